From an optimization exercise on the open Yosys and OpenROAD flow, aimed at a short achievable clock period and few clock cycles per item; shortcuts taken in it are not production practice.
In this exercise RTL edits were held to simulation tests only and were not proved equivalent to the original.
Runs are listed by start time; runs that overlapped did not see each other's results, and the first one shown may already differ from the original design.
Some runs may be left out. An edit can pass the tests and still lose a function that they never use.
No activity file was given, so power comes from the tool's default toggle rates.

$ cat flow/config.mk
export PLATFORM = sky130hd
export DESIGN_NAME = two_stack_integer_vm
export DESIGN_NICKNAME = two_stack_integer_vm
export VERILOG_FILES = /design/flow/design.v
export SDC_FILE = /design/flow/constraint.sdc
export NUM_CORES = 4
export LEC_CHECK = 0
export CAP_MARGIN = 20
export CORE_MARGIN = 2
export CORE_UTILIZATION = 40
export SLEW_MARGIN = 20
$ cat flow/constraint.sdc
create_clock -name core_clock -period 10.0 [get_ports {clk_i}]
set_input_delay 2.0000 -clock core_clock [delete_from_list [all_inputs] [get_ports {clk_i}]]
set_output_delay 2.0000 -clock core_clock [all_outputs]
set_load 0.01 [all_outputs]
$ cat flow/design.v
`default_nettype none
package tsvm_pkg;
  localparam int StackDepth = 16;
  localparam int DataWidth  = 32;
  localparam logic [3:0] KindPush   = 4'd0;
  localparam logic [3:0] KindIstore = 4'd1;
  localparam logic [3:0] KindPrint  = 4'd2;
  localparam logic [3:0] KindNot    = 4'd3;
  localparam logic [3:0] KindLt     = 4'd4;
  localparam logic [3:0] KindGt     = 4'd5;
  localparam logic [3:0] KindAdd    = 4'd6;
  localparam logic [3:0] KindSub    = 4'd7;
  localparam logic [3:0] KindMul    = 4'd8;
  localparam logic [3:0] KindDiv    = 4'd9;
  localparam logic [3:0] KindOr     = 4'd10;
  localparam logic [3:0] KindEq     = 4'd11;
  localparam logic [3:0] KindAnd    = 4'd12;
  localparam logic [1:0] StOk      = 2'd0;
  localparam logic [1:0] StUnder   = 2'd1;
  localparam logic [1:0] StOver    = 2'd2;
  localparam logic [1:0] StDivZero = 2'd3;
endpackage
`default_nettype wire
`default_nettype none
module tsvm_front (
  input  wire logic        clk_i,
  input  wire logic        rst_ni,
  input  wire logic        push_i,
  input  wire logic [3:0]  kind_i,
  input  wire logic [31:0] imm_i,
  output logic             full_o,
  output logic             iv_o,      
  output logic [3:0]       ik_o,
  output logic [31:0]      iim_o,
  input  wire logic        take_i     
);
  logic        jv_q;
  logic [3:0]  jk_q;
  logic [31:0] jim_q;
  logic        iv_q;
  logic [3:0]  ik_q;
  logic [31:0] iim_q;
  logic        acc, known, head_free;
  assign full_o    = jv_q;
  assign known     = ~(kind_i[3] & kind_i[2] & (kind_i[1] | kind_i[0]));
  assign acc       = push_i & ~jv_q & known;
  assign head_free = ~iv_q | take_i;
  assign iv_o      = iv_q;
  assign ik_o      = ik_q;
  assign iim_o     = iim_q;
  always_ff @(posedge clk_i or negedge rst_ni) begin
    if (!rst_ni) begin
      iv_q <= 1'b0;
      jv_q <= 1'b0;
    end else begin
      if (head_free) begin
        iv_q <= jv_q | acc;
        jv_q <= 1'b0;
      end else if (acc) begin
        jv_q <= 1'b1;
      end
    end
  end
  always_ff @(posedge clk_i) begin
    if (!jv_q) begin
      jk_q  <= kind_i;
      jim_q <= imm_i;
    end
    if (head_free) begin
      ik_q  <= jv_q ? jk_q  : kind_i;
      iim_q <= jv_q ? jim_q : imm_i;
    end
  end
endmodule
`default_nettype wire
`default_nettype none
module tsvm_cmd_q (
  input  wire logic        clk_i,
  input  wire logic        rst_ni,
  input  wire logic        push_i,
  input  wire logic [31:0] value_i,
  input  wire logic [1:0]  status_i,
  output logic             full_o,
  input  wire logic        pop_i,
  output logic             empty_o,
  output logic [31:0]      value_o,
  output logic [1:0]       status_o
);
  logic        hv_q, kv_q, head_free;
  logic [31:0] hval_q, kval_q;
  logic [1:0]  hst_q, kst_q;
  assign head_free = ~hv_q | pop_i;
  assign full_o    = kv_q;
  assign empty_o   = ~hv_q;
  assign value_o   = hval_q;
  assign status_o  = hst_q;
  always_ff @(posedge clk_i or negedge rst_ni) begin
    if (!rst_ni) begin
      hv_q <= 1'b0;
      kv_q <= 1'b0;
    end else begin
      if (head_free) begin
        hv_q <= kv_q | push_i;
        kv_q <= 1'b0;
      end else if (push_i) begin
        kv_q <= 1'b1;
      end
    end
  end
  always_ff @(posedge clk_i) begin
    if (!kv_q) begin
      kval_q <= value_i;
      kst_q  <= status_i;
    end
    if (head_free) begin
      hval_q <= kv_q ? kval_q : value_i;
      hst_q  <= kv_q ? kst_q  : status_i;
    end
  end
endmodule
`default_nettype wire
`default_nettype none
module tsvm_div (
  input  wire logic        clk_i,
  input  wire logic        rst_ni,
  input  wire logic        start_i,
  input  wire logic [31:0] dividend_i,
  input  wire logic [31:0] divisor_i,
  output logic             busy_o,
  output logic             done_o,
  output logic [31:0]      quotient_o
);
  localparam logic [2:0] DIdle = 3'd0, DAbs = 3'd1, DLzc = 3'd2, DNorm = 3'd3,
                         DIter = 3'd4, DFin = 3'd5, DDone = 3'd6;
  logic [2:0]  st_q;
  logic [31:0] dl_q, dr_q;     
  logic [31:0] a_q, b_q;       
  logic        neg_q;
  logic [5:0]  za_q, zb_q;     
  logic [31:0] rem_q, bs_q, quo_q, res_q;
  logic [4:0]  cnt_q;
  logic [32:0] diff;
  logic [5:0]  za, zb, nsh;
  function automatic logic [5:0] lzc32(input logic [31:0] x);
    lzc32 = 6'd32;
    for (int i = 0; i < 32; i++) begin
      if (x[i]) lzc32 = 6'(31 - i);
    end
  endfunction
  assign za   = lzc32(a_q);
  assign zb   = lzc32(b_q);
  assign nsh  = zb_q - za_q;
  assign diff = {1'b0, rem_q} - {1'b0, bs_q};
  assign busy_o     = (st_q != DIdle) && (st_q != DDone);
  assign done_o     = (st_q == DDone);
  assign quotient_o = res_q;
  always_ff @(posedge clk_i or negedge rst_ni) begin
    if (!rst_ni) begin
      st_q <= DIdle;
    end else begin
      case (st_q)
        DAbs:  st_q <= DLzc;
        DLzc:  st_q <= DNorm;
        DNorm: st_q <= (zb_q < za_q) ? DFin : DIter;
        DIter: if (cnt_q == 5'd0) st_q <= DFin;
        DFin:  st_q <= DDone;
        default: st_q <= start_i ? DAbs : DIdle;
      endcase
    end
  end
  always_ff @(posedge clk_i) begin
    if (start_i) begin
      dl_q <= dividend_i;
      dr_q <= divisor_i;
    end
    case (st_q)
      DAbs: begin
        a_q   <= dl_q[31] ? (~dl_q + 1'b1) : dl_q;
        b_q   <= dr_q[31] ? (~dr_q + 1'b1) : dr_q;
        neg_q <= dl_q[31] ^ dr_q[31];
      end
      DLzc: begin
        za_q <= za;
        zb_q <= zb;
      end
      DNorm: begin
        rem_q <= a_q;
        bs_q  <= b_q << nsh[4:0];
        cnt_q <= nsh[4:0];
        quo_q <= '0;
      end
      DIter: begin
        if (!diff[32]) rem_q <= diff[31:0];
        quo_q <= {quo_q[30:0], ~diff[32]};
        bs_q  <= {1'b0, bs_q[31:1]};
        cnt_q <= cnt_q - 1'b1;
      end
      DFin: begin
        res_q <= neg_q ? (~quo_q + 1'b1) : quo_q;
      end
      default: ;
    endcase
  end
endmodule
`default_nettype wire
`default_nettype none
import tsvm_pkg::*;
module tsvm_back (
  input  wire logic        clk_i,
  input  wire logic        rst_ni,
  input  wire logic        iv_i,
  input  wire logic [3:0]  ik_i,
  input  wire logic [31:0] iim_i,
  output logic             take_o,
  input  wire logic        rq_full_i,
  output logic             rq_push_o,
  output logic [31:0]      rq_value_o,
  output logic [1:0]       rq_status_o
);
  localparam int D = StackDepth;
  logic [D-1:0][31:0] sd_q, sd_d;    
  logic [D-1:0]       spm_q, spm_d;  
  logic [D-1:0]       spd_q, spd_d;  
  logic [D-1:0][31:0] rd_q, rd_d;    
  logic [D-1:0]       rpm_q, rpm_d;
  logic [D-1:0]       rpd_q, rpd_d;
  logic [D:0]         oc_q, rc_q;    
  logic is_push, is_ist, is_prt, is_not, is_bin, is_mul, is_div, is_alu;
  always_comb begin
    is_push = (ik_i == KindPush);
    is_ist  = (ik_i == KindIstore);
    is_prt  = (ik_i == KindPrint);
    is_not  = (ik_i == KindNot);
    is_mul  = (ik_i == KindMul);
    is_div  = (ik_i == KindDiv);
    is_bin  = (ik_i >= KindLt) && (ik_i <= KindAnd);
    is_alu  = is_bin & ~is_mul & ~is_div;
  end
  logic oc0, oc_lt2, oc_full, rc0, rc_full;
  assign oc0     = oc_q[0];
  assign oc_lt2  = oc_q[0] | oc_q[1];
  assign oc_full = oc_q[D];
  assign rc0     = rc_q[0];
  assign rc_full = rc_q[D];
  logic s0_zero, s0_pend, s1_pend;
  assign s0_zero = ~|sd_q[0];
  assign s0_pend = spm_q[0] | spd_q[0];
  assign s1_pend = spm_q[1] | spd_q[1];
  logic        alu_done_q, mul_done, div_done, div_busy, mul_busy;
  logic [31:0] alu_res, mul_res, div_res;
  logic       stall, go, err, ok;
  logic [1:0] err_st;
  always_comb begin
    stall = ~iv_i | rq_full_i
          | ((is_prt | is_not) & s0_pend)
          | (is_bin & (s0_pend | s1_pend))
          | (is_div & div_busy)
          | (is_mul & mul_busy);
    go = ~stall;
    err    = 1'b0;
    err_st = StOk;
    if (is_push) begin
      if (oc_full) begin err = 1'b1; err_st = StOver; end
    end else if (is_ist) begin
      if (rc0) begin err = 1'b1; err_st = StUnder; end
      else if (oc_full) begin err = 1'b1; err_st = StOver; end
    end else if (is_prt | is_not) begin
      if (oc0) begin err = 1'b1; err_st = StUnder; end
    end else begin
      if (oc_lt2) begin err = 1'b1; err_st = StUnder; end
      else if (rc_full) begin err = 1'b1; err_st = StOver; end
      else if (is_div & s0_zero) begin err = 1'b1; err_st = StDivZero; end
    end
    ok = go & ~err;
  end
  assign take_o      = go;
  assign rq_push_o   = go & (err | is_prt);
  assign rq_value_o  = (is_prt & ~oc0) ? sd_q[0] : 32'd0;
  assign rq_status_o = err_st;
  logic [31:0] al_q, ar_q;       
  logic        acin_q, aeq_q, abl_q, abr_q;
  logic [3:0]  aop_q;
  logic        sub_like;
  assign sub_like = (ik_i == KindSub) | (ik_i == KindLt) | (ik_i == KindGt);
  always_ff @(posedge clk_i) begin
    al_q   <= sd_q[1];
    ar_q   <= sub_like ? ~sd_q[0] : sd_q[0];
    acin_q <= sub_like;
    aeq_q  <= (sd_q[1] == sd_q[0]);
    abl_q  <= |sd_q[1];
    abr_q  <= |sd_q[0];
    aop_q  <= ik_i;
  end
  logic [31:0] asum;
  logic        alt, abit;
  assign asum = al_q + ar_q + {31'd0, acin_q};
  assign alt  = (al_q[31] ^ ~ar_q[31]) ? al_q[31] : asum[31];
  always_comb begin
    case (aop_q)
      KindLt:  abit = alt;
      KindGt:  abit = ~alt & ~aeq_q;
      KindOr:  abit = abl_q | abr_q;
      KindEq:  abit = abl_q == abr_q;
      default: abit = abl_q & abr_q;
    endcase
  end
  assign alu_res = ((aop_q == KindAdd) | (aop_q == KindSub)) ? asum : {31'd0, abit};
  always_ff @(posedge clk_i or negedge rst_ni) begin
    if (!rst_ni) alu_done_q <= 1'b0;
    else         alu_done_q <= ok & is_alu;
  end
  tsvm_mul u_mul (
    .clk_i   (clk_i),
    .rst_ni  (rst_ni),
    .start_i (ok & is_mul),
    .a_i     (sd_q[1]),
    .b_i     (sd_q[0]),
    .busy_o  (mul_busy),
    .done_o  (mul_done),
    .p_o     (mul_res)
  );
  tsvm_div u_div (
    .clk_i      (clk_i),
    .rst_ni     (rst_ni),
    .start_i    (ok & is_div),
    .dividend_i (sd_q[1]),
    .divisor_i  (sd_q[0]),
    .busy_o     (div_busy),
    .done_o     (div_done),
    .quotient_o (div_res)
  );
  logic [D-1:0][31:0] csd, crd;
  logic [D-1:0]       cspm, cspd, crpm, crpd;
  always_comb begin
    for (int i = 0; i < D; i++) begin
      csd[i]  = (spd_q[i] & div_done) ? div_res : sd_q[i];
      cspd[i] = spd_q[i] & ~div_done;
      cspm[i] = spm_q[i];
      crd[i]  = (rpd_q[i] & div_done) ? div_res : rd_q[i];
      crpd[i] = rpd_q[i] & ~div_done;
      crpm[i] = rpm_q[i];
    end
    if (spm_q[0] & mul_done) csd[0] = mul_res;
    cspm[0] = spm_q[0] & ~mul_done;
    for (int i = 0; i < 2; i++) begin
      if (rpm_q[i] & mul_done) crd[i] = mul_res;
      crpm[i] = rpm_q[i] & ~mul_done;
    end
    if (alu_done_q) crd[0] = alu_res;
  end
  logic s_push, s_pop1, s_pop2, s_repl, r_push, r_pop;
  logic [31:0] s_new;
  logic        s_new_pm, s_new_pd;
  assign s_push = ok & (is_push | is_ist);
  assign s_pop1 = ok & is_prt;
  assign s_pop2 = ok & is_bin;
  assign s_repl = ok & is_not;
  assign r_push = ok & is_bin;
  assign r_pop  = ok & is_ist;
  always_comb begin
    if (is_ist) begin
      s_new    = crd[0];
      s_new_pm = crpm[0];
      s_new_pd = crpd[0];
    end else if (is_not) begin
      s_new    = {31'd0, s0_zero};
      s_new_pm = 1'b0;
      s_new_pd = 1'b0;
    end else begin
      s_new    = iim_i;
      s_new_pm = 1'b0;
      s_new_pd = 1'b0;
    end
  end
  always_comb begin
    for (int i = 0; i < D; i++) begin
      sd_d[i]  = csd[i];
      spm_d[i] = cspm[i];
      spd_d[i] = cspd[i];
      if (s_push) begin
        if (i == 0) begin
          sd_d[i] = s_new; spm_d[i] = s_new_pm; spd_d[i] = s_new_pd;
        end else begin
          sd_d[i] = csd[i-1]; spm_d[i] = cspm[i-1]; spd_d[i] = cspd[i-1];
        end
      end else if (s_repl) begin
        if (i == 0) begin
          sd_d[i] = s_new; spm_d[i] = 1'b0; spd_d[i] = 1'b0;
        end
      end else if (s_pop1) begin
        if (i < D-1) begin
          sd_d[i] = csd[i+1]; spm_d[i] = cspm[i+1]; spd_d[i] = cspd[i+1];
        end else begin
          spm_d[i] = 1'b0; spd_d[i] = 1'b0;
        end
      end else if (s_pop2) begin
        if (i < D-2) begin
          sd_d[i] = csd[i+2]; spm_d[i] = cspm[i+2]; spd_d[i] = cspd[i+2];
        end else begin
          spm_d[i] = 1'b0; spd_d[i] = 1'b0;
        end
      end
      rd_d[i]  = crd[i];
      rpm_d[i] = crpm[i];
      rpd_d[i] = crpd[i];
      if (r_push) begin
        if (i == 0) begin
          rd_d[i] = 32'd0; rpm_d[i] = is_mul; rpd_d[i] = is_div;
        end else begin
          rd_d[i] = crd[i-1]; rpm_d[i] = crpm[i-1]; rpd_d[i] = crpd[i-1];
        end
      end else if (r_pop) begin
        if (i < D-1) begin
          rd_d[i] = crd[i+1]; rpm_d[i] = crpm[i+1]; rpd_d[i] = crpd[i+1];
        end else begin
          rpm_d[i] = 1'b0; rpd_d[i] = 1'b0;
        end
      end
    end
  end
  always_ff @(posedge clk_i) begin
    sd_q <= sd_d;
    rd_q <= rd_d;
  end
  always_ff @(posedge clk_i or negedge rst_ni) begin
    if (!rst_ni) begin
      spm_q <= '0;
      spd_q <= '0;
      rpm_q <= '0;
      rpd_q <= '0;
      oc_q  <= {{D{1'b0}}, 1'b1};
      rc_q  <= {{D{1'b0}}, 1'b1};
    end else begin
      spm_q <= spm_d;
      spd_q <= spd_d;
      rpm_q <= rpm_d;
      rpd_q <= rpd_d;
      if (s_push)      oc_q <= {oc_q[D-1:0], 1'b0};
      else if (s_pop1) oc_q <= {1'b0, oc_q[D:1]};
      else if (s_pop2) oc_q <= {2'b00, oc_q[D:2]};
      if (r_push)      rc_q <= {rc_q[D-1:0], 1'b0};
      else if (r_pop)  rc_q <= {1'b0, rc_q[D:1]};
    end
  end
endmodule
`default_nettype wire
`default_nettype none
module tsvm_mul (
  input  wire logic        clk_i,
  input  wire logic        rst_ni,
  input  wire logic        start_i,
  input  wire logic [31:0] a_i,
  input  wire logic [31:0] b_i,
  output logic             busy_o,
  output logic             done_o,
  output logic [31:0]      p_o
);
  logic [31:0] a_q, b_q, s_q, c_q;
  logic        v1_q, v2_q;
  always_ff @(posedge clk_i or negedge rst_ni) begin
    if (!rst_ni) begin
      v1_q <= 1'b0;
      v2_q <= 1'b0;
    end else begin
      v1_q <= start_i;
      v2_q <= v1_q;
    end
  end
  logic [16:0][31:0] pp;
  logic [32:0] bx;
  assign bx = {b_q, 1'b0};
  always_comb begin
    pp[16] = '0;
    for (int j = 0; j < 16; j++) begin
      logic [2:0]  t;
      logic        neg, one, two;
      logic [31:0] m;
      t   = bx[2*j +: 3];
      neg = t[2] & ~(t[1] & t[0]);
      one = t[1] ^ t[0];
      two = (t == 3'b011) | (t == 3'b100);
      m   = one ? a_q : (two ? {a_q[30:0], 1'b0} : 32'd0);
      pp[j] = (m ^ {32{neg}}) << (2*j);
      pp[16][2*j] = neg;
    end
  end
  function automatic logic [63:0] csa(input logic [31:0] x, input logic [31:0] y,
                                      input logic [31:0] z);
    logic [31:0] s, c;
    s = x ^ y ^ z;
    c = (x & y) | (x & z) | (y & z);
    csa = {c[30:0], 1'b0, s};
  endfunction
  logic [11:0][31:0] l1;
  logic [7:0][31:0]  l2;
  logic [5:0][31:0]  l3;
  logic [3:0][31:0]  l4;
  logic [2:0][31:0]  l5;
  logic [1:0][31:0]  l6;
  always_comb begin
    for (int g = 0; g < 5; g++) {l1[2*g+1], l1[2*g]} = csa(pp[3*g], pp[3*g+1], pp[3*g+2]);
    l1[10] = pp[15];
    l1[11] = pp[16];
    for (int g = 0; g < 4; g++) {l2[2*g+1], l2[2*g]} = csa(l1[3*g], l1[3*g+1], l1[3*g+2]);
    for (int g = 0; g < 2; g++) {l3[2*g+1], l3[2*g]} = csa(l2[3*g], l2[3*g+1], l2[3*g+2]);
    l3[4] = l2[6];
    l3[5] = l2[7];
    for (int g = 0; g < 2; g++) {l4[2*g+1], l4[2*g]} = csa(l3[3*g], l3[3*g+1], l3[3*g+2]);
    {l5[1], l5[0]} = csa(l4[0], l4[1], l4[2]);
    l5[2] = l4[3];
    {l6[1], l6[0]} = csa(l5[0], l5[1], l5[2]);
  end
  always_ff @(posedge clk_i) begin
    if (start_i) begin
      a_q <= a_i;
      b_q <= b_i;
    end
    s_q <= l6[0];
    c_q <= l6[1];
  end
  assign busy_o = v1_q;
  assign done_o = v2_q;
  assign p_o    = s_q + c_q;
endmodule
`default_nettype wire
`default_nettype none
module two_stack_integer_vm (
  input  wire logic               clk_i,
  input  wire logic               rst_ni,
  input  wire logic               push,
  output logic                    full,
  input  wire logic [3:0]         kind_i,
  input  wire logic signed [31:0] immediate_i,
  output logic                    empty,
  input  wire logic               pop,
  output logic signed [31:0]      value_o,
  output logic [1:0]              status_o
);
  logic        iv, take;
  logic [3:0]  ik;
  logic [31:0] iim;
  logic        rq_full, rq_push;
  logic [31:0] rq_value, res_value;
  logic [1:0]  rq_status;
  tsvm_front u_front (
    .clk_i  (clk_i),
    .rst_ni (rst_ni),
    .push_i (push),
    .kind_i (kind_i),
    .imm_i  (immediate_i),
    .full_o (full),
    .iv_o   (iv),
    .ik_o   (ik),
    .iim_o  (iim),
    .take_i (take)
  );
  tsvm_back u_back (
    .clk_i       (clk_i),
    .rst_ni      (rst_ni),
    .iv_i        (iv),
    .ik_i        (ik),
    .iim_i       (iim),
    .take_o      (take),
    .rq_full_i   (rq_full),
    .rq_push_o   (rq_push),
    .rq_value_o  (rq_value),
    .rq_status_o (rq_status)
  );
  tsvm_cmd_q u_res_q (
    .clk_i    (clk_i),
    .rst_ni   (rst_ni),
    .push_i   (rq_push),
    .value_i  (rq_value),
    .status_i (rq_status),
    .full_o   (rq_full),
    .pop_i    (pop),
    .empty_o  (empty),
    .value_o  (res_value),
    .status_o (status_o)
  );
  assign value_o = $signed(res_value);
endmodule
`default_nettype wire
$ cat flow/run.sh
#!/bin/bash
# synth_recipe.tcl (not shown) runs the flow's synth.tcl, then flattens the netlist and writes it again
# the make line also repeats each setting of config.mk as NAME=value (left out here)
make -C /OpenROAD-flow-scripts/flow DESIGN_CONFIG=/design/flow/config.mk WORK_HOME=/design/flow/orfs CLKGATE_MAP_FILE= SYNTH_SCRIPT=/design/flow/synth_recipe.tcl finish
==> impl_results.md, run 1 <==
* Slew @ Worst Pin at 1.37 ns
* Hpwl dp at 231000 um
* P_leak at 51.0 nW
* CP arrival at slightly above 7 ns
* Largest area contributor in the netlist: dfxtp_1
* DRT Wirelength at 351000 um
* Crit. End Element: register
* Post-CTS setup buffer count at 0
* Worst slack, placed at 3.78 ns
* I/O Pins at 76
* Cells after Synth at ~12k
* CP max stage delay at approximately 0.7 ns
* Post-synthesis sequential area ratio at 38.4%
* Fmax at roughly 160 MHz
* Global-route wire length before repair at 530000 um
* Worst hold path type: register to register
* Clk sinks at 1741
* Largest net degree at the start of global routing at 249
* Max-Cap Viols at 0
* Top flop regs: u_back.rd_q: 512 flops, u_back.sd_q: 512 flops
* Post-route ant nets at 0
* Avg Inst Size Synth at 8.68 um2
* R2r endpoint: u_back.u_mul.s_q[31]$_DFF_P_
* CTS tree: built
* Critical-path top delay cell: edfxtp_1
* Commonest non-fill, non-tap cell in the layout: nand2_1
* Netlist cell types at 91
* CTS resizes at 0
* Outcome: complete, no violations
* Final Max Tran Viols at 0
* Met2 global-route usage at 38.1%
* Synth top area cells: dfxtp_1 (24%), mux2i_1 (12%), edfxtp_1 (12%)
* Endpoints failing hold at 0
* Share of cells above drive strength 1 at 6.58%
* Power Density at 346 nW/um2
* Clock latency (worst-skew pair) at just under 0.9 ns
* Met1 usage at between 30% and 40%
* #FFs+latches synth at 1741
* Clk_skew at 0.0680 ns
* Initial DRT Pass Iterations at 9
* RSZ-0062 raised after global routing: no
* CP Launch Type: register
* Crit path top cell by count: xnor2_1
* GRT met3 Usage at under 10%
* CP cell instances: clkinv_1, ha_1, o21ai_1, o221ai_1, fa_1, fa_1, fa_1, fa_1, inv_1, fa_1, xnor2_1, xnor2_1, xnor2_1, xnor2_1, xnor2_1, xnor2_1
* DP Area at 106000 um2
* Cts hold-fix bufs at 0
* Worst Hold Path EP: u_back.u_mul.v2_q$_DFF_PN0_
* Starting Density at between 40% and 50%
* H-tree depth at 4
* Crit path max fanout at 24
* Final Core Density at 44.0%
* Period minus WS final at around 6.3 ns
* Max-slew headroom at 8.77%
* Final Instance Area at 113000 um2
* Number of global-route vias before repair at between 80k and 90k
* Worst Path Class, Setup: register to register
* Hold Crit Depth at 0
* Per-cell routed wire length at 23.7 um
* Post-Syn Nets at 12.3k
* FF-to-FF Start: u_back.u_mul.b_q[17]$_DFFE_PP_
* Hold path startpoint: u_back.u_mul.v1_q$_DFF_PN0_
* Post-synth EDFFs at 408
* Predominant post-synthesis flop cell: dfxtp_1
* Via-to-Cell Ratio at 5.94
* Drt initial violations at 11.6k
* Chip Width at 511 um
* Layout net count at 11.7k
* Die area at 261000 um2
* Cell Rows at 186
* Num CTS Buffers at 193
* FFs w/ async S/R, synth at 6.20%
* Final period util at a little under two thirds
* Overflow after GRT at 0
* GP Congestion at roughly 1.0
* Ys Warns at 5
* Worst-path clk slew at approximately 0.070 ns
* Core Box Area at 256000 um2
* Hold WS at ~0.39 ns
* Most frequent cells in the layout: nand2_1 (1708), a21oi_1 (1669), mux2i_1 (1250)
* R2r setup slk at 3.65 ns
* Die height at 511 um
* Setup violators final at 0
* Worst vdd ir at around 230 uV
* Top-area cell type share of the netlist area at 23.8%
* Critical path data required time at 10.77 ns
* Netlist Area Pre-Place at 103000 um2
* Final setup margin at 3.65 ns
* Vias at 88.1k
* Area grow syn2layout at 9.52%
* Residual DRC at 0
* IO buf count at 75
* Fin Setup TNS at 0 ns
* R2R depth at 16
* GRT Total Usage at 25.9%
* Clock root buffer: clkbuf_16
* Initial antenna violation count at 18
* Top Usage Layer GRT: met2
* Clk buf depth at 3
worst max-delay path: cells and delay by family (launching register included):
kind                     cells  cell delay (ns)
buffers and inverters        2             0.48
flip-flops                   1             0.71
adder cells (fa/ha/maj)      6             3.19
XOR/XNOR                     6             0.97
AO/OA/AOI/OAI                2             0.95
cell families (layout without fill, tap and decap cells):
logic type | Yosys count | in the layout | share of synthesized area, %
AO/OA/AOI/OAI | 3299 | 3299 | 19.6
AND/OR/NAND/NOR | 3163 | 3163 | 12.7
flip-flops | 1741 | 1741 | 38.4
buffers and inverters | 1419 | 1004 | 5.41
multiplexers | 1345 | 1345 | 13.3
XOR/XNOR | 470 | 470 | 4.00
adder cells (fa/ha/maj) | 410 | 410 | 6.48
other | 0 | 13 | 0
per-layer routing:
metal  routed length [um]  vias to the layer above
met4                19200                       12
met3                29000                      847
li1                     -                    40900
met2               149000                     3959
met1               154000                    42300
met5                   80                        -
how the worst max path moves through the flow:
| stage | startpoint | end | cells past startpoint |
|---|---|---|---|
| after global placement | u_back.u_mul.b_q[17]$_DFFE_PP_ | u_back.u_mul.s_q[31]$_DFF_P_ | 16 |
| after detailed placement | u_back.u_mul.b_q[17]$_DFFE_PP_ | u_back.u_mul.s_q[31]$_DFF_P_ | 16 |
| after global routing | u_back.u_mul.b_q[17]$_DFFE_PP_ | u_back.u_mul.s_q[31]$_DFF_P_ | 16 |
| after CTS | u_back.u_mul.b_q[17]$_DFFE_PP_ | u_back.u_mul.s_q[31]$_DFF_P_ | 16 |
| final | u_back.u_mul.b_q[17]$_DFFE_PP_ | u_back.u_mul.s_q[31]$_DFF_P_ | 16 |
| after floorplan | u_back.u_mul.b_q[1]$_DFFE_PP_ | u_back.u_mul.s_q[31]$_DFF_P_ | 21 |
synth_stat cells, drive strengths merged (106+ instances only):
library cell  instances
fa                  204
nor2                866
o21ai               304
a21oi              1674
edfxtp              408
a211oi              440
xnor2               340
buf                 300
mux2i              1250
ha                  206
nand2              1740
dfxtp              1225
inv                 331
dfrtp               106
clkbuf              786
a22oi               193
xor2                130
nand3               140
where the power goes:
group | internal, mW | switching, mW
combinational | 6.90 | 12.3
sequential | 10.6 | 1.59
clock | 4.38 | 3.17
per-stage QoR:
| stage | power [mW] | std cells |
|---|---|---|
| final | 39.0 | 14800 |
| after global routing | 41.5 | 14800 |
| after CTS | 38.6 | 14800 |
| after detailed placement | 30.9 | 14400 |
| after global placement | 30.3 | 14400 |
| after floorplan | 24.8 | 11800 |
cell type report:
class / instances / area, um2
fillers: 24800 / 144000
multi-input cells: 8687 / 58100
flip-flops and latches: 1741 / 39500
clock buffers: 277 / 5600
well taps: 3384 / 4230
repair buffers: 308 / 2760
inverters: 333 / 1250
clock inverters: 86 / 1140
diodes: 13 / 32.5
Testbench counts, summed over its fixed seeds: cycles 20,922, items 20,000.
==> run 2: changes to the inputs <==
--- a/flow/design.v
+++ b/flow/design.v
@@ -132,10 +132,7 @@
 );
-  localparam logic [2:0] DIdle = 3'd0, DAbs = 3'd1, DLzc = 3'd2, DNorm = 3'd3,
-                         DIter = 3'd4, DFin = 3'd5, DDone = 3'd6;
-  logic [2:0]  st_q;
-  logic [31:0] dl_q, dr_q;     
+  localparam logic [1:0] DIdle = 2'd0, DNorm = 2'd1, DIter = 2'd2, DDone = 2'd3;
+  logic [1:0]  st_q;
   logic [31:0] a_q, b_q;       
   logic        neg_q;
-  logic [5:0]  za_q, zb_q;     
-  logic [31:0] rem_q, bs_q, quo_q, res_q;
+  logic [31:0] rem_q, bs_q, quo_q, qm_q, res_q;
   logic [4:0]  cnt_q;
@@ -143,2 +140,4 @@
   logic [5:0]  za, zb, nsh;
+  logic        bit_q;
+  logic [31:0] quo_n, qm_n;
   function automatic logic [5:0] lzc32(input logic [31:0] x);
@@ -149,7 +148,10 @@
   endfunction
-  assign za   = lzc32(a_q);
-  assign zb   = lzc32(b_q);
-  assign nsh  = zb_q - za_q;
-  assign diff = {1'b0, rem_q} - {1'b0, bs_q};
-  assign busy_o     = (st_q != DIdle) && (st_q != DDone);
+  assign za    = lzc32(a_q);
+  assign zb    = lzc32(b_q);
+  assign nsh   = zb - za;
+  assign diff  = {1'b0, rem_q} - {1'b0, bs_q};
+  assign bit_q = ~diff[32];
+  assign quo_n = bit_q ? {quo_q[30:0], 1'b1} : {quo_q[30:0], 1'b0};
+  assign qm_n  = bit_q ? {quo_q[30:0], 1'b0} : {qm_q[30:0], 1'b1};
+  assign busy_o     = (st_q == DNorm) || (st_q == DIter);
   assign done_o     = (st_q == DDone);
@@ -161,8 +163,5 @@
       case (st_q)
-        DAbs:  st_q <= DLzc;
-        DLzc:  st_q <= DNorm;
-        DNorm: st_q <= (zb_q < za_q) ? DFin : DIter;
-        DIter: if (cnt_q == 5'd0) st_q <= DFin;
-        DFin:  st_q <= DDone;
-        default: st_q <= start_i ? DAbs : DIdle;
+        DNorm: st_q <= (zb < za) ? DDone : DIter;
+        DIter: if (cnt_q == 5'd0) st_q <= DDone;
+        default: st_q <= start_i ? DNorm : DIdle;
       endcase
@@ -172,15 +171,7 @@
     if (start_i) begin
-      dl_q <= dividend_i;
-      dr_q <= divisor_i;
+      a_q   <= dividend_i[31] ? (~dividend_i + 1'b1) : dividend_i;
+      b_q   <= divisor_i[31]  ? (~divisor_i + 1'b1)  : divisor_i;
+      neg_q <= dividend_i[31] ^ divisor_i[31];
     end
     case (st_q)
-      DAbs: begin
-        a_q   <= dl_q[31] ? (~dl_q + 1'b1) : dl_q;
-        b_q   <= dr_q[31] ? (~dr_q + 1'b1) : dr_q;
-        neg_q <= dl_q[31] ^ dr_q[31];
-      end
-      DLzc: begin
-        za_q <= za;
-        zb_q <= zb;
-      end
       DNorm: begin
@@ -190,11 +181,12 @@
         quo_q <= '0;
+        qm_q  <= '1;
+        res_q <= '0;
       end
       DIter: begin
-        if (!diff[32]) rem_q <= diff[31:0];
-        quo_q <= {quo_q[30:0], ~diff[32]};
+        if (bit_q) rem_q <= diff[31:0];
+        quo_q <= quo_n;
+        qm_q  <= qm_n;
         bs_q  <= {1'b0, bs_q[31:1]};
         cnt_q <= cnt_q - 1'b1;
-      end
-      DFin: begin
-        res_q <= neg_q ? (~quo_q + 1'b1) : quo_q;
+        res_q <= neg_q ? ~qm_n : quo_n;
       end
--- a/flow/config.mk
+++ b/flow/config.mk
@@ -7,2 +7,4 @@
 export LEC_CHECK = 0
+export ABC_AREA = 0
+export ABC_CLOCK_PERIOD_IN_PS = 2500
 export CAP_MARGIN = 20
@@ -10,2 +12,4 @@
 export CORE_UTILIZATION = 40
+export SETUP_SLACK_MARGIN = 5
 export SLEW_MARGIN = 20
+export TNS_END_PERCENT = 100
==> run 2 against run 1 <==
Compared with the run above: still clean; global-route usage increased by 3.6 points; maximum frequency increased by 26%; hold slack got worse by 0.021 ns; clock skew decreased by 0.0011 ns; clock-buffer cell count increased by 18; first-iteration DRC count increased by 12%; critical path type unchanged; largest cell class unchanged.
==> impl_results.md, run 2 <==
* RSZ-0062 raised after global routing: yes (was no)
* Endpoints failing hold at 0 (unchanged)
* Predominant post-synthesis flop cell: dfxtp_1 (unchanged)
* GP Congestion at 0.991 (was 1.05)
* CP arrival at 5.81 ns (was 7.12 ns)
* Largest net degree at the start of global routing at 235 (was 249)
* Top flop regs: u_back.rd_q: 512 flops, u_back.sd_q: 512 flops (unchanged)
* Final Max Tran Viols at 0 (unchanged)
* Largest area contributor in the netlist: dfxtp_1 (unchanged)
* Crit path top cell by count: xnor2_1 (unchanged)
* Share of cells above drive strength 1 at 10.6% (was 6.58%)
* Clk sinks at 1693 (was 1741)
* Max-Cap Viols at 0 (unchanged)
* DP Area at 104000 um2 (was 106000 um2)
* Clk buf depth at 3 (unchanged)
* Overflow after GRT at 0 (unchanged)
* #FFs+latches synth at 1693 (was 1741)
* Post-Syn Nets at 11.8k (was 12.3k)
* Worst-path clk slew at 0.06 ns (was 0.07 ns)
* FFs w/ async S/R, synth at 6.32% (was 6.20%)
* Via-to-Cell Ratio at 6.47 (was 5.94)
* Worst Path Class, Setup: register to register (unchanged)
* Clock latency (worst-skew pair) at 0.90 ns (was 0.87 ns)
* Cells after Synth at 11.4k (was 11.8k)
* Per-cell routed wire length at 27.8 um (was 23.7 um)
* Layout net count at 11.3k (was 11.7k)
* Fin Setup TNS at 0 ns (unchanged)
* Worst hold path type: register to register (unchanged)
* Crit. End Element: register (unchanged)
* Starting Density at 40.2% (was 40.1%)
* Cell Rows at 184 (was 186)
* Hpwl dp at 259000 um (was 231000 um)
* Initial antenna violation count at 24 (was 18)
* Num CTS Buffers at 191 (was 193)
* Initial DRT Pass Iterations at 9 (unchanged)
* Final period util at 50.2% (was 63.5%)
* FF-to-FF Start: u_back.u_mul.b_q[19]$_DFFE_PP_ (was u_back.u_mul.b_q[17]$_DFFE_PP_)
* Synth top area cells: dfxtp_1 (24%), edfxtp_1 (11%), mux2i_1 (8.6%) (was dfxtp_1 (24%), mux2i_1 (12%), edfxtp_1 (12%))
* H-tree depth at 4 (unchanged)
* Netlist Area Pre-Place at 101000 um2 (was 103000 um2)
* Final Core Density at 44.9% (was 44.0%)
* Avg Inst Size Synth at 8.90 um2 (was 8.68 um2)
* Most frequent cells in the layout: dfxtp_1 (1225), nand2_1 (968), a21oi_1 (940) (was nand2_1 (1708), a21oi_1 (1669), mux2i_1 (1250))
* Post-route ant nets at 0 (unchanged)
* Netlist cell types at 94 (was 91)
* Worst setup startpoint: u_back.u_mul.b_q[19]$_DFFE_PP_ (was u_back.u_mul.b_q[17]$_DFFE_PP_)
* Critical path data required time at 10.79 ns (was 10.77 ns)
* I/O Pins at 76 (unchanged)
* Most instantiated cells after synthesis: dfxtp_1 (1225), nand2_1 (998), a21oi_1 (962), nor2_1 (954), mux2i_1 (868) (was nand2_1 (1739), a21oi_1 (1671), mux2i_1 (1250), dfxtp_1 (1225), nor2_1 (864))
* Setup violators final at 0 (unchanged)
* Residual DRC at 0 (unchanged)
* Buf/Inv on CP at 2 (unchanged)
* Hold Crit Depth at 0 (unchanged)
* Die area at 257000 um2 (was 261000 um2)
* DRT Wirelength at 401000 um (was 351000 um)
* Ys Warns at 5 (unchanged)
* IO buf count at 75 (unchanged)
* Cts hold-fix bufs at 0 (unchanged)
* R2r setup slk at 4.98 ns (was 3.65 ns)
* CP Launch Type: register (unchanged)
* Worst slack, placed at 3.73 ns (was 3.78 ns)
* Fmax at 199 MHz (was 158 MHz)
* Clock root buffer: clkbuf_16 (unchanged)
* CP delay by family, top: adder cells (unchanged)
* GRT Total Usage at 29.5% (was 25.9%)
* Slew @ Worst Pin at 1.37 ns (about the same)
* Number of global-route vias before repair at 87.4k (was 80.9k)
* Crit path max fanout at 7 (was 24)
* Global-route wire length before repair at 582000 um (was 530000 um)
* Hold path startpoint: u_back.u_mul.v1_q$_DFF_PN0_ (unchanged)
* Area grow syn2layout at 11.7% (was 9.52%)
* R2R depth at 17 (was 16)
* Post-synth EDFFs at 361 (was 408)
* Drt initial violations at 12.9k (was 11.6k)
* CP max stage delay at 0.63 ns (was 0.71 ns)
* CTS tree: built (unchanged)
* Clk_skew at 0.0670 ns (was 0.0680 ns)
* Die height at 507 um (was 511 um)
* Max-slew headroom at 7.85% (was 8.77%)
* Critical-path top delay cell: fa_2 (was edfxtp_1)
* Vias at 93.3k (was 88.1k)
* Chip Width at 507 um (was 511 um)
* Most instantiated library cell after synthesis: dfxtp_1 (was nand2_1)
* Final Instance Area at 113000 um2 (about the same)
* Post-synthesis sequential area ratio at 37.6% (was 38.4%)
* Period minus WS final at 5.02 ns (was 6.35 ns)
* Final setup margin at 4.98 ns (was 3.65 ns)
* Top-area cell type share of the netlist area at 24.3% (was 23.8%)
* Commonest non-fill, non-tap cell in the layout: dfxtp_1 (was nand2_1)
* CP cell instances: clkinv_4, ha_4, nor2b_4, a21oi_2, o221ai_2, fa_1, fa_2, fa_2, fa_1, inv_2, fa_2, xor2_1, xnor2_1, xnor2_1, xnor2_1, xnor2_1, xnor2_1 (was clkinv_1, ha_1, o21ai_1, o221ai_1, fa_1, fa_1, fa_1, fa_1, inv_1, fa_1, xnor2_1, xnor2_1, xnor2_1, xnor2_1, xnor2_1, xnor2_1)
* Crit path depth at 17 (was 16)
* Core Box Area at 251000 um2 (was 256000 um2)
* Outcome: complete, no violations (unchanged)
==> run 2: worst paths after layout <==
check                                               end
max                        u_back.u_mul.s_q[31]$_DFF_P_
max reg2reg                u_back.u_mul.s_q[31]$_DFF_P_
min in group asynchronous    u_back.spd_q[12]$_DFF_PN0_
min reg2reg                 u_back.u_mul.v2_q$_DFF_PN0_
max in group asynchronous    u_back.rc_q[0]$_DFFE_PN1P_
min                         u_back.u_mul.v2_q$_DFF_PN0_
==> run 2: worst register-to-register path, delay by kind of cell, from the launching register on <==
family | cells | cell delay [ns]
AO/OA/AOI/OAI | 2 | 0.32
XOR/XNOR | 6 | 0.96
adder cells (fa/ha/maj) | 6 | 2.85
buffers and inverters | 2 | 0.14
flip-flops | 1 | 0.47
AND/OR/NAND/NOR | 1 | 0.20
==> run 2: repair_timing <==
item / 4_1_cts / 5_1_grt
endpoints found under the hold margin: 0 / 0
gates cloned: 11 / 7
pin swaps: 24 / 56
resized for setup: 165 / 138
endpoints found under the setup margin: 921 / 583
setup buffers: 52 / 77
==> run 2: final cells by class <==
cell class / count / area, um2
Fill cell: 23900 / 138000
Multi-Input combinational cell: 8120 / 58100
Sequential cell: 1693 / 38000
Clock buffer: 295 / 5690
Timing Repair Buffer: 480 / 4530
Tap cell: 3348 / 4190
Inverter: 411 / 1650
Clock inverter: 61 / 716
Antenna cell: 10 / 25.0
Timing Repair inverter: 1 / 11.3
==> run 2: logic make-up (layout without fill, tap and decap cells) <==
group	count (synthesis)	count (layout)	synth area share, %
and+or+nand+nor	2666	2670	11.3
other	0	10	0
DFF	1693	1693	37.6
AOI/OAI and AO/OA	3653	3655	24.6
adders and majority gates	411	411	6.60
xor gates and xnor gates	430	430	3.72
buffers and inverters	1553	1248	6.35
muxes	954	954	9.81
==> run 2: layer usage <==
layer,GRT usage (%),wire length (um)
met2,44.3,173000
met1,40.0,166000
met4,14.0,20400
met3,6.61,41400
met5,0,288
==> run 2: per-stage QoR <==
step / hold WS [ns] / instances
6_report: 0.366 / 14400
5_1_grt: 0.400 / 14400
4_1_cts: 0.369 / 14300
3_5_place_dp: 0.362 / 13900
3_3_place_gp: 0.358 / 13900
2_1_floorplan: 0.343 / 11400
Testbench counts for the RTL of run 2, summed over its fixed seeds: cycles 20,686, items 20,000.
Power of run 2 is not shown: the default activity estimate is doubtful for this run.
==> run 3: changes to the inputs <==
--- a/flow/design.v
+++ b/flow/design.v
@@ -21,2 +21,15 @@
   localparam logic [1:0] StDivZero = 2'd3;
+  localparam int DPush  = 0;    
+  localparam int DIst   = 1;    
+  localparam int DPrt   = 2;    
+  localparam int DNot   = 3;    
+  localparam int DBin   = 4;    
+  localparam int DMul   = 5;    
+  localparam int DDiv   = 6;    
+  localparam int DAlu   = 7;    
+  localparam int DRd0   = 8;    
+  localparam int DSubl  = 9;    
+  localparam int DSPush = 10;   
+  localparam int DZero  = 11;   
+  localparam int DecW   = 12;
 endpackage
@@ -24,2 +37,3 @@
 `default_nettype none
+import tsvm_pkg::*;
 module tsvm_front (
@@ -32,3 +46,4 @@
   output logic             iv_o,      
-  output logic [3:0]       ik_o,
+  output logic [3:0]       ik_o,      
+  output logic [DecW-1:0]  idec_o,    
   output logic [31:0]      iim_o,
@@ -36,10 +51,12 @@
 );
-  logic        jv_q;
-  logic [3:0]  jk_q;
-  logic [31:0] jim_q;
-  logic        iv_q;
-  logic [3:0]  ik_q;
-  logic [31:0] iim_q;
-  logic        acc, known, head_free;
-  assign full_o    = jv_q;
+  logic            jv_q, full_q;
+  logic [3:0]      jk_q;
+  logic [DecW-1:0] jdec_q;
+  logic [31:0]     jim_q;
+  logic            iv_q;
+  logic [3:0]      ik_q;
+  logic [DecW-1:0] idec_q;
+  logic [31:0]     iim_q;
+  logic            acc, known, head_free;
+  logic [DecW-1:0] dec;
   assign known     = ~(kind_i[3] & kind_i[2] & (kind_i[1] | kind_i[0]));
@@ -47,9 +64,27 @@
   assign head_free = ~iv_q | take_i;
+  assign full_o    = full_q;
   assign iv_o      = iv_q;
   assign ik_o      = ik_q;
+  assign idec_o    = idec_q;
   assign iim_o     = iim_q;
+  always_comb begin
+    dec = '0;
+    dec[DPush] = (kind_i == KindPush);
+    dec[DIst]  = (kind_i == KindIstore);
+    dec[DPrt]  = (kind_i == KindPrint);
+    dec[DNot]  = (kind_i == KindNot);
+    dec[DBin]  = (kind_i >= KindLt) && (kind_i <= KindAnd);
+    dec[DMul]  = (kind_i == KindMul);
+    dec[DDiv]  = (kind_i == KindDiv);
+    dec[DAlu]  = dec[DBin] & ~dec[DMul] & ~dec[DDiv];
+    dec[DRd0]  = dec[DPrt] | dec[DNot] | dec[DBin];
+    dec[DSubl] = (kind_i == KindSub) | (kind_i == KindLt) | (kind_i == KindGt);
+    dec[DSPush] = dec[DPush] | dec[DIst];
+    dec[DZero]  = ~|imm_i;
+  end
   always_ff @(posedge clk_i or negedge rst_ni) begin
     if (!rst_ni) begin
-      iv_q <= 1'b0;
-      jv_q <= 1'b0;
+      iv_q   <= 1'b0;
+      jv_q   <= 1'b0;
+      full_q <= 1'b0;
     end else begin
@@ -61,2 +96,4 @@
       end
+      if (head_free)                        full_q <= 1'b0;
+      else if (push_i & ~full_q & known)    full_q <= 1'b1;
     end
@@ -65,8 +102,10 @@
     if (!jv_q) begin
-      jk_q  <= kind_i;
-      jim_q <= imm_i;
+      jk_q   <= kind_i;
+      jdec_q <= dec;
+      jim_q  <= imm_i;
     end
     if (head_free) begin
-      ik_q  <= jv_q ? jk_q  : kind_i;
-      iim_q <= jv_q ? jim_q : imm_i;
+      ik_q   <= jv_q ? jk_q   : kind_i;
+      idec_q <= jv_q ? jdec_q : dec;
+      iim_q  <= jv_q ? jim_q  : imm_i;
     end
@@ -88,3 +127,3 @@
 );
-  logic        hv_q, kv_q, head_free;
+  logic        hv_q, kv_q, head_free, empty_q;
   logic [31:0] hval_q, kval_q;
@@ -93,3 +132,3 @@
   assign full_o    = kv_q;
-  assign empty_o   = ~hv_q;
+  assign empty_o   = empty_q;
   assign value_o   = hval_q;
@@ -98,5 +137,7 @@
     if (!rst_ni) begin
-      hv_q <= 1'b0;
-      kv_q <= 1'b0;
+      hv_q    <= 1'b0;
+      kv_q    <= 1'b0;
+      empty_q <= 1'b1;
     end else begin
+      if (empty_q | pop_i) empty_q <= ~(kv_q | push_i);
       if (head_free) begin
@@ -130,8 +171,12 @@
   output logic             done_o,
+  output logic             done_next_o,
   output logic [31:0]      quotient_o
 );
-  localparam logic [1:0] DIdle = 2'd0, DNorm = 2'd1, DIter = 2'd2, DDone = 2'd3;
-  logic [1:0]  st_q;
+  localparam logic [2:0] DIdle = 3'd0, DLzc = 3'd1, DNorm = 3'd2, DIter = 3'd3,
+                         DDone = 3'd4;
+  logic [2:0]  st_q, st_d;
+  logic        busy_q, done_q;
   logic [31:0] a_q, b_q;       
   logic        neg_q;
+  logic [5:0]  za_q, zb_q;
   logic [31:0] rem_q, bs_q, quo_q, qm_q, res_q;
@@ -139,4 +184,4 @@
   logic [32:0] diff;
-  logic [5:0]  za, zb, nsh;
-  logic        bit_q;
+  logic [5:0]  nsh;
+  logic        bit_q, zero_q;
   logic [31:0] quo_n, qm_n;
@@ -148,21 +193,29 @@
   endfunction
-  assign za    = lzc32(a_q);
-  assign zb    = lzc32(b_q);
-  assign nsh   = zb - za;
-  assign diff  = {1'b0, rem_q} - {1'b0, bs_q};
-  assign bit_q = ~diff[32];
+  assign nsh    = zb_q - za_q;
+  assign zero_q = (zb_q < za_q);     
+  assign diff   = {1'b0, rem_q} - {1'b0, bs_q};
+  assign bit_q  = ~diff[32];
   assign quo_n = bit_q ? {quo_q[30:0], 1'b1} : {quo_q[30:0], 1'b0};
   assign qm_n  = bit_q ? {quo_q[30:0], 1'b0} : {qm_q[30:0], 1'b1};
-  assign busy_o     = (st_q == DNorm) || (st_q == DIter);
-  assign done_o     = (st_q == DDone);
-  assign quotient_o = res_q;
+  always_comb begin
+    case (st_q)
+      DLzc:    st_d = DNorm;
+      DNorm:   st_d = zero_q ? DDone : DIter;
+      DIter:   st_d = (cnt_q == 5'd0) ? DDone : DIter;
+      default: st_d = start_i ? DLzc : DIdle;
+    endcase
+  end
+  assign busy_o      = busy_q;
+  assign done_o      = done_q;
+  assign done_next_o = (st_d == DDone);
+  assign quotient_o  = res_q;
   always_ff @(posedge clk_i or negedge rst_ni) begin
     if (!rst_ni) begin
-      st_q <= DIdle;
+      st_q   <= DIdle;
+      busy_q <= 1'b0;
+      done_q <= 1'b0;
     end else begin
-      case (st_q)
-        DNorm: st_q <= (zb < za) ? DDone : DIter;
-        DIter: if (cnt_q == 5'd0) st_q <= DDone;
-        default: st_q <= start_i ? DNorm : DIdle;
-      endcase
+      st_q   <= st_d;
+      busy_q <= (st_d == DLzc) || (st_d == DNorm) || (st_d == DIter);
+      done_q <= (st_d == DDone);
     end
@@ -176,2 +229,6 @@
     case (st_q)
+      DLzc: begin
+        za_q <= lzc32(a_q);
+        zb_q <= lzc32(b_q);
+      end
       DNorm: begin
@@ -204,2 +261,3 @@
   input  wire logic [3:0]  ik_i,
+  input  wire logic [DecW-1:0] idec_i,
   input  wire logic [31:0] iim_i,
@@ -219,13 +277,15 @@
   logic [D:0]         oc_q, rc_q;    
-  logic is_push, is_ist, is_prt, is_not, is_bin, is_mul, is_div, is_alu;
-  always_comb begin
-    is_push = (ik_i == KindPush);
-    is_ist  = (ik_i == KindIstore);
-    is_prt  = (ik_i == KindPrint);
-    is_not  = (ik_i == KindNot);
-    is_mul  = (ik_i == KindMul);
-    is_div  = (ik_i == KindDiv);
-    is_bin  = (ik_i >= KindLt) && (ik_i <= KindAnd);
-    is_alu  = is_bin & ~is_mul & ~is_div;
-  end
+  logic [D-1:0]       sovd_q, rovd_q;    
+  logic               sovm0_q;           
+  logic [1:0]         rovm_q;            
+  logic is_push, is_ist, is_prt, is_not, is_bin, is_mul, is_div, is_alu, is_rd0;
+  assign is_push = idec_i[DPush];
+  assign is_ist  = idec_i[DIst];
+  assign is_prt  = idec_i[DPrt];
+  assign is_not  = idec_i[DNot];
+  assign is_bin  = idec_i[DBin];
+  assign is_mul  = idec_i[DMul];
+  assign is_div  = idec_i[DDiv];
+  assign is_alu  = idec_i[DAlu];
+  assign is_rd0  = idec_i[DRd0];
   logic oc0, oc_lt2, oc_full, rc0, rc_full;
@@ -236,9 +296,9 @@
   assign rc_full = rc_q[D];
-  logic s0_zero, s0_pend, s1_pend;
-  assign s0_zero = ~|sd_q[0];
+  logic z0_q, z0v_q, z0_d, z0v_d;
+  logic s0_pend, s1_pend;
   assign s0_pend = spm_q[0] | spd_q[0];
   assign s1_pend = spm_q[1] | spd_q[1];
-  logic        alu_done_q, mul_done, div_done, div_busy, mul_busy;
+  logic        alu_done_q, mul_done, div_done, div_done_next, div_busy, mul_busy;
   logic [31:0] alu_res, mul_res, div_res;
-  logic       stall, go, err, ok;
+  logic       stall, go, err;
   logic [1:0] err_st;
@@ -246,5 +306,5 @@
     stall = ~iv_i | rq_full_i
-          | ((is_prt | is_not) & s0_pend)
-          | (is_bin & (s0_pend | s1_pend))
-          | (is_div & div_busy)
+          | (is_rd0 & s0_pend)
+          | (is_bin & s1_pend)
+          | (is_div & (div_busy | ~z0v_q))
           | (is_mul & mul_busy);
@@ -263,6 +323,12 @@
       else if (rc_full) begin err = 1'b1; err_st = StOver; end
-      else if (is_div & s0_zero) begin err = 1'b1; err_st = StDivZero; end
+      else if (is_div & z0_q) begin err = 1'b1; err_st = StDivZero; end
     end
-    ok = go & ~err;
   end
+  logic s_push, s_pop1, s_pop2, s_repl, r_push, r_pop;
+  assign s_push = go & ((is_push & ~oc_full) | (is_ist & ~rc0 & ~oc_full));
+  assign s_pop1 = go & is_prt & ~oc0;
+  assign s_pop2 = go & is_bin & ~oc_lt2 & ~rc_full & ~(is_div & z0_q);
+  assign s_repl = go & is_not & ~oc0;
+  assign r_push = s_pop2;
+  assign r_pop  = go & is_ist & ~rc0 & ~oc_full;
   assign take_o      = go;
@@ -275,3 +341,3 @@
   logic        sub_like;
-  assign sub_like = (ik_i == KindSub) | (ik_i == KindLt) | (ik_i == KindGt);
+  assign sub_like = idec_i[DSubl];
   always_ff @(posedge clk_i) begin
@@ -285,5 +351,7 @@
   end
+  logic [32:0] asum_x;
   logic [31:0] asum;
   logic        alt, abit;
-  assign asum = al_q + ar_q + {31'd0, acin_q};
+  assign asum_x = {al_q, 1'b1} + {ar_q, acin_q};
+  assign asum   = asum_x[32:1];
   assign alt  = (al_q[31] ^ ~ar_q[31]) ? al_q[31] : asum[31];
@@ -301,3 +369,3 @@
     if (!rst_ni) alu_done_q <= 1'b0;
-    else         alu_done_q <= ok & is_alu;
+    else         alu_done_q <= s_pop2 & is_alu;
   end
@@ -306,3 +374,3 @@
     .rst_ni  (rst_ni),
-    .start_i (ok & is_mul),
+    .start_i (s_pop2 & is_mul),
     .a_i     (sd_q[1]),
@@ -314,10 +382,11 @@
   tsvm_div u_div (
-    .clk_i      (clk_i),
-    .rst_ni     (rst_ni),
-    .start_i    (ok & is_div),
-    .dividend_i (sd_q[1]),
-    .divisor_i  (sd_q[0]),
-    .busy_o     (div_busy),
-    .done_o     (div_done),
-    .quotient_o (div_res)
+    .clk_i       (clk_i),
+    .rst_ni      (rst_ni),
+    .start_i     (s_pop2 & is_div),
+    .dividend_i  (sd_q[1]),
+    .divisor_i   (sd_q[0]),
+    .busy_o      (div_busy),
+    .done_o      (div_done),
+    .done_next_o (div_done_next),
+    .quotient_o  (div_res)
   );
@@ -327,6 +396,6 @@
     for (int i = 0; i < D; i++) begin
-      csd[i]  = (spd_q[i] & div_done) ? div_res : sd_q[i];
+      csd[i]  = sovd_q[i] ? div_res : sd_q[i];
       cspd[i] = spd_q[i] & ~div_done;
       cspm[i] = spm_q[i];
-      crd[i]  = (rpd_q[i] & div_done) ? div_res : rd_q[i];
+      crd[i]  = rovd_q[i] ? div_res : rd_q[i];
       crpd[i] = rpd_q[i] & ~div_done;
@@ -334,6 +403,6 @@
     end
-    if (spm_q[0] & mul_done) csd[0] = mul_res;
+    if (sovm0_q) csd[0] = mul_res;
     cspm[0] = spm_q[0] & ~mul_done;
     for (int i = 0; i < 2; i++) begin
-      if (rpm_q[i] & mul_done) crd[i] = mul_res;
+      if (rovm_q[i]) crd[i] = mul_res;
       crpm[i] = rpm_q[i] & ~mul_done;
@@ -342,11 +411,4 @@
   end
-  logic s_push, s_pop1, s_pop2, s_repl, r_push, r_pop;
   logic [31:0] s_new;
   logic        s_new_pm, s_new_pd;
-  assign s_push = ok & (is_push | is_ist);
-  assign s_pop1 = ok & is_prt;
-  assign s_pop2 = ok & is_bin;
-  assign s_repl = ok & is_not;
-  assign r_push = ok & is_bin;
-  assign r_pop  = ok & is_ist;
   always_comb begin
@@ -357,3 +419,3 @@
     end else if (is_not) begin
-      s_new    = {31'd0, s0_zero};
+      s_new    = {31'd0, ~|sd_q[0]};
       s_new_pm = 1'b0;
@@ -412,2 +474,25 @@
   end
+  always_comb begin
+    if (s_push) begin
+      if (is_ist) begin
+        z0_d  = ~|rd_q[0];
+        z0v_d = ~(alu_done_q | rpm_q[0] | rpd_q[0]);
+      end else begin
+        z0_d  = idec_i[DZero];
+        z0v_d = 1'b1;
+      end
+    end else if (s_pop1) begin
+      z0_d  = ~|sd_q[1];
+      z0v_d = ~(spm_q[1] | spd_q[1]);
+    end else if (s_pop2) begin
+      z0_d  = ~|sd_q[2];
+      z0v_d = ~(spm_q[2] | spd_q[2]);
+    end else if (s_repl) begin
+      z0_d  = |sd_q[0];
+      z0v_d = 1'b1;
+    end else begin
+      z0_d  = ~|sd_q[0];
+      z0v_d = ~(spm_q[0] | spd_q[0]);
+    end
+  end
   always_ff @(posedge clk_i) begin
@@ -415,2 +500,3 @@
     rd_q <= rd_d;
+    z0_q <= z0_d;
   end
@@ -418,13 +504,23 @@
     if (!rst_ni) begin
-      spm_q <= '0;
-      spd_q <= '0;
-      rpm_q <= '0;
-      rpd_q <= '0;
-      oc_q  <= {{D{1'b0}}, 1'b1};
-      rc_q  <= {{D{1'b0}}, 1'b1};
+      spm_q   <= '0;
+      spd_q   <= '0;
+      rpm_q   <= '0;
+      rpd_q   <= '0;
+      sovd_q  <= '0;
+      rovd_q  <= '0;
+      sovm0_q <= 1'b0;
+      rovm_q  <= '0;
+      z0v_q   <= 1'b0;
+      oc_q    <= {{D{1'b0}}, 1'b1};
+      rc_q    <= {{D{1'b0}}, 1'b1};
     end else begin
-      spm_q <= spm_d;
-      spd_q <= spd_d;
-      rpm_q <= rpm_d;
-      rpd_q <= rpd_d;
+      spm_q   <= spm_d;
+      spd_q   <= spd_d;
+      rpm_q   <= rpm_d;
+      rpd_q   <= rpd_d;
+      sovd_q  <= spd_d & {D{div_done_next}};
+      rovd_q  <= rpd_d & {D{div_done_next}};
+      sovm0_q <= spm_d[0] & mul_busy;
+      rovm_q  <= rpm_d[1:0] & {2{mul_busy}};
+      z0v_q   <= z0v_d;
       if (s_push)      oc_q <= {oc_q[D-1:0], 1'b0};
@@ -449,4 +545,5 @@
 );
-  logic [31:0] a_q, b_q, s_q, c_q;
-  logic        v1_q, v2_q;
+  logic [7:0][31:0] r1_q;
+  logic [31:0]      s_q, c_q;
+  logic             v1_q, v2_q;
   always_ff @(posedge clk_i or negedge rst_ni) begin
@@ -460,5 +557,12 @@
   end
+  function automatic logic [63:0] csa(input logic [31:0] x, input logic [31:0] y,
+                                      input logic [31:0] z);
+    logic [31:0] s, c;
+    s = x ^ y ^ z;
+    c = (x & y) | (x & z) | (y & z);
+    csa = {c[30:0], 1'b0, s};
+  endfunction
   logic [16:0][31:0] pp;
   logic [32:0] bx;
-  assign bx = {b_q, 1'b0};
+  assign bx = {b_i, 1'b0};
   always_comb begin
@@ -473,3 +577,3 @@
       two = (t == 3'b011) | (t == 3'b100);
-      m   = one ? a_q : (two ? {a_q[30:0], 1'b0} : 32'd0);
+      m   = one ? a_i : (two ? {a_i[30:0], 1'b0} : 32'd0);
       pp[j] = (m ^ {32{neg}}) << (2*j);
@@ -478,9 +582,2 @@
   end
-  function automatic logic [63:0] csa(input logic [31:0] x, input logic [31:0] y,
-                                      input logic [31:0] z);
-    logic [31:0] s, c;
-    s = x ^ y ^ z;
-    c = (x & y) | (x & z) | (y & z);
-    csa = {c[30:0], 1'b0, s};
-  endfunction
   logic [11:0][31:0] l1;
@@ -496,5 +593,7 @@
     for (int g = 0; g < 4; g++) {l2[2*g+1], l2[2*g]} = csa(l1[3*g], l1[3*g+1], l1[3*g+2]);
-    for (int g = 0; g < 2; g++) {l3[2*g+1], l3[2*g]} = csa(l2[3*g], l2[3*g+1], l2[3*g+2]);
-    l3[4] = l2[6];
-    l3[5] = l2[7];
+  end
+  always_comb begin
+    for (int g = 0; g < 2; g++) {l3[2*g+1], l3[2*g]} = csa(r1_q[3*g], r1_q[3*g+1], r1_q[3*g+2]);
+    l3[4] = r1_q[6];
+    l3[5] = r1_q[7];
     for (int g = 0; g < 2; g++) {l4[2*g+1], l4[2*g]} = csa(l3[3*g], l3[3*g+1], l3[3*g+2]);
@@ -505,8 +604,5 @@
   always_ff @(posedge clk_i) begin
-    if (start_i) begin
-      a_q <= a_i;
-      b_q <= b_i;
-    end
-    s_q <= l6[0];
-    c_q <= l6[1];
+    r1_q <= l2;
+    s_q  <= l6[0];
+    c_q  <= l6[1];
   end
@@ -532,2 +628,3 @@
   logic [3:0]  ik;
+  logic [tsvm_pkg::DecW-1:0] idec;
   logic [31:0] iim;
@@ -545,2 +642,3 @@
     .ik_o   (ik),
+    .idec_o (idec),
     .iim_o  (iim),
@@ -553,2 +651,3 @@
     .ik_i        (ik),
+    .idec_i      (idec),
     .iim_i       (iim),
==> flow/flow/run.sh (new file) <==
#!/bin/bash
set -euo pipefail
export SETUP_SLACK_MARGIN=7.0
bash standard.sh > standard.log 2>&1
==> flow/standard.sh (new file) <==
#!/bin/bash
# synth_recipe.tcl (not shown) runs the flow's synth.tcl, then flattens the netlist and writes it again
# the make line also repeats each setting of config.mk as NAME=value (left out here)
make -C /OpenROAD-flow-scripts/flow DESIGN_CONFIG=/design/flow/config.mk WORK_HOME=/design/flow/orfs CLKGATE_MAP_FILE= SYNTH_SCRIPT=/design/flow/synth_recipe.tcl "${@:-finish}"
--- a/flow/config.mk
+++ b/flow/config.mk
@@ -8,3 +8,3 @@
 export ABC_AREA = 0
-export ABC_CLOCK_PERIOD_IN_PS = 2500
+export ABC_CLOCK_PERIOD_IN_PS = 1200
 export CAP_MARGIN = 20
@@ -12,3 +12,2 @@
 export CORE_UTILIZATION = 40
-export SETUP_SLACK_MARGIN = 5
 export SLEW_MARGIN = 20
removed: flow/run.sh
==> run 3 against run 2 <==
Compared with the run above: utilization rose by 3.6 points; clock-buffer cell count is 19 higher; sequential share of layout area is 1.3 points lower.
==> impl_results.md, run 3 <==
* Setup violators final at 0 (unchanged)
* Final Instance Area at 127000 um2 (was 113000 um2)
* CTS tree: built (unchanged)
* CP cell instances: inv_2, fa_2, nor2b_4, o31ai_4, a21o_1, a2111oi_4, buf_4, o31ai_4, a2111o_1, nand2_1, a21o_1, a21o_1, fa_2, nand3b_1, o211ai_1, o21ai_1, o211ai_1, o21ai_2, a21oi_2, o21ai_4, o21ai_1 (was clkinv_4, ha_4, nor2b_4, a21oi_2, o221ai_2, fa_1, fa_2, fa_2, fa_1, inv_2, fa_2, xor2_1, xnor2_1, xnor2_1, xnor2_1, xnor2_1, xnor2_1)
* R2r setup slk at 6.11 ns (was 4.98 ns)
* Synth top area cells: dfxtp_1 (26%), edfxtp_1 (9.1%), mux2i_1 (7.1%) (was dfxtp_1 (24%), edfxtp_1 (11%), mux2i_1 (8.6%))
* DP Area at 108000 um2 (was 104000 um2)
* Chip Width at 517 um (was 507 um)
* GRT Total Usage at 30.1% (was 29.5%)
* Crit path top cell by count: a21o_1 (was xnor2_1)
* Critical-path top delay cell: fa_2 (unchanged)
* Post-synth EDFFs at 320 (was 361)
* Predominant post-synthesis flop cell: dfxtp_1 (unchanged)
* CP Launch Type: register (unchanged)
* Netlist cell types at 86 (was 94)
* FFs w/ async S/R, synth at 7.99% (was 6.32%)
* Initial DRT Pass Iterations at 7 (was 9)
* Overflow after GRT at 0 (unchanged)
* Clock root buffer: clkbuf_16 (unchanged)
* #FFs+latches synth at 1852 (was 1693)
* I/O Pins at 76 (unchanged)
* Residual DRC at 0 (unchanged)
* Vias at 99.3k (was 93.3k)
* IO buf count at 75 (unchanged)
* Clk_skew at 0.0624 ns (was 0.0670 ns)
* Clk sinks at 1852 (was 1693)
* Crit path max fanout at 3 (was 7)
* Hold Crit Depth at 0 (unchanged)
* Commonest non-fill, non-tap cell in the layout: nand2_1 (was dfxtp_1)
* Worst-path clk slew at 0.06 ns (about the same)
* Crit. End Element: register (unchanged)
* Critical path data required time at 10.80 ns (was 10.79 ns)
* Largest net degree at the start of global routing at 123 (was 235)
* Initial antenna violation count at 21 (was 24)
* Num CTS Buffers at 206 (was 191)
* Post-synthesis sequential area ratio at 39.0% (was 37.6%)
* Die height at 517 um (was 507 um)
* Hpwl dp at 250000 um (was 259000 um)
* Outcome: complete, no violations (unchanged)
* Slew @ Worst Pin at 1.18 ns (was 1.37 ns)
* CP max stage delay at 0.41 ns (was 0.63 ns)
* Cells after Synth at 12.3k (was 11.4k)
* Period minus WS final at 3.89 ns (was 5.02 ns)
* Post-route ant nets at 0 (unchanged)
* Ys Warns at 5 (unchanged)
* Fin cells at 15.8k (was 14.4k)
* H-tree depth at 4 (unchanged)
* CP delay by family, top: compound AO/OA/AOI/OAI gates (was adder cells)
* Top-area cell type share of the netlist area at 26.3% (was 24.3%)
* Placed Cells at 14.9k (was 13.9k)
* Final period util at 38.9% (was 50.2%)
* Avg Inst Size Synth at 8.57 um2 (was 8.90 um2)
* Fmax at 257 MHz (was 199 MHz)
* Post-Syn Nets at 12.7k (was 11.8k)
* Clk buf depth at 3 (unchanged)
* Starting Density at 40.2% (about the same)
* Cts hold-fix bufs at 0 (unchanged)
* Most frequent cells in the layout: nand2_1 (1457), dfxtp_1 (1352), nor2_1 (1325) (was dfxtp_1 (1225), nand2_1 (968), a21oi_1 (940))
* Most instantiated library cell after synthesis: nand2_1 (was dfxtp_1)
* Buf/Inv on CP at 2 (unchanged)
* Largest area contributor in the netlist: dfxtp_1 (unchanged)
* Worst Path Class, Setup: register to register (unchanged)
* Drt initial violations at 13.0k (was 12.9k)
* CP arrival at 4.68 ns (was 5.81 ns)
* Final Max Tran Viols at 0 (unchanged)
* DRT Wirelength at 430000 um (was 401000 um)
* RSZ-0062 raised after global routing: yes (unchanged)
* Share of cells above drive strength 1 at 17.9% (was 10.6%)
* Max-Cap Viols at 0 (unchanged)
* Top flop regs: u_back.rd_q: 512 flops, u_back.sd_q: 512 flops, u_back.u_mul.r1_q: 147 flops (was u_back.rd_q: 512 flops, u_back.sd_q: 512 flops)
* R2R depth at 21 (was 17)
* Netlist Area Pre-Place at 105000 um2 (was 101000 um2)
* Fin Setup TNS at 0 ns (unchanged)
* Most instantiated cells after synthesis: nand2_1 (1492), dfxtp_1 (1384), nor2_1 (1363), a21oi_1 (1133), clkbuf_1 (1056) (was dfxtp_1 (1225), nand2_1 (998), a21oi_1 (962), nor2_1 (954), mux2i_1 (868))
* Number of global-route vias before repair at 91.5k (was 87.4k)
* Endpoints failing hold at 0 (unchanged)
* Per-cell routed wire length at 27.2 um (was 27.8 um)
* Area grow syn2layout at 20.8% (was 11.7%)
* GP Congestion at 1.01 (was 0.991)
* Layout net count at 12.5k (was 11.3k)
* Worst hold path type: register to register (unchanged)
* Core Box Area at 262000 um2 (was 251000 um2)
* Global-route wire length before repair at 618000 um (was 582000 um)
* Via-to-Cell Ratio at 6.29 (was 6.47)
* Crit path depth at 21 (was 17)
* Max-slew headroom at 21.6% (was 7.85%)
* Die area at 267000 um2 (was 257000 um2)
* Cell Rows at 188 (was 184)
* Clock latency (worst-skew pair) at 0.90 ns (about the same)
-- run 3: kinds of logic (layout without fill, tap and decap cells) --
family	after synthesis	count (layout)	share of synthesized area [%]
fa+ha+maj	409	409	6.31
compound gates	3402	3402	21.1
flops	1852	1852	39.0
simple gates	3745	3766	15.1
mux	956	956	9.47
xor+xnor	443	444	3.68
buf+inv	1484	1436	5.37
other cells	0	13	0
-- run 3: layout make-up --
type,count,area (um2)
fillers,24100,135000
multi-input cells,8977,63600
flip-flops and latches,1852,41100
repair buffers,786,9840
clock buffers,314,6150
well taps,3515,4400
inverters,264,1170
clock inverters,70,842
diodes,13,32.5
repair inverters,2,16.3
-- run 3: metrics by stage --
stage	setup slack, ns	hold slack [ns]	utilization, %
3_3_place_gp	4.85	0.329	41.2
3_5_place_dp	4.73	0.329	41.3
5_1_grt	5.87	0.352	48.5
2_1_floorplan	6.65	0.323	-
6_report	6.11	0.340	48.5
4_1_cts	6.08	0.343	46.8
-- run 3: final timing paths --
path	endpoint	from
max	u_back.sd_q[0]$_DFF_P_	u_back.acin_q$_DFF_P_
min	u_back.aop_q[0]$_DFF_P_	u_front.ik_q[0]$_DFFE_PN_
max reg2reg	u_back.sd_q[0]$_DFF_P_	u_back.acin_q$_DFF_P_
min reg2reg	u_back.aop_q[0]$_DFF_P_	u_front.ik_q[0]$_DFFE_PN_
max in group asynchronous	u_back.sovd_q[9]$_DFF_PN0_	rst_ni
min in group asynchronous	u_back.u_div.st_q[1]$_DFF_PN0_	rst_ni
-- run 3: timing repair --
action	CTS	global route
endpoints found under the setup margin	1561	1288
setup buffers	247	142
gates cloned	82	36
pin swaps	204	210
resized for setup	994	479
-- run 3: per-layer routing --
metal  wire, um  vias to the layer above  GRT usage, %
li1           -                    43700             -
met1     173000                    48400          39.9
met2     183000                     5780          44.7
met5        147                        -             0
met3      43300                     1372          7.07
met4      30300                       22          17.7
Testbench counts for the RTL of run 3, summed over its fixed seeds: cycles 20,776, items 20,000.
Power of run 3 is left out: the tool's default activity adds up to more than one toggle a clock period on the data nets, which glitch-free logic cannot reach.
==> run 4: changes to the inputs <==
--- a/flow/design.v
+++ b/flow/design.v
@@ -96,4 +96,3 @@
       end
-      if (head_free)                        full_q <= 1'b0;
-      else if (push_i & ~full_q & known)    full_q <= 1'b1;
+      full_q <= ~head_free & (full_q | (push_i & known));
     end
@@ -127,3 +126,3 @@
 );
-  logic        hv_q, kv_q, head_free, empty_q;
+  logic        hv_q, kv_q, head_free, nempty_q;
   logic [31:0] hval_q, kval_q;
@@ -132,3 +131,3 @@
   assign full_o    = kv_q;
-  assign empty_o   = empty_q;
+  assign empty_o   = ~nempty_q;
   assign value_o   = hval_q;
@@ -139,5 +138,5 @@
       kv_q    <= 1'b0;
-      empty_q <= 1'b1;
+      nempty_q <= 1'b0;
     end else begin
-      if (empty_q | pop_i) empty_q <= ~(kv_q | push_i);
+      nempty_q <= (~nempty_q | pop_i) ? (kv_q | push_i) : 1'b1;
       if (head_free) begin
@@ -155,6 +154,4 @@
     end
-    if (head_free) begin
-      hval_q <= kv_q ? kval_q : value_i;
-      hst_q  <= kv_q ? kst_q  : status_i;
-    end
+    hval_q <= ({32{head_free}} & (kv_q ? kval_q : value_i)) | ({32{~head_free}} & hval_q);
+    hst_q  <= ({2{head_free}}  & (kv_q ? kst_q  : status_i)) | ({2{~head_free}}  & hst_q);
   end
@@ -167,2 +164,3 @@
   input  wire logic        start_i,
+  input  wire logic        abort_i,    
   input  wire logic [31:0] dividend_i,
@@ -181,3 +179,3 @@
   logic [5:0]  za_q, zb_q;
-  logic [31:0] rem_q, bs_q, quo_q, qm_q, res_q;
+  logic [31:0] rem_q, bs_q, quo_q, qm_q;
   logic [4:0]  cnt_q;
@@ -206,2 +204,3 @@
     endcase
+    if (abort_i) st_d = DIdle;
   end
@@ -210,3 +209,3 @@
   assign done_next_o = (st_d == DDone);
-  assign quotient_o  = res_q;
+  assign quotient_o  = neg_q ? ~qm_q : quo_q;
   always_ff @(posedge clk_i or negedge rst_ni) begin
@@ -222,2 +221,8 @@
   end
+  logic in_norm, in_iter, in_keep;
+  logic [31:0] rem_it;
+  assign in_norm = (st_q == DNorm);
+  assign in_iter = (st_q == DIter);
+  assign in_keep = ~in_norm & ~in_iter;
+  assign rem_it  = bit_q ? diff[31:0] : rem_q;
   always_ff @(posedge clk_i) begin
@@ -228,25 +233,12 @@
     end
-    case (st_q)
-      DLzc: begin
-        za_q <= lzc32(a_q);
-        zb_q <= lzc32(b_q);
-      end
-      DNorm: begin
-        rem_q <= a_q;
-        bs_q  <= b_q << nsh[4:0];
-        cnt_q <= nsh[4:0];
-        quo_q <= '0;
-        qm_q  <= '1;
-        res_q <= '0;
-      end
-      DIter: begin
-        if (bit_q) rem_q <= diff[31:0];
-        quo_q <= quo_n;
-        qm_q  <= qm_n;
-        bs_q  <= {1'b0, bs_q[31:1]};
-        cnt_q <= cnt_q - 1'b1;
-        res_q <= neg_q ? ~qm_n : quo_n;
-      end
-      default: ;
-    endcase
+    if (st_q == DLzc) begin
+      za_q <= lzc32(a_q);
+      zb_q <= lzc32(b_q);
+    end
+    rem_q <= ({32{in_norm}} & a_q) | ({32{in_iter}} & rem_it) | ({32{in_keep}} & rem_q);
+    bs_q  <= ({32{in_norm}} & (b_q << nsh[4:0])) | ({32{in_iter}} & {1'b0, bs_q[31:1]})
+           | ({32{in_keep}} & bs_q);
+    cnt_q <= ({5{in_norm}} & nsh[4:0]) | ({5{in_iter}} & (cnt_q - 1'b1)) | ({5{in_keep}} & cnt_q);
+    quo_q <= ({32{in_iter}} & quo_n) | ({32{in_keep}} & quo_q);
+    qm_q  <= {32{in_norm}} | ({32{in_iter}} & qm_n) | ({32{in_keep}} & qm_q);
   end
@@ -296,3 +288,3 @@
   assign rc_full = rc_q[D];
-  logic z0_q, z0v_q, z0_d, z0v_d;
+  logic dz_q;    
   logic s0_pend, s1_pend;
@@ -305,6 +297,6 @@
   always_comb begin
-    stall = ~iv_i | rq_full_i
+    stall = ~iv_i | rq_full_i | dz_q
           | (is_rd0 & s0_pend)
           | (is_bin & s1_pend)
-          | (is_div & (div_busy | ~z0v_q))
+          | (is_div & div_busy)
           | (is_mul & mul_busy);
@@ -323,3 +315,2 @@
       else if (rc_full) begin err = 1'b1; err_st = StOver; end
-      else if (is_div & z0_q) begin err = 1'b1; err_st = StDivZero; end
     end
@@ -329,12 +320,12 @@
   assign s_pop1 = go & is_prt & ~oc0;
-  assign s_pop2 = go & is_bin & ~oc_lt2 & ~rc_full & ~(is_div & z0_q);
+  assign s_pop2 = go & is_bin & ~oc_lt2 & ~rc_full;
   assign s_repl = go & is_not & ~oc0;
   assign r_push = s_pop2;
-  assign r_pop  = go & is_ist & ~rc0 & ~oc_full;
+  assign r_pop  = (go & is_ist & ~rc0 & ~oc_full) | dz_q;
   assign take_o      = go;
-  assign rq_push_o   = go & (err | is_prt);
-  assign rq_value_o  = (is_prt & ~oc0) ? sd_q[0] : 32'd0;
-  assign rq_status_o = err_st;
+  assign rq_push_o   = (go & (err | is_prt)) | dz_q;
+  assign rq_value_o  = (is_prt & ~oc0 & ~dz_q) ? sd_q[0] : 32'd0;
+  assign rq_status_o = dz_q ? StDivZero : err_st;
   logic [31:0] al_q, ar_q;       
-  logic        acin_q, aeq_q, abl_q, abr_q;
+  logic        acin_q, ac16_q, aeq_q, abl_q, abr_q;
   logic [3:0]  aop_q;
@@ -342,6 +333,11 @@
   assign sub_like = idec_i[DSubl];
+  logic [31:0] ar_d;
+  logic [16:0] alo_d;
+  assign ar_d  = sub_like ? ~sd_q[0] : sd_q[0];
+  assign alo_d = {1'b0, sd_q[1][15:0]} + {1'b0, ar_d[15:0]} + {16'd0, sub_like};
   always_ff @(posedge clk_i) begin
     al_q   <= sd_q[1];
-    ar_q   <= sub_like ? ~sd_q[0] : sd_q[0];
+    ar_q   <= ar_d;
     acin_q <= sub_like;
+    ac16_q <= alo_d[16];    
     aeq_q  <= (sd_q[1] == sd_q[0]);
@@ -351,7 +347,8 @@
   end
-  logic [32:0] asum_x;
+  logic [16:0] asum_lo, asum_hi;
   logic [31:0] asum;
   logic        alt, abit;
-  assign asum_x = {al_q, 1'b1} + {ar_q, acin_q};
-  assign asum   = asum_x[32:1];
+  assign asum_lo = {al_q[15:0], 1'b1}  + {ar_q[15:0], acin_q};
+  assign asum_hi = {al_q[31:16], 1'b1} + {ar_q[31:16], ac16_q};
+  assign asum    = {asum_hi[16:1], asum_lo[16:1]};
   assign alt  = (al_q[31] ^ ~ar_q[31]) ? al_q[31] : asum[31];
@@ -385,2 +382,3 @@
     .start_i     (s_pop2 & is_div),
+    .abort_i     (dz_q),
     .dividend_i  (sd_q[1]),
@@ -403,9 +401,4 @@
     end
-    if (sovm0_q) csd[0] = mul_res;
     cspm[0] = spm_q[0] & ~mul_done;
-    for (int i = 0; i < 2; i++) begin
-      if (rovm_q[i]) crd[i] = mul_res;
-      crpm[i] = rpm_q[i] & ~mul_done;
-    end
-    if (alu_done_q) crd[0] = alu_res;
+    for (int i = 0; i < 2; i++) crpm[i] = rpm_q[i] & ~mul_done;
   end
@@ -473,24 +466,31 @@
     end
-  end
-  always_comb begin
-    if (s_push) begin
-      if (is_ist) begin
-        z0_d  = ~|rd_q[0];
-        z0v_d = ~(alu_done_q | rpm_q[0] | rpd_q[0]);
-      end else begin
-        z0_d  = idec_i[DZero];
-        z0v_d = 1'b1;
+    if (dz_q) begin
+      for (int i = 0; i < D; i++) begin
+        if (i == 0) begin
+          sd_d[i] = ar_q; spm_d[i] = 1'b0; spd_d[i] = 1'b0;
+        end else if (i == 1) begin
+          sd_d[i] = al_q; spm_d[i] = 1'b0; spd_d[i] = 1'b0;
+        end else begin
+          sd_d[i] = csd[i-2]; spm_d[i] = cspm[i-2]; spd_d[i] = cspd[i-2];
+        end
       end
-    end else if (s_pop1) begin
-      z0_d  = ~|sd_q[1];
-      z0v_d = ~(spm_q[1] | spd_q[1]);
-    end else if (s_pop2) begin
-      z0_d  = ~|sd_q[2];
-      z0v_d = ~(spm_q[2] | spd_q[2]);
-    end else if (s_repl) begin
-      z0_d  = |sd_q[0];
-      z0v_d = 1'b1;
-    end else begin
-      z0_d  = ~|sd_q[0];
-      z0v_d = ~(spm_q[0] | spd_q[0]);
+    end
+    if (rovm_q[0]) begin
+      if (r_pop)       sd_d[0] = mul_res;
+      else if (r_push) rd_d[1] = mul_res;
+      else             rd_d[0] = mul_res;
+    end
+    if (rovm_q[1]) begin
+      if (r_pop)       rd_d[0] = mul_res;
+      else if (r_push) rd_d[2] = mul_res;
+      else             rd_d[1] = mul_res;
+    end
+    if (sovm0_q) begin
+      if (s_push)      sd_d[1] = mul_res;
+      else             sd_d[0] = mul_res;
+    end
+    if (alu_done_q) begin
+      if (r_pop)       sd_d[0] = alu_res;
+      else if (r_push) rd_d[1] = alu_res;
+      else             rd_d[0] = alu_res;
     end
@@ -500,3 +500,2 @@
     rd_q <= rd_d;
-    z0_q <= z0_d;
   end
@@ -512,3 +511,3 @@
       rovm_q  <= '0;
-      z0v_q   <= 1'b0;
+      dz_q    <= 1'b0;
       oc_q    <= {{D{1'b0}}, 1'b1};
@@ -524,4 +523,5 @@
       rovm_q  <= rpm_d[1:0] & {2{mul_busy}};
-      z0v_q   <= z0v_d;
-      if (s_push)      oc_q <= {oc_q[D-1:0], 1'b0};
+      dz_q    <= s_pop2 & is_div & ~|sd_q[0];
+      if (dz_q)        oc_q <= {oc_q[D-2:0], 2'b00};
+      else if (s_push) oc_q <= {oc_q[D-1:0], 1'b0};
       else if (s_pop1) oc_q <= {1'b0, oc_q[D:1]};
==> run 4 against run 3 <==
Compared with the run above: critical path depth down 20; wire length grew 7.4%; sequential share of layout area shrank 2.9 points; hold slack lost 0.0048 ns; cell area up 4.1%; setup slack improved by 0.41 ns; utilization down 0.54 points; final cell count rose by 9.1%; global-route usage increased by 0.083 points; clock-buffer cell count down 9; critical endpoint is now value_o[16]; largest cell class unchanged.
==> impl_results.md, run 4 <==
* Outcome: complete, no violations (unchanged)
* Post-Syn Nets at 14.2k (was 12.7k)
* Synth top area cells: dfxtp_1 (27%), mux2i_1 (9.7%), a21oi_1 (8.3%) (was dfxtp_1 (26%), edfxtp_1 (9.1%), mux2i_1 (7.1%))
* R2R depth at 18 (was 21)
* Hpwl dp at 247000 um (was 250000 um)
* Avg Inst Size Synth at 8.08 um2 (was 8.57 um2)
* Starting Density at 40.1% (was 40.2%)
* Critical path data required time at 8.00 ns (was 10.80 ns)
* Initial antenna violation count at 30 (was 21)
* Area grow syn2layout at 19.7% (was 20.8%)
* DRT Wirelength at 462000 um (was 430000 um)
* Core Box Area at 276000 um2 (was 262000 um2)
* Die height at 530 um (was 517 um)
* Post-route ant nets at 0 (unchanged)
* Residual DRC at 0 (unchanged)
* Commonest non-fill, non-tap cell in the layout: nand2_1 (unchanged)
* I/O Pins at 76 (unchanged)
* Netlist cell types at 92 (was 86)
* Die area at 281000 um2 (was 267000 um2)
* Clk_skew at 0.0889 ns (was 0.0624 ns)
* Post-synthesis sequential area ratio at 35.1% (was 39.0%)
* Final period util at 34.7% (was 38.9%)
* Cell Rows at 193 (was 188)
* CP Launch Type: register (unchanged)
* Via-to-Cell Ratio at 6.36 (was 6.29)
* Crit path max fanout at 1 (was 3)
* Clock root buffer: clkbuf_16 (unchanged)
* IO buf count at 75 (unchanged)
* Number of global-route vias before repair at 99.5k (was 91.5k)
* Largest net degree at the start of global routing at 215 (was 123)
* FFs w/ async S/R, synth at 8.13% (was 7.99%)
* Num CTS Buffers at 213 (was 206)
* Predominant post-synthesis flop cell: dfxtp_1 (unchanged)
* Top-area cell type share of the netlist area at 27.5% (was 26.3%)
* Most instantiated library cell after synthesis: nand2_1 (unchanged)
* #FFs+latches synth at 1821 (was 1852)
* Largest area contributor in the netlist: dfxtp_1 (unchanged)
* CP cell instances: buf_6 (was inv_2, fa_2, nor2b_4, o31ai_4, a21o_1, a2111oi_4, buf_4, o31ai_4, a2111o_1, nand2_1, a21o_1, a21o_1, fa_2, nand3b_1, o211ai_1, o21ai_1, o211ai_1, o21ai_2, a21oi_2, o21ai_4, o21ai_1)
* Period minus WS final at 3.47 ns (was 3.89 ns)
* H-tree depth at 4 (unchanged)
* R2r setup slk at 6.57 ns (was 6.11 ns)
* Max-slew headroom at 14.3% (was 21.6%)
* Layout net count at 13.8k (was 12.5k)
* Max-Cap Viols at 0 (unchanged)
* GRT Total Usage at 30.2% (was 30.1%)
* RSZ-0062 raised after global routing: yes (unchanged)
* Most instantiated cells after synthesis: nand2_1 (2395), a21oi_1 (1832), dfxtp_1 (1516), clkbuf_1 (1134), mux2i_1 (1068) (was nand2_1 (1492), dfxtp_1 (1384), nor2_1 (1363), a21oi_1 (1133), clkbuf_1 (1056))
* Crit. End Element: output port (was register)
* Clk buf depth at 4 (was 3)
* Worst-path clk slew at 0.06 ns (about the same)
* Top flop regs: u_back.rd_q: 512 flops, u_back.sd_q: 512 flops, u_back.u_mul.r1_q: 147 flops (unchanged)
* Ys Warns at 5 (unchanged)
* Fin Setup TNS at 0 ns (unchanged)
* Overflow after GRT at 0 (unchanged)
* CTS tree: built (unchanged)
* Global-route wire length before repair at 655000 um (was 618000 um)
* Most frequent cells in the layout: nand2_1 (2361), a21oi_1 (1719), dfxtp_1 (1473) (was nand2_1 (1457), dfxtp_1 (1352), nor2_1 (1325))
* Final Max Tran Viols at 0 (unchanged)
* Share of cells above drive strength 1 at 15.0% (was 17.9%)
* Worst Hold Path EP: u_back.aop_q[0]$_DFF_P_ (unchanged)
* Fmax at 288 MHz (was 257 MHz)
* Cts hold-fix bufs at 0 (unchanged)
* Worst hold path type: register to register (unchanged)
* Vias at 110k (was 99.3k)
* Drt initial violations at 15.6k (was 13.0k)
* Slew @ Worst Pin at 1.29 ns (was 1.18 ns)
* Critical-path top delay cell: edfxtp_1 (was fa_2)
* Cells after Synth at 13.7k (was 12.3k)
* R2r endpoint: u_back.sd_q[0]$_DFF_P_ (unchanged)
* Initial DRT Pass Iterations at 12 (was 7)
* Chip Width at 530 um (was 517 um)
* Setup violators final at 0 (unchanged)
* Buf/Inv on CP at 1 (was 2)
* FF-to-FF Start: u_back.ac16_q$_DFF_P_ (was u_back.acin_q$_DFF_P_)
* Worst Path Class, Setup: register to output port (was register to register)
* Endpoints failing hold at 0 (unchanged)
* Hold Crit Depth at 0 (unchanged)
* GP Congestion at 0.988 (was 1.01)
* Per-cell routed wire length at 26.8 um (was 27.2 um)
* Netlist Area Pre-Place at 111000 um2 (was 105000 um2)
* Clock latency (worst-skew pair) at 0.95 ns (was 0.90 ns)
* CP max stage delay at 0.42 ns (was 0.41 ns)
* Hold path startpoint: u_front.ik_q[0]$_DFFE_PN_ (unchanged)
* Post-synth EDFFs at 157 (was 320)
* Clk sinks at 1821 (was 1852)
* CP delay by family, top: flip-flops (was compound AO/OA/AOI/OAI gates)
* CP arrival at 1.47 ns (was 4.68 ns)
run 4: cell types whose count changed in the layout (fill, tap and decap cells not counted), moves of 163 or more:
cell	change
nor3_1	-198
nor2_1	-853
nand2_1	+904
a311oi_1	-235
a21oi_1	+663
mux2i_1	+297
o21ai_1	+245
edfxtp_1	-163
nand3_1	+328
run 4: worst register-to-register path, delay by kind of cell, from the launching register on:
| kind | cells | cell delay [ns] |
|---|---|---|
| adder cells (fa/ha/maj) | 2 | 0.86 |
| AO/OA/AOI/OAI | 13 | 1.84 |
| AND/OR/NAND/NOR | 3 | 0.29 |
| flip-flops | 1 | 0.34 |
run 4: worst max-delay path by stage:
stage | start | end | depth (start not counted)
floorplan | u_back.sd_q[18]$_DFF_P_ | u_back.u_mul.r1_q[159]$_DFF_P_ | 15
global placement | u_res_q.kv_q$_DFFE_PN0P_ | u_back.sd_q[58]$_DFF_P_ | 11
detailed placement | u_res_q.kv_q$_DFFE_PN0P_ | u_back.sd_q[58]$_DFF_P_ | 11
CTS | u_back.ac16_q$_DFF_P_ | u_back.sd_q[0]$_DFF_P_ | 18
global route | u_back.ac16_q$_DFF_P_ | u_back.sd_q[0]$_DFF_P_ | 18
finish | register | value_o[16] | 1
run 4: stage by stage:
step           hold WS [ns]  std cells  util, %  setup slack (ns)  instance area [um2]
6_report              0.335      17200     48.0              6.53               132000
5_1_grt               0.337      17200     48.0              6.43               132000
4_1_cts               0.333      17000     46.3              6.45               128000
3_5_place_dp          0.331      16300     41.2              4.67               114000
3_3_place_gp          0.324      16300     41.2              4.65               114000
2_1_floorplan         0.323      13700        -              6.85               111000
run 4: layout make-up:
cell class / instances / area, um2
inverter: 262 / 1100
timing repair inverter: 1 / 5.00
antenna: 13 / 32.5
multi-input combinational: 10300 / 70100
tap: 3705 / 4640
clock buffer: 305 / 6210
sequential: 1821 / 38900
timing repair buffer: 800 / 10500
fill: 26100 / 143000
clock inverter: 76 / 858
run 4: cell families after synthesis:
family                     Yosys count  share of synthesized area, %
muxes                             1224                          11.4
DFF                               1821                          35.1
and+or+nand+nor                   3721                          14.1
adders and majority gates          424                          6.18
buffers and inverters             1638                          5.61
xor gates and xnor gates           436                          3.45
AOI/OAI and AO/OA                 4424                          24.2
run 4: what timing repair did:
item / in CTS / in global routing
gates cloned: 75 / 48
setup endpoints to repair: 1491 / 1226
setup buffers: 224 / 146
pin swaps: 159 / 247
resized for setup: 874 / 547
run 4: per-layer routing:
metal,track usage [%],vias up,wire length [um]
li1,-,48400,-
met1,39.1,52800,180000
met2,44.0,6766,192000
met3,8.94,1690,56400
met4,18.5,18,33200
met5,0.308,-,139
Testbench counts for the RTL of run 4, summed over its fixed seeds: cycles 20,779, items 20,000.
Power of run 4 is left out for the same reason.
==> run 5: changes to the inputs <==
--- a/flow/design.v
+++ b/flow/design.v
@@ -177,10 +177,14 @@
   logic [31:0] a_q, b_q;       
+  logic [33:0] b3_q;          
   logic        neg_q;
   logic [5:0]  za_q, zb_q;
-  logic [31:0] rem_q, bs_q, quo_q, qm_q;
-  logic [4:0]  cnt_q;
-  logic [32:0] diff;
+  logic [31:0] rem_q, quo_q, qm_q;
+  logic [33:0] d1_q, d3_q;     
+  logic [3:0]  cnt_q;
   logic [5:0]  nsh;
-  logic        bit_q, zero_q;
-  logic [31:0] quo_n, qm_n;
+  logic [4:0]  k0;
+  logic        zero_q;
+  logic [34:0] df1, df2, df3;
+  logic [1:0]  qd;
+  logic [31:0] rem_it, quo_n, qm_n;
   function automatic logic [5:0] lzc32(input logic [31:0] x);
@@ -192,7 +196,15 @@
   assign nsh    = zb_q - za_q;
-  assign zero_q = (zb_q < za_q);     
-  assign diff   = {1'b0, rem_q} - {1'b0, bs_q};
-  assign bit_q  = ~diff[32];
-  assign quo_n = bit_q ? {quo_q[30:0], 1'b1} : {quo_q[30:0], 1'b0};
-  assign qm_n  = bit_q ? {quo_q[30:0], 1'b0} : {qm_q[30:0], 1'b1};
+  assign k0     = {nsh[4:1], 1'b0};    
+  assign zero_q = (zb_q < za_q);       
+  assign df1 = {3'b000, rem_q} - {1'b0, d1_q};
+  assign df2 = {3'b000, rem_q} - {d1_q, 1'b0};
+  assign df3 = {3'b000, rem_q} - {1'b0, d3_q};
+  always_comb begin
+    if (!df3[34])      begin qd = 2'd3; rem_it = df3[31:0]; end
+    else if (!df2[34]) begin qd = 2'd2; rem_it = df2[31:0]; end
+    else if (!df1[34]) begin qd = 2'd1; rem_it = df1[31:0]; end
+    else               begin qd = 2'd0; rem_it = rem_q;     end
+  end
+  assign quo_n = {quo_q[29:0], qd};
+  assign qm_n  = (qd != 2'd0) ? {quo_q[29:0], qd - 2'd1} : {qm_q[29:0], 2'b11};
   always_comb begin
@@ -201,3 +213,3 @@
       DNorm:   st_d = zero_q ? DDone : DIter;
-      DIter:   st_d = (cnt_q == 5'd0) ? DDone : DIter;
+      DIter:   st_d = (cnt_q == 4'd0) ? DDone : DIter;
       default: st_d = start_i ? DLzc : DIdle;
@@ -222,3 +234,2 @@
   logic in_norm, in_iter, in_keep;
-  logic [31:0] rem_it;
   assign in_norm = (st_q == DNorm);
@@ -226,3 +237,2 @@
   assign in_keep = ~in_norm & ~in_iter;
-  assign rem_it  = bit_q ? diff[31:0] : rem_q;
   always_ff @(posedge clk_i) begin
@@ -236,7 +246,10 @@
       zb_q <= lzc32(b_q);
+      b3_q <= {2'b00, b_q} + {1'b0, b_q, 1'b0};
     end
     rem_q <= ({32{in_norm}} & a_q) | ({32{in_iter}} & rem_it) | ({32{in_keep}} & rem_q);
-    bs_q  <= ({32{in_norm}} & (b_q << nsh[4:0])) | ({32{in_iter}} & {1'b0, bs_q[31:1]})
-           | ({32{in_keep}} & bs_q);
-    cnt_q <= ({5{in_norm}} & nsh[4:0]) | ({5{in_iter}} & (cnt_q - 1'b1)) | ({5{in_keep}} & cnt_q);
+    d1_q  <= ({34{in_norm}} & ({2'b00, b_q} << k0)) | ({34{in_iter}} & {2'b00, d1_q[33:2]})
+           | ({34{in_keep}} & d1_q);
+    d3_q  <= ({34{in_norm}} & (b3_q << k0)) | ({34{in_iter}} & {2'b00, d3_q[33:2]})
+           | ({34{in_keep}} & d3_q);
+    cnt_q <= ({4{in_norm}} & nsh[4:1]) | ({4{in_iter}} & (cnt_q - 1'b1)) | ({4{in_keep}} & cnt_q);
     quo_q <= ({32{in_iter}} & quo_n) | ({32{in_keep}} & quo_q);
==> run 5 against run 4 <==
Compared with the run above: still clean on timing, DRC and antenna; clock-buffer cell count rose by 19; utilization increased by 2.2 points; non-clock buffer count increased by 331; hold slack better by 0.079 ns; critical endpoint is now u_back.rd_q[32]$_DFF_P_.
==> impl_results.md, run 5 <==
* Layout net count at 15.4k (was 13.8k)
* Die area at 299000 um2 (was 281000 um2)
* Period minus WS final at 3.78 ns (was 3.47 ns)
* Cells after Synth at 14.8k (was 13.7k)
* Worst Path Class, Setup: register to register (was register to output port)
* Worst hold path type: register to register (unchanged)
* Netlist cell types at 98 (was 92)
* Crit. End Element: register (was output port)
* R2r setup slk at 6.22 ns (was 6.57 ns)
* I/O Pins at 76 (unchanged)
* Residual DRC at 0 (unchanged)
* Setup violators final at 0 (unchanged)
* CTS tree: built (unchanged)
* Predominant post-synthesis flop cell: dfxtp_1 (unchanged)
* FFs w/ async S/R, synth at 7.83% (was 8.13%)
* Clock latency (worst-skew pair) at 0.99 ns (was 0.95 ns)
* Most instantiated library cell after synthesis: nand2_1 (unchanged)
* Avg Inst Size Synth at 7.96 um2 (was 8.08 um2)
* Hold Crit Depth at 0 (unchanged)
* Clock root buffer: clkbuf_16 (unchanged)
* Initial DRT Pass Iterations at 12 (unchanged)
* Clk_skew at 0.103 ns (was 0.0889 ns)
* Chip Width at 547 um (was 530 um)
* Core Box Area at 294000 um2 (was 276000 um2)
* Largest net degree at the start of global routing at 228 (was 215)
* Critical path data required time at 10.87 ns (was 8.00 ns)
* Number of global-route vias before repair at 105k (was 99.5k)
* Via-to-Cell Ratio at 6.24 (was 6.36)
* Fillers at 26.8k (was 26.1k)
* Clk sinks at 1890 (was 1821)
* Largest area contributor in the netlist: dfxtp_1 (unchanged)
* CP arrival at 4.65 ns (was 1.47 ns)
* Post-Syn Nets at 15.4k (was 14.2k)
* Netlist Area Pre-Place at 118000 um2 (was 111000 um2)
* Final Max Tran Viols at 0 (unchanged)
* Endpoints failing hold at 0 (unchanged)
* Per-cell routed wire length at 26.2 um (was 26.8 um)
* FF-to-FF Start: u_back.al_q[16]$_DFF_P_ (was u_back.ac16_q$_DFF_P_)
* Ys Warns at 5 (unchanged)
* H-tree depth at 4 (unchanged)
* Clk buf depth at 4 (unchanged)
* IO buf count at 75 (unchanged)
* Cell Rows at 199 (was 193)
* Top flop regs: u_back.rd_q: 512 flops, u_back.sd_q: 512 flops, u_back.u_mul.r1_q: 147 flops (unchanged)
* R2r endpoint: u_back.rd_q[32]$_DFF_P_ (was u_back.sd_q[0]$_DFF_P_)
* Final period util at 37.8% (was 34.7%)
* Slew @ Worst Pin at 1.23 ns (was 1.29 ns)
* GP Congestion at 0.992 (was 0.988)
* Worst-path clk slew at 0.06 ns (about the same)
* Fin Setup TNS at 0 ns (unchanged)
* Die height at 547 um (was 530 um)
* Most frequent cells in the layout: nand2_1 (2849), a21oi_1 (2359), dfxtp_1 (1504) (was nand2_1 (2361), a21oi_1 (1719), dfxtp_1 (1473))
* RSZ-0062 raised after global routing: yes (unchanged)
* Synth top area cells: dfxtp_1 (26%), a21oi_1 (11%), mux2i_1 (10%) (was dfxtp_1 (27%), mux2i_1 (9.7%), a21oi_1 (8.3%))
* #FFs+latches synth at 1890 (was 1821)
* Post-route ant nets at 0 (unchanged)
* Area grow syn2layout at 25.0% (was 19.7%)
* R2R depth at 20 (was 18)
* GRT Total Usage at 29.2% (was 30.2%)
* Drt initial violations at 15.9k (was 15.6k)
* Post-synthesis sequential area ratio at 34.4% (was 35.1%)
* CP Launch Type: register (unchanged)
* Outcome: complete, no violations (unchanged)
* Post-synth EDFFs at 191 (was 157)
* Starting Density at 40.1% (about the same)
* Top-area cell type share of the netlist area at 26.4% (was 27.5%)
* Vias at 118k (was 110k)
* Global-route wire length before repair at 684000 um (was 655000 um)
* Most instantiated cells after synthesis: nand2_1 (2911), a21oi_1 (2555), dfxtp_1 (1551), mux2i_1 (1204), clkbuf_1 (1035) (was nand2_1 (2395), a21oi_1 (1832), dfxtp_1 (1516), clkbuf_1 (1134), mux2i_1 (1068))
* DRT Wirelength at 496000 um (was 462000 um)
* Share of cells above drive strength 1 at 17.8% (was 15.0%)
* Hpwl dp at 265000 um (was 247000 um)
* Crit path max fanout at 2 (was 1)
* Hold path startpoint: u_back.sd_q[54]$_DFF_P_ (was u_front.ik_q[0]$_DFFE_PN_)
* Worst Hold Path EP: u_back.al_q[22]$_DFF_P_ (was u_back.aop_q[0]$_DFF_P_)
* Overflow after GRT at 0 (unchanged)
* Commonest non-fill, non-tap cell in the layout: nand2_1 (unchanged)
* Fmax at 264 MHz (was 288 MHz)
* Max-slew headroom at 18.1% (was 14.3%)
* Max-Cap Viols at 0 (unchanged)
* Initial antenna violation count at 14 (was 30)
* Num CTS Buffers at 218 (was 213)
[run 5: cell types whose count changed after synthesis, moves of 134 or more]
cell,before,now
o22ai_1,369,66
mux2i_1,1068,1204
o21ai_1,286,5
a21oi_1,1832,2555
nand2_1,2395,2911
nand3_1,381,515
o211ai_1,185,450
a211oi_1,426,158
[run 5: critical path: stages (launching register included)]
cell	delay (ns)
dfxtp_2	0.33
fa_2	0.35
a21o_1	0.18
a21oi_2	0.14
o21bai_1	0.10
a21oi_2	0.21
o21bai_1	0.14
a31oi_1	0.27
a211o_1	0.19
o21a_1	0.17
nor2b_1	0.06
o21ai_1	0.17
nand2b_1	0.15
fa_2	0.38
nand3b_1	0.12
o21ai_2	0.06
o21ai_1	0.12
o21ai_1	0.08
a21oi_2	0.19
buf_4	0.19
a21oi_1	0.07
[run 5: what timing repair did]
action,in CTS,in global routing
setup buffers,324,274
hold buffers,0,0
pin swaps,213,510
setup endpoints to repair,1558,1262
gates cloned,86,130
resized for setup,1104,1027
[run 5: metrics by stage]
step,hold WS [ns],std cells,setup WS [ns],utilization [%],instance area (um2)
6_report,0.415,18900,6.22,50.1,147000
5_1_grt,0.404,18900,6.10,50.1,147000
4_1_cts,0.403,18500,6.36,46.9,138000
3_5_place_dp,0.395,17700,4.81,41.2,121000
3_3_place_gp,0.393,17700,4.83,41.2,121000
2_1_floorplan,0.323,14800,6.43,-,118000
[run 5: cells by family (layout without fill, tap and decap cells)]
| group | after synthesis | count (layout) | share of synthesized area (%) |
|---|---|---|---|
| AND/OR/NAND/NOR | 4435 | 4446 | 15.7 |
| AO/OA/AOI/OAI | 4406 | 4409 | 22.1 |
| flip-flops | 1890 | 1890 | 34.4 |
| buffers and inverters | 1697 | 1863 | 5.58 |
| multiplexers | 1299 | 1299 | 11.2 |
| adder cells (fa/ha/maj) | 549 | 549 | 7.15 |
| XOR/XNOR | 523 | 524 | 3.89 |
| other | 0 | 10 | 0 |
[run 5: routing by layer]
metal,vias to the layer above,share of wire (%),GRT usage [%]
li1,52200,-,-
met1,56700,39,38.8
met2,7269,42,43.0
met3,1802,12,7.06
met4,20,7.6,17.0
met5,-,0.11,0
[run 5: how the worst max path moves through the flow]
stage,from,to,slack (ns),cells past startpoint
floorplan,u_back.u_div.rem_q[0]$_DFF_P_,u_back.u_div.qm_q[30]$_DFF_P_,6.43,18
global placement,u_res_q.kv_q$_DFFE_PN0P_,u_back.sovd_q[5]$_DFF_PN0_,4.83,13
detailed placement,u_res_q.kv_q$_DFFE_PN0P_,u_back.sovd_q[4]$_DFF_PN0_,4.81,13
CTS,u_back.al_q[16]$_DFF_P_,u_back.rd_q[32]$_DFF_P_,6.36,20
global route,u_back.al_q[16]$_DFF_P_,u_back.sd_q[0]$_DFF_P_,6.10,19
finish,u_back.al_q[16]$_DFF_P_,u_back.rd_q[32]$_DFF_P_,6.22,20
[run 5: area by class of cell]
class	count	area (um2)	area share, %
multi-input cells	11200	77500	52.6
flip-flops and latches	1890	40600	27.6
repair buffers	1131	15500	10.5
clock buffers	324	6390	4.34
well taps	3919	4900	3.33
inverters	331	1380	0.940
clock inverters	77	872	0.592
diodes	10	25.0	0.0170
Testbench counts for the RTL of run 5, summed over its fixed seeds: cycles 20,450, items 20,000.
Power of run 5 is left out for the same reason.

static timing again, ports no longer ideal:
How much do the figures lean on ideal ports? The routed layouts below were timed once more, with nothing changed but the port constraints.
Step 1 sets driving cells, clkbuf_16 on the clock port and buf_2 on the other inputs (assumed; they add their load-dependent delay and slew).
Step 2, shift: input delay + t, output delay - t, t = (earliest + latest rising clock arrival at the registers) / 2. This alone moves slack from input paths to output paths.
a / b / c = ideal / step 1 / step 2; a / b = the first two.
| run | t (ns) | setup WS [ns] | hold WS [ns] | worst slew at a driven data input, ns |
|---|---|---|---|---|
| run 1 | 0.930 | 3.651 / 3.651 / 3.651 | 0.387 / 0.387 / 0.387 | 0.16 |
| run 2 | 0.965 | 4.980 / 4.980 / 4.980 | 0.366 / 0.366 / 0.366 | 0.04 |
| run 3 | 0.961 | 6.113 / 6.113 / 6.113 | 0.340 / 0.340 / 0.340 | 0.05 |
| run 4 | 1.008 | 6.526 / 6.419 / 6.306 | 0.335 / 0.335 / 0.335 | 0.07 |
| run 5 | 1.050 | 6.219 / 6.219 / 6.219 | 0.415 / 0.415 / 0.415 | 0.08 |
After both steps setup and hold are still met in every run listed. For run 4, which loses most, drivers alone change the setup slack by -0.107 ns; drivers and shift together by -0.220 ns.
